This is an optimization exercise on Yosys and OpenROAD, whose aim is small area, not a production implementation.
The RTL was checked by simulation tests, not by an equivalence proof against the original design.
Order is by start time. A run may have started before the one above it ended, and the first run may already hold edits.
The series may have gaps, and a smaller design here may also do less where the tests do not look.
Power figures rest on the tool's default switching activity, not on a simulated workload.

File: design/flow/run.sh
#!/bin/bash
# synth_recipe.tcl (not shown) runs the flow's synth.tcl, then flattens the netlist and writes it again
# the make line also repeats each setting of config.mk as NAME=value (left out here)
make -C /OpenROAD-flow-scripts/flow DESIGN_CONFIG=/design/flow/config.mk WORK_HOME=/design/flow/orfs CLKGATE_MAP_FILE= SYNTH_SCRIPT=/design/flow/synth_recipe.tcl finish
File: design/flow/config.mk
export PLATFORM = sky130hd
export DESIGN_NAME = reg_file
export DESIGN_NICKNAME = reg_file
export VERILOG_FILES = /design/flow/design.v
export SDC_FILE = /design/flow/constraint.sdc
export NUM_CORES = 4
export LEC_CHECK = 0
export CAP_MARGIN = 20
export CORE_MARGIN = 2
export CORE_UTILIZATION = 40
export SLEW_MARGIN = 20
File: design/flow/constraint.sdc
create_clock -name core_clock -period 6.0 [get_ports {i_clk}]
set_input_delay 1.2000 -clock core_clock [delete_from_list [all_inputs] [get_ports {i_clk}]]
set_output_delay 1.2000 -clock core_clock [all_outputs]
set_load 0.01 [all_outputs]
File: design/flow/design.v
package reg_file_pkg;
  localparam int DATA_W = 32;
  localparam int ADDR_W = 5;
  localparam logic [ADDR_W-1:0] REG_ZERO = 5'd0;
  localparam logic [ADDR_W-1:0] REG_SP   = 5'd29;
  localparam logic [ADDR_W-1:0] REG_RA   = 5'd31;
endpackage
module reg_file_rport
#(
  parameter int DW = reg_file_pkg::DATA_W,
  parameter int AW = reg_file_pkg::ADDR_W
) (
  input  logic [AW-1:0]          i_raddr,
  input  logic [(2**AW)*DW-1:0]  i_regs,
  input  logic                   i_we,
  input  logic [AW-1:0]          i_waddr,
  input  logic [DW-1:0]          i_wdata,
  output logic [DW-1:0]          o_rdata
);
  always_comb begin
    o_rdata = i_regs[i_raddr*DW +: DW];
    if (i_raddr == '0) begin
      o_rdata = '0;
    end
  end
  logic unused_bypass;
  assign unused_bypass = ^{i_we, i_waddr, i_wdata};
endmodule
module reg_file
#(
  parameter int DATA_W = reg_file_pkg::DATA_W,
  parameter int ADDR_W = reg_file_pkg::ADDR_W
) (
  input  logic              i_clk,
  input  logic              i_rst,
  input  logic [ADDR_W-1:0] i_raddr_a,
  input  logic [ADDR_W-1:0] i_raddr_b,
  input  logic              i_we,
  input  logic [ADDR_W-1:0] i_waddr,
  input  logic [DATA_W-1:0] i_wdata,
  output logic [DATA_W-1:0] out_a,
  output logic [DATA_W-1:0] out_b,
  output logic [31:0]       wr_cnt
);
  localparam int DEPTH = 2**ADDR_W;
  logic [DEPTH*DATA_W-1:0] regs_q;
  logic [DEPTH*DATA_W-1:0] regs_d;
  logic [31:0]             wr_cnt_q, wr_cnt_d;
  logic                    wr_valid;
  assign wr_valid = i_we && (i_waddr != reg_file_pkg::REG_ZERO);
  always_comb begin
    regs_d   = regs_q;
    wr_cnt_d = wr_cnt_q;
    if (wr_valid) begin
      regs_d[i_waddr*DATA_W +: DATA_W] = i_wdata;
      wr_cnt_d                         = wr_cnt_q + 32'd1;
    end
  end
  always_ff @(posedge i_clk or posedge i_rst) begin
    if (i_rst) begin
      regs_q   <= '0;
      wr_cnt_q <= '0;
    end else begin
      regs_q   <= regs_d;
      wr_cnt_q <= wr_cnt_d;
    end
  end
  assign wr_cnt = wr_cnt_q;
  reg_file_rport #(.DW(DATA_W), .AW(ADDR_W)) u_rport_a (
    .i_raddr (i_raddr_a),
    .i_regs  (regs_q),
    .i_we    (i_we),
    .i_waddr (i_waddr),
    .i_wdata (i_wdata),
    .o_rdata (out_a)
  );
  reg_file_rport #(.DW(DATA_W), .AW(ADDR_W)) u_rport_b (
    .i_raddr (i_raddr_b),
    .i_regs  (regs_q),
    .i_we    (i_we),
    .i_waddr (i_waddr),
    .i_wdata (i_wdata),
    .o_rdata (out_b)
  );
endmodule
==> results_dict.tcl, run 1 <==
set metrics [dict create \
    vias_per_cell 6.18 \
    clk_latency_ns 0.73 \
    slew_viol_final 0 \
    drc 0 \
    synthAdderAreaFrac_pct 0.0670 \
    clock_path_buffers 3 \
    fmax_mhz 182 \
    dpl.hpwl_um 110000 \
    grt_util_met2_pct 39.5 \
    synthTopCellsByArea "dfrtp_1 (47%), mux2_2 (21%), mux4_2 (21%)" \
    die_area_um2 143000 \
    wl_um 177000 \
    synthSimpleGateAreaFrac_pct 2.03 \
    place_area_um2 60000 \
    synthMuxAreaShare_pct 43.9 \
    die_h_um 378 \
    r2r-end "wr_cnt_q[31]" \
    ioPinCount 146 \
    power_density_nw_per_um2 368 \
    routabilityCongestion 0.827 \
    required_ns 4.80 \
    wl_per_cell_um 31.1 \
    postCtsHoldBufs 0 \
    fin_worst_skew_ns 0.0130 \
    arrival_ns 4.29 \
    drtAntennaViolNets 0 \
    synth_top_cell_area_share_pct 47.1 \
    holdPathEnd "regs_q[15]" \
    synth-main-ff-cell "dfrtp_1" \
    cts-htree-levels 3 \
    ff2ff_path_depth 5 \
    synth.yosys.seq_area_share_pct 47.1 \
    multi_input_area_um2 27900 \
    grt_pass1_vias 36200 \
    synthCells 3670 \
    synthXorXnorAreaFrac_pct 0.484 \
    syn_area_um2 56100 \
    clk_pin_slew_worst_paths_ns 0.06 \
    async_flop_share_pct 100 \
    synth_compound_area_share_pct 2.96 \
    yosysTopAreaCell "dfrtp_1" \
    clockRootBuffer "clkbuf_16" \
    path_class "input port to primary output" \
    fin_crit_sh_pct 91.4 \
    setup_tns_ns 0 \
    status "finished clean" \
    slew_headroom_pct 27.2 \
    hold_viol_final 0 \
    grt.total_usage_pct 24.9 \
    coreArea_um2 139000 \
    rsz0062_at_grt "no" \
    min_path_cells 0 \
    ys_warn_count 2 \
    dieWidth_um 378 \
    netlist-cell-type-count 53 \
    tritoncts "done" \
    fillers 12200 \
    min_period_ns 5.49 \
    reg2reg_slack_ns 4.15 \
    cts_buffers 118 \
    hp-class "flop to flop" \
    drv_cap 0 \
    cts_resized 0 \
    grt_pass1_wl_um 260000 \
    endpoint_kind "primary output" \
    stdcell_count 5680 \
    post_cts_buffers 0 \
    antenna_found_initial 9 \
    initial_core_util_pct 40.2 \
    row_count 137 \
    tightest_slew_ns 1.09 \
    dr.pass1.iters 7 \
    grt_max_degree 144 \
    syn_to_final_growth_pct 14.3 \
    hp-start "regs_q[15]" \
    register_area_um2 26400 \
    io_buffers 145 \
    syn_area_per_cell_um2 15.3 \
    first_iter_violations 2909 \
    grt_remaining_overflow 0 \
    ir_worst_vdd_uv 242 \
    synth-edff-count 0 \
    p_leak_nw 27.5 \
    grt_util_met3_pct 4.46 \
    critPathLaunchType "input port" \
    nets 3753 \
    crit_fanout 45 \
    setup_viol 0 \
    grt.busiest_layer "met2" \
    syn-num-nets 3723 \
    drive_above_1_share_pct 52.8 \
    r2r_start "wr_cnt_q[18]" \
    fin_area_um2 64100 \
    cts.sinks 1056 \
    place_inst 5456 \
    synth_comb_area_leader "multiplexers" \
    met1_usage_pct 34.6 \
    num_vias 35100 \
    ys_ff_latch 1056 \
]
[layer usage]
metal  vias up  share of wire [%]  routed length [um]
li1      14300                  -                   -
met1     19400                 43               75800
met2      1165                 47               83600
met3       303                6.3               11200
met4         6                3.3                5820
met5         -              0.018                  32
[report_power, final]
part / internal [mW] / switching [mW]
Clock: 4.60 / 3.10
Sequential: 8.95 / 1.30
Combinational: 3.47 / 2.13
Total: 17.0 / 6.54
[cells by family (layout without fill, tap and decap cells)]
family | Yosys count | count (layout)
mux | 1683 | 1683
fa+ha+maj | 3 | 3
other cells | 0 | 2
flops | 1056 | 1056
compound gates | 254 | 254
simple gates | 220 | 220
xor+xnor | 31 | 31
buf+inv | 423 | 555
[through the flow]
step / util, % / power, mW / hold slack, ns / worst slack [ns]
after floorplan: - / 14.2 / 0.441 / -9.76
after global placement: 43.1 / 15.8 / 0.379 / 0.102
after detailed placement: 43.1 / 15.9 / 0.383 / 0.415
after CTS: 46.0 / 23.7 / 0.397 / 0.415
after global routing: 46.0 / 24.6 / 0.408 / 0.404
final: 46.0 / 23.6 / 0.394 / 0.514
[synth_stat cells, drive strengths merged (10+ instances only)]
| cell | count |
|---|---|
| a221oi | 27 |
| mux2i | 92 |
| xor2 | 10 |
| dfrtp | 1056 |
| buf | 198 |
| nand2 | 72 |
| nand3 | 16 |
| nand4 | 14 |
| o21ai | 42 |
| clkbuf | 219 |
| a21oi | 64 |
| and3 | 10 |
| mux2 | 1079 |
| a22oi | 46 |
| mux4 | 512 |
| xnor2 | 21 |
| a211oi | 15 |
| a2111oi | 15 |
| a31oi | 31 |
| nor2 | 43 |
| nor2b | 25 |
[area by class of cell]
type | count | share of cell area, %
diodes | 2 | 0.00781
inverters | 6 | 0.0410
repair buffers | 327 | 5.02
clock inverters | 48 | 0.869
clock buffers | 174 | 5.60
flip-flops and latches | 1056 | 41.2
multi-input cells | 2191 | 43.6
well taps | 1876 | 3.66
[cell usage in the layout (no fill, tap or decap), types with 19 or more instances in the layout]
master,instances
buf_12,40
mux2i_1,92
a21oi_1,64
buf_2,26
a31oi_1,31
clkdlybuf4s50_1,113
a221oi_1,27
mux2_2,1032
buf_4,142
clkbuf_1,19
nor2b_1,21
clkbuf_16,123
nand2_1,62
a22oi_1,46
dfrtp_1,1056
mux2_1,47
o21ai_0,42
mux4_2,512
xnor2_1,21
clkbuf_8,32
nor2_1,35
clkinv_2,28
[state kept, by name, indices dropped and copies added (netlist names)]
register,flops
wr_cnt_q,32
regs_q,1024
[worst max-delay path by stage]
stage                 startpoint         to  slack, ns  cells after the start
floorplan                  i_rst  regs_q[0]      -9.76                      1
global placement    i_raddr_b[0]  out_b[26]       0.10                      8
detailed placement  i_raddr_b[0]  out_b[26]       0.42                      8
CTS                 i_raddr_b[0]  out_b[26]       0.41                      8
global route        i_raddr_b[0]  out_b[26]       0.40                      8
finish              i_raddr_b[2]  out_b[26]       0.51                     10
[critical path, stage by stage]
cell and delay [ns]:
buf_8 0.38, buf_4 0.32, buf_4 0.25, mux4_2 0.22, a22oi_1 0.09, nand2_1 0.17, a21oi_1 0.08, a2111oi_1 0.69
buf_4 0.24, clkdlybuf4s50_1 0.57
==> run 2, diff against run 1 <==
==> design/flow/design.v (replaced) <==
package reg_file_pkg;
  localparam int DATA_W = 32;
  localparam int ADDR_W = 5;
  localparam logic [ADDR_W-1:0] REG_ZERO = 5'd0;
  localparam logic [ADDR_W-1:0] REG_SP   = 5'd29;
  localparam logic [ADDR_W-1:0] REG_RA   = 5'd31;
endpackage
module reg_file_rport
#(
  parameter int DW = reg_file_pkg::DATA_W
) (
  input  logic [30:0]      i_sel,    
  input  logic [31*DW-1:0] i_regs,   
  output logic [DW-1:0]    o_rdata
);
  for (genvar b = 0; b < DW; b++) begin : g_bit
    logic [9:0] nhit;   
    for (genvar k = 0; k < 10; k++) begin : g_tri
      reg_file_aoi222 u_tri (
        .a1 (i_sel[3*k]),   .a2 (i_regs[(3*k)*DW + b]),
        .b1 (i_sel[3*k+1]), .b2 (i_regs[(3*k+1)*DW + b]),
        .c1 (i_sel[3*k+2]), .c2 (i_regs[(3*k+2)*DW + b]),
        .y  (nhit[k])
      );
    end
    reg_file_rcomb u_comb (
      .i_nhit (nhit),
      .i_sel  (i_sel[30]),
      .i_reg  (i_regs[30*DW + b]),
      .o_y    (o_rdata[b])
    );
  end
endmodule
module reg_file_aoi222 (
  input  logic a1, a2, b1, b2, c1, c2,
  output logic y
);
  assign y = ~((a1 & a2) | (b1 & b2) | (c1 & c2));
endmodule
module reg_file_rcomb (
  input  logic [9:0] i_nhit,
  input  logic       i_sel,
  input  logic       i_reg,
  output logic       o_y
);
  assign o_y = ~(&i_nhit) | (i_sel & i_reg);
endmodule
module reg_file
#(
  parameter int DATA_W = reg_file_pkg::DATA_W,
  parameter int ADDR_W = reg_file_pkg::ADDR_W
) (
  input  logic              i_clk,
  input  logic              i_rst,
  input  logic [ADDR_W-1:0] i_raddr_a,
  input  logic [ADDR_W-1:0] i_raddr_b,
  input  logic              i_we,
  input  logic [ADDR_W-1:0] i_waddr,
  input  logic [DATA_W-1:0] i_wdata,
  output logic [DATA_W-1:0] out_a,
  output logic [DATA_W-1:0] out_b,
  output logic [31:0]       wr_cnt
);
  localparam int DEPTH = 2**ADDR_W;
  logic [(DEPTH-1)*DATA_W-1:0] regs_q;          
  logic [DEPTH-1:1]            wsel;            
  logic [DEPTH-1:1]            valid_q;         
  logic [DEPTH-2:0]            sel_a, sel_b;    
  logic [31:0]                 wr_cnt_q;
  logic                        wr_valid;
  assign wr_valid = i_we && (i_waddr != reg_file_pkg::REG_ZERO);
  for (genvar g = 1; g < DEPTH; g++) begin : g_reg
    logic [DATA_W-1:0] data_q;
    logic              valid;
    assign wsel[g] = i_we && (i_waddr == g);
    always_ff @(posedge i_clk) begin
      if (wsel[g]) data_q <= i_wdata;
    end
    always_ff @(posedge i_clk or posedge i_rst) begin
      if (i_rst)        valid <= 1'b0;
      else if (wsel[g]) valid <= 1'b1;
    end
    assign regs_q[(g-1)*DATA_W +: DATA_W] = data_q;
    assign valid_q[g]  = valid;
    assign sel_a[g-1]  = valid && (i_raddr_a == g);
    assign sel_b[g-1]  = valid && (i_raddr_b == g);
  end
  always_ff @(posedge i_clk or posedge i_rst) begin
    if (i_rst)         wr_cnt_q <= '0;
    else if (wr_valid) wr_cnt_q <= wr_cnt_q + 32'd1;
  end
  assign wr_cnt = wr_cnt_q;
  reg_file_rport #(.DW(DATA_W)) u_rport_a (
    .i_sel   (sel_a),
    .i_regs  (regs_q),
    .o_rdata (out_a)
  );
  reg_file_rport #(.DW(DATA_W)) u_rport_b (
    .i_sel   (sel_b),
    .i_regs  (regs_q),
    .o_rdata (out_b)
  );
endmodule
==> design/flow/flow/run.sh (new file) <==
#!/bin/bash
# Layout flow: the standard ORFS flow (standard.sh, unchanged synthesis) with three
# changes to how the layout is made:
#  - ports are buffered with buf_1 instead of the default delay-buffer cell,
#  - clock tree synthesis inserts no dummy loads,
#  - the global-route stage recovers area/power on paths with positive slack.
# Each tool's full output goes to make.log here; ORFS's own per-step logs stay under orfs/logs.
set -euo pipefail
bash standard.sh \
  "BUFFER_PORTS_ARGS=-buffer_cell sky130_fd_sc_hd__buf_1" \
  "CTS_ARGS=-sink_clustering_enable -repair_clock_nets -dont_use_dummy_load" \
  "RECOVER_POWER=100" \
  finish > make.log 2>&1
==> design/flow/standard.sh (new file) <==
#!/bin/bash
# synth_recipe.tcl (not shown) runs the flow's synth.tcl, then flattens the netlist and writes it again
# the make line also repeats each setting of config.mk as NAME=value (left out here)
make -C /OpenROAD-flow-scripts/flow DESIGN_CONFIG=/design/flow/config.mk WORK_HOME=/design/flow/orfs CLKGATE_MAP_FILE= SYNTH_SCRIPT=/design/flow/synth_recipe.tcl "${@:-finish}"
--- a/design/flow/config.mk
+++ b/design/flow/config.mk
@@ -7,5 +7,7 @@
 export LEC_CHECK = 0
 export CAP_MARGIN = 20
 export CORE_MARGIN = 2
-export CORE_UTILIZATION = 40
+export CORE_UTILIZATION = 55
 export SLEW_MARGIN = 20
+export SYNTH_HIERARCHICAL = 1
+export SYNTH_MINIMUM_KEEP_SIZE = 0
removed: design/flow/run.sh
==> results_dict.tcl, run 2 <==
set metrics [dict create \
    status "complete, but fails checks" \
    failed_layout_checks "max-capacitance violations, max-slew violations" \
    stdcell_count 3573 \
    tightest_slew_ns 3.60 \
    wl_um 170000 \
    drv_cap 53 \
    syn_to_final_growth_pct 13.5 \
    setup_viol 0 \
    antenna_found_initial 14 \
    first_iter_violations 8298 \
    fillers 5414 \
    cts.sinks 1055 \
    yosysMostFrequentCell "edfxtp_1" \
    hold_viol_final 0 \
    yosysTopAreaCell "edfxtp_1" \
    grt_pass1_wl_um 229000 \
    cts-htree-levels 3 \
    hp-class "flop to flop" \
    dpl.hpwl_um 102000 \
    row_count 100 \
    path_class "input port to flop" \
    synthTopCellsByArea "edfxtp_1 (72%), a222oi_1 (16%), dfrtp_1 (3.8%)" \
    crit_path_frequent_cell "clkbuf_1" \
    nets 2649 \
    grt_max_degree 64 \
    place_inst 3457 \
    slew_viol_final 1147 \
    r2r-end "wr_cnt_q[24]" \
    grt_pass1_vias 30400 \
    dieWidth_um 278 \
    power_density_nw_per_um2 319 \
    tritoncts "done" \
    multi_input_area_um2 9910 \
    synthCells 2220 \
    path_cells "clkbuf_1 -> nand2b_2 -> nor2_1 -> clkbuf_1" \
    syn-num-nets 2271 \
    cts_buffers 106 \
    min_period_ns 5.77 \
    max_stage_delay_ns 2.65 \
    crit_end "g_reg[30].data_q[2]" \
    io_buffers 145 \
    regMostFlops "g.data_q" \
    final_cell_mix "edfxtp_1 (992), a222oi_1 (640), nand4_1 (137)" \
    dr.pass1.iters 14 \
    die_h_um 278 \
    setup_tns_ns 0 \
    async_flop_share_pct 5.97 \
    ys_warn_count 7 \
    endpoint_kind "flop" \
    arrival_ns 6.01 \
    clock_path_buffers 3 \
    cts_resized 0 \
    grt.total_usage_pct 43.1 \
    ys_ff_latch 1055 \
    wl_per_cell_um 47.5 \
    clk_pin_slew_worst_paths_ns 0.06 \
    num_vias 31400 \
    synth_top_cell_area_share_pct 72.2 \
    final_common_cell "edfxtp_1" \
    required_ns 6.24 \
    synth.yosys.seq_area_share_pct 76.0 \
    ioPinCount 146 \
    synth-edff-count 992 \
    synth-main-ff-cell "edfxtp_1" \
    grt_remaining_overflow 0 \
    clockRootBuffer "clkbuf_16" \
    die_area_um2 77200 \
    r2r_start "wr_cnt_q[0]" \
    coreArea_um2 74300 \
    syn_area_um2 41300 \
    fin_worst_skew_ns 0.00898 \
    slew_headroom_pct -141 \
    top_regs "g.data_q (992), wr_cnt_q (32), g.valid (31)" \
    netlist-cell-type-count 40 \
    fin_crit_sh_pct 96.2 \
    p_leak_nw 15.1 \
    drive_above_1_share_pct 10.7 \
    reg2reg_slack_ns 3.36 \
    postCtsHoldBufs 0 \
    fmax_mhz 173 \
    syn_area_per_cell_um2 18.6 \
    clk_latency_ns 0.64 \
    initial_core_util_pct 55.5 \
    vias_per_cell 8.79 \
    critPathLaunchType "input port" \
    rsz0062_at_grt "no" \
    ir_worst_vdd_uv 230 \
    largest_reg_flops 992 \
    register_area_um2 31400 \
    post_cts_buffers 0 \
    crit_start "i_waddr[1]" \
    slowest_stage "nor2_1" \
    drtAntennaViolNets 0 \
    crit_fanout 18 \
    routabilityCongestion 0.951 \
    drc 0 \
    yosys-top-cells-count "edfxtp_1 (992), a222oi_1 (640), nand4_1 (137)" \
    ff2ff_path_depth 5 \
]
## run 2: changes by cell type after synthesis, moves of 141 or more
cell      change
a222oi_1    +640
buf_2       -141
clkbuf_1    -219
dfrtp_1     -993
edfxtp_1    +992
mux2_2     -1032
mux4_2      -512
## run 2: logic make-up after synthesis
group	share of synthesized area [%]
flip-flops	76.0
AO/OA/AOI/OAI	17.4
AND/OR/NAND/NOR	5.81
XOR/XNOR	0.658
buffers and inverters	0.0970
adder cells (fa/ha/maj)	0.0303
## run 2: routing by layer
metal | GRT usage, % | routed length, um | up-vias
met2 | 61.4 | 71000 | 3537
met5 | 0.876 | 248 | -
li1 | - | - | 11700
met1 | 54.7 | 55400 | 15500
met3 | 19.3 | 31200 | 756
met4 | 25.2 | 12000 | 20
## run 2: cell type report
class	count	area share (%)
Sequential cell	1055	67.0
Multi-Input combinational cell	1159	21.2
Clock buffer	106	5.67
Timing Repair Buffer	275	3.54
Tap cell	969	2.59
Antenna cell	8	0.0428
Inverter	1	0.00802
## run 2: stage by stage
stage	hold WS (ns)	instance area, um^2	utilization (%)	worst slack (ns)	power [mW]
after floorplan	0.446	41300	-	1.78	8.86
after global placement	0.459	44600	60.0	0.971	9.41
after global routing	0.491	46800	63.0	0.419	15.2
after detailed placement	0.466	44700	60.1	0.957	9.43
after CTS	0.483	47300	63.6	0.945	14.9
final	0.478	46800	63.0	0.227	14.9
## run 2: critical path, delay by kind of cell
kind	cells	cell delay [ns]
AND/OR/NAND/NOR	2	2.86
buffers and inverters	2	1.87
## run 2: worst min path at each step
stage	startpoint	endpoint	slack, ns	depth (start not counted)
final	wr_cnt_q[31]	wr_cnt_q[31]	0.48	1
after global routing	wr_cnt_q[31]	wr_cnt_q[31]	0.49	1
after CTS	wr_cnt_q[31]	wr_cnt_q[31]	0.48	1
after detailed placement	g_reg[15].valid	g_reg[15].valid	0.47	1
after global placement	wr_cnt_q[31]	wr_cnt_q[31]	0.46	1
after floorplan	g_reg[10].valid	g_reg[10].valid	0.45	1
## run 2: per-module statistics from Yosys (local to each module, per instance), a selection
module	times used	area, um^2	flip-flops and latches
reg_file_rcomb	64	27.5	0
reg_file_aoi222	640	10.0	0
reg_file	1	33100	1055
## run 2: report_power, final
group | internal, mW | switching [mW] | total, mW | leakage, nW
combinational | 0.285 | 0.700 | 0.984 | 4.07
sequential | 8.22 | 0.120 | 8.34 | 9.73
clock | 3.07 | 2.52 | 5.59 | 1.31
total | 11.6 | 3.34 | 14.9 | 15.1
==> run 3, diff against run 2 <==
==> design/flow/run.sh (new file) <==
#!/bin/bash
# synth_recipe.tcl (not shown) runs the flow's synth.tcl, then flattens the netlist and writes it again
# the make line also repeats each setting of config.mk as NAME=value (left out here)
make -C /OpenROAD-flow-scripts/flow DESIGN_CONFIG=/design/flow/config.mk WORK_HOME=/design/flow/orfs CLKGATE_MAP_FILE= SYNTH_SCRIPT=/design/flow/synth_recipe.tcl finish
--- a/design/flow/config.mk
+++ b/design/flow/config.mk
@@ -7,7 +7,8 @@
 export LEC_CHECK = 0
 export CAP_MARGIN = 20
 export CORE_MARGIN = 2
-export CORE_UTILIZATION = 55
+export CORE_UTILIZATION = 50
+export SETUP_SLACK_MARGIN = 0.2
 export SLEW_MARGIN = 20
 export SYNTH_HIERARCHICAL = 1
 export SYNTH_MINIMUM_KEEP_SIZE = 0
removed: design/flow/flow/run.sh
removed: design/flow/standard.sh
==> results_dict.tcl, run 3 <==
set metrics [dict create \
    grt_max_degree 64 \
    synthMuxAreaShare_pct 0 \
    rsz0062_at_grt "yes" \
    place_area_um2 46000 \
    min_path_cells 1 \
    synthXorXnorAreaFrac_pct 0.658 \
    min_period_ns 5.88 \
    slowest_stage "and3_2" \
    drv_cap 0 \
    wl_per_cell_um 43.5 \
    synthSimpleGateAreaFrac_pct 5.81 \
    power_density_nw_per_um2 328 \
    holdPathEnd "g_reg[29].valid" \
    grt_remaining_overflow 0 \
    seq_power_share_pct 51.2 \
    net-switching-power_mw 3.62 \
    p_leak_nw 16.4 \
    hp-start "g_reg[29].valid" \
    clockRootBuffer "clkbuf_16" \
    ys_ff_latch 1055 \
    synthAdderAreaFrac_pct 0.0303 \
    synth-main-ff-cell "edfxtp_1" \
    regMostFlops "g.data_q" \
    first_iter_violations 7696 \
    ioPinCount 146 \
    max_stage_delay_ns 0.75 \
    ys_warn_count 7 \
    required_ns 4.80 \
    place_inst 3587 \
    status "finished clean" \
    grt.total_usage_pct 38.0 \
    io_buffers 145 \
    p_sw_share_pct 22.2 \
    ff2ff_path_depth 5 \
    synth_compound_area_share_pct 17.4 \
    clock_path_buffers 3 \
    wl_um 165000 \
    hp-class "flop to flop" \
    antenna_found_initial 5 \
    place_ws_ns 0.108 \
    clockPowerShare_pct 41.7 \
    synth_top_cell_area_share_pct 72.2 \
    tightest_slew_ns 1.22 \
    comb_power_share_pct 7.1 \
    crit_path_frequent_cell "clkdlybuf4s50_1" \
    fmax_mhz 170 \
    setup_viol 0 \
    coreArea_um2 81800 \
    routabilityCongestion 0.936 \
    synth.yosys.seq_area_share_pct 76.0 \
    critPathLaunchType "input port" \
    final_cell_mix "edfxtp_1 (992), a222oi_1 (640), nand4_1 (137)" \
    cts_buffers 107 \
    fin_worst_skew_ns 0.00387 \
    syn-num-nets 2271 \
    final_common_cell "edfxtp_1" \
    row_count 105 \
    slew_viol_final 0 \
    drive_above_1_share_pct 17.4 \
    cp.buffers_inverters 3 \
    die_h_um 291 \
    stdcell_count 3788 \
    drc 0 \
    dpl.hpwl_um 98000 \
    vias_per_cell 8.18 \
    fin_crit_sh_pct 97.9 \
    nets 2679 \
    post_cts_buffers 0 \
    cpLargestDelayFamily "simple AND/OR/NAND/NOR gates" \
    die_area_um2 84800 \
    r2r-end "wr_cnt_q[28]" \
    largest_reg_flops 992 \
    dr.pass1.iters 13 \
    r2r_start "wr_cnt_q[0]" \
    fillers 5976 \
    hold_viol_final 0 \
    crit_fanout 12 \
    fin_ws_ns 0.124 \
    ir_worst_vdd_uv 340 \
    critical_path_depth 8 \
    yosys-top-cells-count "edfxtp_1 (992), a222oi_1 (640), nand4_1 (137)" \
    clk_pin_slew_worst_paths_ns 0.06 \
    final_util_pct 60.6 \
    drtAntennaViolNets 0 \
    synth-edff-count 992 \
    fin_area_um2 49600 \
    cts.sinks 1055 \
    syn_area_um2 41300 \
    async_flop_share_pct 5.97 \
    grt_pass1_wl_um 226000 \
    slew_headroom_pct 18.8 \
    synthCells 2220 \
    path_class "input port to primary output" \
    grt_pass1_vias 30500 \
    reg2reg_slack_ns 4.09 \
    cts-htree-levels 3 \
    syn_area_per_cell_um2 18.6 \
    arrival_ns 4.68 \
    path_cells "clkdlybuf4s50_1 -> nor3b_1 -> and3_2 -> buf_4 -> a222oi_1 -> nand4_1 -> a2111o_1 -> clkdlybuf4s50_1" \
    clk_latency_ns 0.66 \
    yosysTopAreaCell "edfxtp_1" \
    initial_core_util_pct 50.4 \
    top_regs "g.data_q (992), wr_cnt_q (32), g.valid (31)" \
    netlist-cell-type-count 40 \
    internal-power_mw 12.7 \
    setup_tns_ns 0 \
    endpoint_kind "primary output" \
    dieWidth_um 291 \
    yosysMostFrequentCell "edfxtp_1" \
    synth_comb_area_leader "compound AO/OA/AOI/OAI gates" \
    tritoncts "done" \
    synthTopCellsByArea "edfxtp_1 (72%), a222oi_1 (16%), dfrtp_1 (3.8%)" \
    syn_to_final_growth_pct 20.3 \
    num_vias 31000 \
]
[run 3: cell counts after synthesis]
Identical to the previous run, type by type.
[run 3: stage by stage]
| stage | hold WS, ns | total power, mW |
|---|---|---|
| after floorplan | 0.446 | 8.86 |
| after global placement | 0.459 | 9.59 |
| after detailed placement | 0.466 | 9.61 |
| after CTS | 0.481 | 16.3 |
| after global routing | 0.490 | 16.6 |
| final | 0.482 | 16.3 |
[run 3: area by class of cell]
cell class                      count  area, um^2  share of cell area (%)
Multi-Input combinational cell   1159       10200                    20.5
Tap cell                         1070        1340                    2.70
Timing Repair Buffer              304        3150                    6.36
Inverter                            1        3.75                 0.00757
Clock inverter                     60         668                    1.35
Sequential cell                  1055       31400                    63.2
Antenna cell                        5        12.5                  0.0252
Clock buffer                      134        2880                    5.81
[run 3: worst register-to-register path, stage by stage, from the launching register on]
cell     delay (ns)
dfrtp_1        0.48
ha_1           0.31
nand4_4        0.15
nor4b_4        0.48
nand4_1        0.21
xnor2_1        0.17
[run 3: modules after synthesis, one instance, submodules excluded, excerpt]
module	flip-flops and latches	times used	cells	cell area, um^2
reg_file_aoi222	0	640	1	10.0
reg_file	1055	1	1324	33100
reg_file_rcomb	0	64	4	27.5
[run 3: worst max-delay path by stage]
stage	slack, ns	end	startpoint
2_1_floorplan	1.78	g_reg[20].data_q[0]	i_waddr[4]
4_1_cts	0.20	out_a[25]	i_raddr_a[0]
5_1_grt	0.15	out_b[25]	i_raddr_b[2]
3_5_place_dp	0.11	out_a[25]	i_raddr_a[3]
3_3_place_gp	0.11	out_a[25]	i_raddr_a[3]
6_report	0.12	out_b[25]	i_raddr_b[1]
[run 3: kinds of logic (layout without fill, tap and decap cells)]
logic type / count (synthesis) / count (layout)
buffers and inverters: 6 / 499
and+or+nand+nor: 421 / 421
AOI/OAI and AO/OA: 706 / 706
xor gates and xnor gates: 31 / 31
DFF: 1055 / 1055
adders and majority gates: 1 / 1
other: 0 / 5
[run 3: timing repair]
action                                  4_1_cts  5_1_grt
resized for setup                             2       11
endpoints found under the setup margin        1       14
pin swaps                                     1        2
hold buffers                                  0        0
endpoints found under the hold margin         0        0
[run 3: power by group through the flow]
| stage | logic [mW] | registers, mW | clock network [mW] |
|---|---|---|---|
| 2_1_floorplan | 0.415 | 8.45 | 0 |
| 3_3_place_gp | 1.11 | 8.47 | 0 |
| 3_5_place_dp | 1.13 | 8.48 | 0 |
| 4_1_cts | 1.13 | 8.33 | 6.82 |
| 5_1_grt | 1.19 | 8.34 | 7.10 |
| 6_report | 1.16 | 8.33 | 6.78 |
[run 3: metal layers]
layer | global-route usage (%) | vias up | wire length (um)
li1 | - | 11800 | -
met1 | 50.2 | 15500 | 56200
met2 | 54.3 | 3196 | 69700
met3 | 13.8 | 561 | 27700
met4 | 22.5 | 4 | 11300
met5 | 0 | - | 26
==> run 4, diff against run 3 <==
==> design/flow/flow/run.sh (new file) <==
#!/bin/bash
# Layout flow: the standard ORFS flow (standard.sh, unchanged synthesis) with two
# changes to how the layout is made:
#  - ports are buffered with buf_1 instead of the default delay-buffer cell,
#  - clock tree synthesis inserts no dummy loads.
# make's full output goes to make.log here; ORFS's own per-step logs stay under orfs/logs.
set -euo pipefail
bash standard.sh \
  "BUFFER_PORTS_ARGS=-buffer_cell sky130_fd_sc_hd__buf_1" \
  "CTS_ARGS=-sink_clustering_enable -repair_clock_nets -dont_use_dummy_load" \
  finish > make.log 2>&1
==> design/flow/standard.sh (new file) <==
#!/bin/bash
# synth_recipe.tcl (not shown) runs the flow's synth.tcl, then flattens the netlist and writes it again
# the make line also repeats each setting of config.mk as NAME=value (left out here)
make -C /OpenROAD-flow-scripts/flow DESIGN_CONFIG=/design/flow/config.mk WORK_HOME=/design/flow/orfs CLKGATE_MAP_FILE= SYNTH_SCRIPT=/design/flow/synth_recipe.tcl "${@:-finish}"
--- a/design/flow/config.mk
+++ b/design/flow/config.mk
@@ -7,8 +7,8 @@
 export LEC_CHECK = 0
 export CAP_MARGIN = 20
 export CORE_MARGIN = 2
-export CORE_UTILIZATION = 50
-export SETUP_SLACK_MARGIN = 0.2
+export CORE_UTILIZATION = 55
+export SETUP_SLACK_MARGIN = 0.1
 export SLEW_MARGIN = 20
 export SYNTH_HIERARCHICAL = 1
 export SYNTH_MINIMUM_KEEP_SIZE = 0
removed: design/flow/run.sh
==> results_dict.tcl, run 4 <==
set metrics [dict create \
    slew_headroom_pct 13.4 \
    die_h_um 278 \
    yosys-top-cells-count "edfxtp_1 (992), a222oi_1 (640), nand4_1 (137)" \
    regMostFlops "g.data_q" \
    final_cell_mix "edfxtp_1 (992), a222oi_1 (640), nand4_1 (137)" \
    hp-class "flop to flop" \
    row_count 100 \
    arrival_ns 4.12 \
    cts-htree-levels 3 \
    dpl.hpwl_um 102000 \
    synthCells 2220 \
    tightest_slew_ns 1.30 \
    syn_to_final_growth_pct 14.9 \
    yosysMostFrequentCell "edfxtp_1" \
    synth-edff-count 992 \
    tritoncts "done" \
    drive_above_1_share_pct 15.1 \
    fin_crit_sh_pct 88.7 \
    top_regs "g.data_q (992), wr_cnt_q (32), g.valid (31)" \
    path_class "input port to primary output" \
    hold_viol_final 0 \
    syn_area_um2 41300 \
    slew_viol_final 0 \
    initial_core_util_pct 55.5 \
    setup_viol 0 \
    synth.yosys.seq_area_share_pct 76.0 \
    vias_per_cell 8.81 \
    nets 2649 \
    async_flop_share_pct 5.97 \
    postCtsHoldBufs 0 \
    dr.pass1.iters 11 \
    grt_remaining_overflow 0 \
    num_vias 31500 \
    largest_reg_flops 992 \
    ys_ff_latch 1055 \
    path_cells "buf_1 -> nor3b_1 -> and3_2 -> a222oi_1 -> nand4_1 -> a2111o_1 -> buf_1" \
    fin_area_um2 47400 \
    grt_pass1_vias 30400 \
    first_iter_violations 8634 \
    drv_cap 0 \
    cp.buffers_inverters 2 \
    yosysTopAreaCell "edfxtp_1" \
    synth-main-ff-cell "edfxtp_1" \
    drtAntennaViolNets 0 \
    crit_path_frequent_cell "buf_1" \
    cts.sinks 1055 \
    antenna_found_initial 13 \
    clock_path_buffers 3 \
    netlist-cell-type-count 40 \
    grt.total_usage_pct 43.1 \
    cts_buffers 106 \
    fillers 5310 \
    drc 0 \
    cts_resized 0 \
    power_density_nw_per_um2 315 \
    synth_top_cell_area_share_pct 72.2 \
    coreArea_um2 74300 \
    syn_area_per_cell_um2 18.6 \
    required_ns 4.80 \
    wl_per_cell_um 47.6 \
    syn-num-nets 2271 \
    clk_pin_slew_worst_paths_ns 0.06 \
    fin_total_pwr_mw 14.9 \
    fin_worst_skew_ns 0.00958 \
    cpLargestDelayFamily "simple AND/OR/NAND/NOR gates" \
    clk_latency_ns 0.64 \
    ir_worst_vdd_uv 227 \
    routabilityCongestion 0.951 \
    endpoint_kind "primary output" \
    critPathLaunchType "input port" \
    p_leak_nw 15.4 \
    synthTopCellsByArea "edfxtp_1 (72%), a222oi_1 (16%), dfrtp_1 (3.8%)" \
    slowest_stage "and3_2" \
    ioPinCount 146 \
    setup_tns_ns 0 \
    min_period_ns 5.32 \
    crit_fanout 32 \
    final_common_cell "edfxtp_1" \
    io_buffers 145 \
    fmax_mhz 188 \
    max_stage_delay_ns 1.03 \
    ys_warn_count 7 \
    grt_pass1_wl_um 229000 \
    hold_ws_ns 0.478 \
    post_cts_buffers 0 \
    die_area_um2 77200 \
    wl_um 170000 \
    clockRootBuffer "clkbuf_16" \
    place_area_um2 44700 \
    dieWidth_um 278 \
    rsz0062_at_grt "no" \
    status "finished clean" \
    grt_max_degree 64 \
]
run 4: cell counts after synthesis:
No cell type changed its count.
run 4: kinds of logic after synthesis:
logic type	after synthesis	synth area share, %
flops	1055	76.0
fa+ha+maj	1	0.0303
xor+xnor	31	0.658
buf+inv	6	0.0970
compound gates	706	17.4
simple gates	421	5.81
run 4: worst paths after layout:
| path | slack, ns | from | cells after the start | to |
|---|---|---|---|---|
| setup reg to reg | 4.06 | wr_cnt_q[0] | 5 | wr_cnt_q[24] |
| min in group asynchronous | 0.78 | i_rst | 3 | g_reg[24].valid |
| hold reg to reg | 0.48 | wr_cnt_q[31] | 1 | wr_cnt_q[31] |
| max in group asynchronous | 4.66 | i_rst | 3 | g_reg[14].valid |
| hold / removal | 0.48 | wr_cnt_q[31] | 1 | wr_cnt_q[31] |
| setup / recovery | 0.68 | i_raddr_b[2] | 7 | out_b[9] |
run 4: metrics by stage:
| stage | setup WS, ns | utilization, % | std cells |
|---|---|---|---|
| floorplan | 1.78 | - | 2220 |
| global placement | 0.971 | 60.0 | 3454 |
| detailed placement | 0.957 | 60.1 | 3457 |
| CTS | 0.945 | 63.6 | 3563 |
| global route | 0.694 | 63.7 | 3568 |
| finish | 0.677 | 63.8 | 3574 |
run 4: where the power goes:
group	switching (mW)	internal, mW	leakage (nW)
Combinational	0.709	0.297	4.41
Clock	2.51	3.07	1.31
Sequential	0.121	8.21	9.73
Total	3.34	11.6	15.4
run 4: worst reg2reg max path: stages, from the launching register on:
cell,delay (ns)
dfrtp_1,0.49
ha_1,0.33
nand4_4,0.16
nor4b_4,0.48
nand3_1,0.19
xnor2_1,0.17
run 4: modules after synthesis, one instance, submodules excluded, a selection:
module | cells inside | times used | area [um^2] | flops+latches
reg_file_rcomb | 4 | 64 | 27.5 | 0
reg_file | 1324 | 1 | 33100 | 1055
reg_file_aoi222 | 1 | 640 | 10.0 | 0
run 4: area by class of cell:
| class | count | area, um^2 | share of cell area [%] |
|---|---|---|---|
| Timing Repair Buffer | 275 | 1980 | 4.18 |
| Clock buffer | 106 | 2650 | 5.60 |
| Antenna cell | 9 | 22.5 | 0.0475 |
| Sequential cell | 1055 | 31400 | 66.2 |
| Tap cell | 969 | 1210 | 2.56 |
| Multi-Input combinational cell | 1159 | 10200 | 21.4 |
| Inverter | 1 | 3.75 | 0.00792 |
run 4: routing by layer:
metal	GRT usage (%)	part of all wire, %	up-vias
li1	-	-	11700
met1	54.7	32	15500
met2	61.4	42	3584
met3	19.3	19	728
met4	25.2	6.6	14
met5	0.876	0.075	-
==> run 5, diff against run 4 <==
==> design/flow/run.sh (new file) <==
#!/bin/bash
# synth_recipe.tcl (not shown) runs the flow's synth.tcl, then flattens the netlist and writes it again
# the make line also repeats each setting of config.mk as NAME=value (left out here)
make -C /OpenROAD-flow-scripts/flow DESIGN_CONFIG=/design/flow/config.mk WORK_HOME=/design/flow/orfs CLKGATE_MAP_FILE= SYNTH_SCRIPT=/design/flow/synth_recipe.tcl finish
--- a/design/flow/config.mk
+++ b/design/flow/config.mk
@@ -7,8 +7,9 @@
 export LEC_CHECK = 0
 export CAP_MARGIN = 20
 export CORE_MARGIN = 2
-export CORE_UTILIZATION = 55
-export SETUP_SLACK_MARGIN = 0.1
+export CORE_UTILIZATION = 50
+export CTS_BUF_LIST = sky130_fd_sc_hd__clkbuf_4 sky130_fd_sc_hd__clkbuf_8
+export SETUP_SLACK_MARGIN = 0.2
 export SLEW_MARGIN = 20
 export SYNTH_HIERARCHICAL = 1
 export SYNTH_MINIMUM_KEEP_SIZE = 0
removed: design/flow/flow/run.sh
removed: design/flow/standard.sh
==> results_dict.tcl, run 5 <==
set metrics [dict create \
    antenna_found_initial 9 \
    drtAntennaViolNets 0 \
    synthMuxAreaShare_pct 0 \
    num_vias 31500 \
    hold_viol_final 0 \
    io_buffers 145 \
    syn_area_per_cell_um2 18.6 \
    internal-power_mw 11.9 \
    slew_headroom_pct 17.4 \
    syn-num-nets 2271 \
    synth-main-ff-cell "edfxtp_1" \
    final_common_cell "edfxtp_1" \
    final_cell_mix "edfxtp_1 (992), a222oi_1 (640), clkbuf_8 (173)" \
    die_area_um2 84800 \
    setup_viol 0 \
    ys_ff_latch 1055 \
    clockRootBuffer "clkbuf_8" \
    max_stage_delay_ns 0.56 \
    synth_compound_area_share_pct 17.4 \
    hp-start "g_reg[29].valid" \
    min_period_ns 5.94 \
    yosysTopAreaCell "edfxtp_1" \
    grt_pass1_vias 31200 \
    power_density_nw_per_um2 317 \
    synthCells 2220 \
    path_cells "clkdlybuf4s50_1 -> and3_1 -> and3_2 -> buf_4 -> a222oi_1 -> nand4_1 -> a2111o_1 -> clkdlybuf4s50_1" \
    crit_path_frequent_cell "clkdlybuf4s50_1" \
    setup_tns_ns 0 \
    slew_viol_final 0 \
    endpoint_kind "primary output" \
    tritoncts "done" \
    cts-htree-levels 4 \
    ff2ff_path_depth 5 \
    yosys-top-cells-count "edfxtp_1 (992), a222oi_1 (640), nand4_1 (137)" \
    wl_um 166000 \
    min_path_cells 1 \
    fmax_mhz 168 \
    grt_util_met3_pct 14.8 \
    syn_area_um2 41300 \
    synthSimpleGateAreaFrac_pct 5.81 \
    fin_worst_skew_ns 0.00406 \
    comb_power_share_pct 7.4 \
    reg2reg_slack_ns 4.09 \
    fin_area_um2 49400 \
    grt.total_usage_pct 38.4 \
    grt_util_met2_pct 54.6 \
    top_regs "g.data_q (992), wr_cnt_q (32), g.valid (31)" \
    dr.pass1.iters 13 \
    fin_ws_ns 0.0625 \
    clock_path_buffers 3 \
    arrival_ns 4.74 \
    critPathLaunchType "input port" \
    regMostFlops "g.data_q" \
    cts.sinks 1055 \
    synth-edff-count 992 \
    status "finished clean" \
    async_flop_share_pct 5.97 \
    grt_max_degree 64 \
    dieWidth_um 291 \
    ioPinCount 146 \
    clk_pin_slew_worst_paths_ns 0.06 \
    synthXorXnorAreaFrac_pct 0.658 \
    postCtsHoldBufs 0 \
    first_iter_violations 7620 \
    final_util_pct 60.3 \
    drv_cap 0 \
    coreArea_um2 81800 \
    clockPowerShare_pct 39.4 \
    synth_top_cell_area_share_pct 72.2 \
    fillers 6065 \
    row_count 105 \
    place_area_um2 46000 \
    crit_fanout 14 \
    yosysMostFrequentCell "edfxtp_1" \
    slowest_stage "clkdlybuf4s50_1" \
    tightest_slew_ns 1.24 \
    hold_ws_ns 0.478 \
    synthTopCellsByArea "edfxtp_1 (72%), a222oi_1 (16%), dfrtp_1 (3.8%)" \
    clk_latency_ns 0.83 \
    synth.yosys.seq_area_share_pct 76.0 \
    dpl.hpwl_um 98000 \
    routabilityCongestion 0.936 \
    initial_core_util_pct 50.4 \
    fin_crit_sh_pct 99.0 \
    rsz0062_at_grt "yes" \
    p_sw_share_pct 24.2 \
    drc 0 \
    net-switching-power_mw 3.79 \
    hp-class "flop to flop" \
    wl_per_cell_um 42.5 \
    drive_above_1_share_pct 20.4 \
    synthAdderAreaFrac_pct 0.0303 \
    holdPathEnd "g_reg[29].valid" \
    r2r_start "wr_cnt_q[0]" \
    die_h_um 291 \
    r2r-end "wr_cnt_q[28]" \
    met1_usage_pct 50.0 \
    vias_per_cell 8.07 \
    ir_worst_vdd_uv 200 \
    path_class "input port to primary output" \
    cts_buffers 170 \
    grt_remaining_overflow 0 \
    seq_power_share_pct 53.2 \
    nets 2741 \
    post_cts_buffers 0 \
    p_leak_nw 16.4 \
    required_ns 4.80 \
    netlist-cell-type-count 40 \
    place_ws_ns 0.108 \
    synth_comb_area_leader "compound AO/OA/AOI/OAI gates" \
    grt.busiest_layer "met2" \
    largest_reg_flops 992 \
    syn_to_final_growth_pct 19.7 \
    grt_pass1_wl_um 227000 \
    ys_warn_count 7 \
]
==> run 5: cells by family (layout without fill, tap and decap cells) <==
logic type | Yosys count | count (layout)
compound gates | 706 | 706
xor+xnor | 31 | 31
flops | 1055 | 1055
simple gates | 421 | 421
fa+ha+maj | 1 | 1
buf+inv | 6 | 618
other cells | 0 | 8
==> run 5: timing repair <==
action | 4_1_cts | 5_1_grt
gates resized for setup | 3 | 6
gates cloned | 0 | 0
endpoints found under the setup margin | 2 | 16
hold endpoints to repair | 0 | 0
pin swaps | 1 | 3
==> run 5: area by class of cell <==
class / count / area, um^2 / area share (%)
Clock inverter: 97 / 643 / 1.30
Clock buffer: 217 / 2710 / 5.49
Timing Repair Buffer: 303 / 3120 / 6.32
Tap cell: 1070 / 1340 / 2.71
Multi-Input combinational cell: 1159 / 10200 / 20.6
Sequential cell: 1055 / 31400 / 63.5
Inverter: 1 / 3.75 / 0.00760
Antenna cell: 8 / 20.0 / 0.0405
==> run 5: power by group through the flow <==
stage	sequential, mW	clock [mW]	combinational [mW]
after floorplan	8.45	0	0.415
after global placement	8.47	0	1.11
after detailed placement	8.48	0	1.13
after CTS	8.33	6.20	1.13
after global routing	8.34	6.54	1.19
final	8.33	6.17	1.16
==> run 5: worst max-delay path by stage <==
stage                 startpoint                  end  slack [ns]  depth (start not counted)
CTS                 i_raddr_a[0]            out_a[25]        0.20                          9
global placement    i_raddr_a[3]            out_a[25]        0.11                          9
finish              i_raddr_a[4]            out_a[25]        0.06                          8
floorplan             i_waddr[4]  g_reg[20].data_q[0]        1.78                          3
detailed placement  i_raddr_a[3]            out_a[25]        0.11                          9
global route        i_raddr_a[0]            out_a[25]        0.11                          9
==> run 5: routing by layer <==
layer / vias to the layer above / part of all wire (%)
met5: - / 0.025
met4: 6 / 7.1
met3: 635 / 17
met2: 3228 / 42
met1: 15700 / 34
li1: 12000 / -
==> run 5: through the flow <==
| step | power (mW) | std cells |
|---|---|---|
| floorplan | 8.86 | 2220 |
| global placement | 9.59 | 3586 |
| detailed placement | 9.61 | 3587 |
| CTS | 15.7 | 3901 |
| global route | 16.1 | 3904 |
| finish | 15.7 | 3910 |
==> run 5: worst max-delay path: cells and delay by family <==
kind | cells | cell delay [ns]
buffers and inverters | 3 | 1.41
AND/OR/NAND/NOR | 3 | 1.18
AO/OA/AOI/OAI | 2 | 0.92
==> run 5: Yosys stat by module (local to each module, per instance), excerpt <==
module,area [um^2],flops+latches
reg_file,33100,1055
reg_file_aoi222,10.0,0
reg_file_rcomb,27.5,0
==> run 6, diff against run 5 <==
==> design/flow/flow/run.sh (new file) <==
#!/bin/bash
# Layout flow: the standard ORFS flow (standard.sh, unchanged synthesis) with these
# changes to how the layout is made:
#  - ports are buffered with buf_1 instead of the default delay-buffer cell,
#  - clock tree synthesis uses clkbuf_16 with larger sink clusters and inserts no dummy loads.
# make's full output goes to make.log here; ORFS's own per-step logs stay under orfs/logs.
set -euo pipefail
bash standard.sh \
  "BUFFER_PORTS_ARGS=-buffer_cell sky130_fd_sc_hd__buf_1" \
  "CTS_ARGS=-sink_clustering_enable -repair_clock_nets -dont_use_dummy_load -buf_list sky130_fd_sc_hd__clkbuf_16 -sink_clustering_size 25 -sink_clustering_max_diameter 80" \
  finish > make.log 2>&1
==> design/flow/standard.sh (new file) <==
#!/bin/bash
# synth_recipe.tcl (not shown) runs the flow's synth.tcl, then flattens the netlist and writes it again
# the make line also repeats each setting of config.mk as NAME=value (left out here)
make -C /OpenROAD-flow-scripts/flow DESIGN_CONFIG=/design/flow/config.mk WORK_HOME=/design/flow/orfs CLKGATE_MAP_FILE= SYNTH_SCRIPT=/design/flow/synth_recipe.tcl "${@:-finish}"
==> design/flow/config.mk (replaced) <==
export PLATFORM = sky130hd
export DESIGN_NAME = reg_file
export DESIGN_NICKNAME = reg_file
export VERILOG_FILES = /design/flow/design.v
export SDC_FILE = /design/flow/constraint.sdc
export NUM_CORES = 4
export LEC_CHECK = 0
export CAP_MARGIN = 20
export CORE_MARGIN = 2
export CORE_UTILIZATION = 55
export GPL_TIMING_DRIVEN = 0
export SETUP_SLACK_MARGIN = 0.1
export SLEW_MARGIN = 20
export SYNTH_HIERARCHICAL = 1
export SYNTH_MINIMUM_KEEP_SIZE = 0
removed: design/flow/run.sh
==> results_dict.tcl, run 6 <==
set metrics [dict create \
    regMostFlops "g.data_q" \
    stdcell_count 3511 \
    yosys-top-cells-count "edfxtp_1 (992), a222oi_1 (640), nand4_1 (137)" \
    ioPinCount 146 \
    tritoncts "done" \
    slew_viol_final 0 \
    syn_area_per_cell_um2 18.6 \
    path_cells "buf_1 -> nor2b_1 -> nor2b_1 -> and3_2 -> buf_16 -> a222oi_1 -> nand4_1 -> a2111o_1 -> buf_1" \
    slowest_stage "and3_2" \
    die_h_um 278 \
    syn_to_final_growth_pct 14.4 \
    coreArea_um2 74300 \
    yosysMostFrequentCell "edfxtp_1" \
    synthCells 2220 \
    syn-num-nets 2271 \
    fin_area_um2 47200 \
    hp-class "flop to flop" \
    nets 2586 \
    grt_max_degree 34 \
    arrival_ns 4.22 \
    synth-main-ff-cell "edfxtp_1" \
    ys_ff_latch 1055 \
    antenna_found_initial 13 \
    fmax_mhz 185 \
    fillers 5286 \
    cts-htree-levels 2 \
    setup_viol 0 \
    top_regs "g.data_q (992), wr_cnt_q (32), g.valid (31)" \
    required_ns 4.80 \
    slew_headroom_pct 35.7 \
    grt_remaining_overflow 0 \
    endpoint_kind "primary output" \
    netlist-cell-type-count 40 \
    place_inst 3452 \
    rsz0062_at_grt "no" \
    die_area_um2 77200 \
    min_period_ns 5.42 \
    num_vias 30800 \
    fin_worst_skew_ns 0.0250 \
    synthTopCellsByArea "edfxtp_1 (72%), a222oi_1 (16%), dfrtp_1 (3.8%)" \
    drc 0 \
    dpl.hpwl_um 103000 \
    tightest_slew_ns 0.965 \
    cts_buffers 49 \
    drv_cap 0 \
    fin_crit_sh_pct 90.3 \
    cpLargestDelayFamily "simple AND/OR/NAND/NOR gates" \
    wl_um 165000 \
    cts.sinks 1055 \
    wl_per_cell_um 47.0 \
    p_leak_nw 15.1 \
    power_density_nw_per_um2 275 \
    final_common_cell "edfxtp_1" \
    vias_per_cell 8.78 \
    place_area_um2 45900 \
    drtAntennaViolNets 0 \
    drive_above_1_share_pct 13.6 \
    async_flop_share_pct 5.97 \
    max_stage_delay_ns 0.83 \
    critPathLaunchType "input port" \
    synth_top_cell_area_share_pct 72.2 \
    ir_worst_vdd_uv 253 \
    hold_ws_ns 0.482 \
    hold_viol_final 0 \
    io_buffers 143 \
    cts_resized 0 \
    ys_warn_count 7 \
    status "finished clean" \
    clk_pin_slew_worst_paths_ns 0.08 \
    min_path_cells 1 \
    dieWidth_um 278 \
    clockRootBuffer "clkbuf_16" \
    row_count 100 \
    postCtsHoldBufs 0 \
    critical_path_depth 9 \
    ff2ff_path_depth 5 \
    grt_pass1_wl_um 223000 \
    initial_core_util_pct 55.5 \
    post_cts_buffers 0 \
    syn_area_um2 41300 \
    cp.buffers_inverters 3 \
    grt.total_usage_pct 41.9 \
    synth-edff-count 992 \
    dr.pass1.iters 14 \
    grt_pass1_vias 30000 \
    first_iter_violations 8154 \
    final_cell_mix "edfxtp_1 (992), a222oi_1 (640), nand4_1 (137)" \
    largest_reg_flops 992 \
    clock_path_buffers 3 \
    yosysTopAreaCell "edfxtp_1" \
    routabilityCongestion 0.854 \
    crit_fanout 19 \
    path_class "input port to primary output" \
    clk_latency_ns 0.65 \
    synth.yosys.seq_area_share_pct 76.0 \
]
run 6: cell counts after synthesis:
No cell type changed its count.
run 6: kinds of logic (layout without fill, tap and decap cells):
kind of cell	Yosys count	after routing	share of synthesized area (%)
AO/OA/AOI/OAI	706	706	17.4
flip-flops	1055	1055	76.0
adder cells (fa/ha/maj)	1	1	0.0303
other	0	9	0
XOR/XNOR	31	31	0.658
buffers and inverters	6	319	0.0970
AND/OR/NAND/NOR	421	421	5.81
run 6: stage by stage:
step                utilization [%]  setup TNS [ns]  total power, mW  setup WS (ns)
finish                         63.5               0             13.0          0.584
global route                   63.5               0             13.3          0.613
CTS                            63.4               0             12.9          0.798
detailed placement             61.8               0             9.45          0.812
global placement               57.9         -321.56             9.36          -2.40
floorplan                         -               0             8.86           1.78
run 6: power breakdown:
part / leakage, nW / switching (mW) / total, mW / internal [mW]
sequential: 9.73 / 0.119 / 8.31 / 8.19
clock: 0.604 / 2.19 / 3.65 / 1.46
combinational: 4.73 / 0.713 / 1.03 / 0.313
run 6: cell type report:
type / count / area (um^2) / area share (%)
antenna: 9 / 22.5 / 0.0477
buffer: 5 / 36.3 / 0.0769
clock buffer: 49 / 1230 / 2.60
inverter: 1 / 6.26 / 0.0133
multi-input combinational: 1159 / 10300 / 21.7
sequential: 1055 / 31400 / 66.4
tap: 969 / 1210 / 2.57
timing repair buffer: 264 / 3090 / 6.54
run 6: modules after synthesis (local to each module, per instance), a selection:
module,flops+latches,cell area (um^2)
reg_file_aoi222,0,10.0
reg_file,1055,33100
reg_file_rcomb,0,27.5
run 6: layer usage:
| metal | vias to the layer above | track usage (%) | routed length, um |
|---|---|---|---|
| met5 | - | 0.438 | 54 |
| met2 | 3309 | 59.9 | 69600 |
| met1 | 15300 | 54.1 | 54400 |
| met4 | 8 | 22.7 | 10800 |
| met3 | 668 | 17.9 | 30200 |
| li1 | 11500 | - | - |
run 6: worst paths after layout:
| check | from | endpoint | slack, ns |
|---|---|---|---|
| setup / recovery | i_raddr_a[1] | out_a[20] | 0.58 |
| hold reg to reg | wr_cnt_q[31] | wr_cnt_q[31] | 0.48 |
| setup reg to reg | wr_cnt_q[4] | wr_cnt_q[24] | 4.17 |
| min in group asynchronous | i_rst | wr_cnt_q[6] | 0.54 |
| max in group asynchronous | i_rst | g_reg[18].valid | 4.92 |
| hold / removal | wr_cnt_q[31] | wr_cnt_q[31] | 0.48 |
==> run 7, diff against run 6 <==
==> design/flow/flow/run.sh (replaced) <==
#!/bin/bash
# Layout flow: the standard ORFS flow (standard.sh, unchanged synthesis) with these
# changes to how the layout is made:
#  - ports are buffered with buf_1 instead of the default delay-buffer cell,
#  - clock tree synthesis uses clkbuf_8 with mid-size sink clusters and inserts no dummy loads.
# make's full output goes to make.log here; ORFS's own per-step logs stay under orfs/logs.
set -euo pipefail
bash standard.sh \
  "BUFFER_PORTS_ARGS=-buffer_cell sky130_fd_sc_hd__buf_1" \
  "CTS_ARGS=-sink_clustering_enable -repair_clock_nets -dont_use_dummy_load -buf_list sky130_fd_sc_hd__clkbuf_8 -sink_clustering_size 16 -sink_clustering_max_diameter 60" \
  finish > make.log 2>&1
--- a/design/flow/config.mk
+++ b/design/flow/config.mk
@@ -8,7 +8,6 @@
 export CAP_MARGIN = 20
 export CORE_MARGIN = 2
 export CORE_UTILIZATION = 55
-export GPL_TIMING_DRIVEN = 0
 export SETUP_SLACK_MARGIN = 0.1
 export SLEW_MARGIN = 20
 export SYNTH_HIERARCHICAL = 1
==> results_dict.tcl, run 7 <==
set metrics [dict create \
    status "finished clean" \
    fmax_mhz 187 \
    hold_viol_final 0 \
    clk_pin_slew_worst_paths_ns 0.08 \
    power_density_nw_per_um2 278 \
    synth-edff-count 992 \
    synth_top_cell_area_share_pct 72.2 \
    grt_max_degree 64 \
    largest_reg_flops 992 \
    num_vias 31100 \
    tightest_slew_ns 1.27 \
    dieWidth_um 278 \
    place_ws_ns 0.957 \
    fin_ws_ns 0.641 \
    io_buffers 145 \
    grt.total_usage_pct 43.0 \
    dr.pass1.iters 12 \
    drc 0 \
    clockPowerShare_pct 26.8 \
    endpoint_kind "primary output" \
    clockRootBuffer "clkbuf_8" \
    antenna_found_initial 14 \
    cts-htree-levels 3 \
    internal-power_mw 9.68 \
    place_area_um2 44700 \
    dpl.hpwl_um 102000 \
    regMostFlops "g.data_q" \
    netlist-cell-type-count 40 \
    nets 2622 \
    required_ns 4.80 \
    async_flop_share_pct 5.97 \
    slew_headroom_pct 15.0 \
    ir_worst_vdd_uv 256 \
    drtAntennaViolNets 0 \
    hp-class "flop to flop" \
    die_h_um 278 \
    p_sw_share_pct 24.0 \
    synthTopCellsByArea "edfxtp_1 (72%), a222oi_1 (16%), dfrtp_1 (3.8%)" \
    cts.sinks 1055 \
    row_count 100 \
    ys_warn_count 7 \
    cts_buffers 79 \
    stdcell_count 3546 \
    synth.yosys.seq_area_share_pct 76.0 \
    tritoncts "done" \
    grt_pass1_vias 30000 \
    slew_viol_final 0 \
    cts_resized 0 \
    yosysMostFrequentCell "edfxtp_1" \
    net-switching-power_mw 3.06 \
    clk_latency_ns 0.71 \
    fin_worst_skew_ns 0.0194 \
    vias_per_cell 8.78 \
    ys_ff_latch 1055 \
    fin_area_um2 45800 \
    syn_to_final_growth_pct 11.1 \
    grt_pass1_wl_um 228000 \
    rsz0062_at_grt "no" \
    hold_ws_ns 0.487 \
    die_area_um2 77200 \
    grt_remaining_overflow 0 \
    synth-main-ff-cell "edfxtp_1" \
    synthCells 2220 \
    critPathLaunchType "input port" \
    wl_per_cell_um 47.7 \
    p_leak_nw 14.7 \
    path_class "input port to primary output" \
    crit_fanout 23 \
    final_util_pct 61.6 \
    drive_above_1_share_pct 14.2 \
    top_regs "g.data_q (992), wr_cnt_q (32), g.valid (31)" \
    syn_area_um2 41300 \
    syn-num-nets 2271 \
    initial_core_util_pct 55.5 \
    setup_viol 0 \
    first_iter_violations 8543 \
    clock_path_buffers 3 \
    yosys-top-cells-count "edfxtp_1 (992), a222oi_1 (640), nand4_1 (137)" \
    fin_crit_sh_pct 89.3 \
    arrival_ns 4.16 \
    wl_um 169000 \
    routabilityCongestion 0.951 \
    yosysTopAreaCell "edfxtp_1" \
    comb_power_share_pct 7.9 \
    coreArea_um2 74300 \
    syn_area_per_cell_um2 18.6 \
    drv_cap 0 \
    postCtsHoldBufs 0 \
    min_period_ns 5.36 \
    final_common_cell "edfxtp_1" \
    place_inst 3457 \
    post_cts_buffers 0 \
    final_cell_mix "edfxtp_1 (992), a222oi_1 (640), nand4_1 (137)" \
    setup_tns_ns 0 \
    seq_power_share_pct 65.3 \
    fin_total_pwr_mw 12.7 \
    ioPinCount 146 \
]
[run 7: final timing paths]
check,endpoint,depth (start not counted),slack [ns],startpoint
worst max register to register,wr_cnt_q[28],5,4.06,wr_cnt_q[1]
worst min-delay path,wr_cnt_q[31],1,0.49,wr_cnt_q[31]
min in group asynchronous,g_reg[25].valid,3,0.71,i_rst
worst min register to register,wr_cnt_q[31],1,0.49,wr_cnt_q[31]
worst max-delay path,out_b[16],8,0.64,i_raddr_b[1]
max in group asynchronous,wr_cnt_q[15],3,4.72,i_rst
[run 7: logic make-up after synthesis]
| kind of cell | synth area share [%] |
|---|---|
| flip-flops | 76.0 |
| AO/OA/AOI/OAI | 17.4 |
| AND/OR/NAND/NOR | 5.81 |
| XOR/XNOR | 0.658 |
| buffers and inverters | 0.0970 |
| adder cells (fa/ha/maj) | 0.0303 |
[run 7: layer usage]
layer  up-vias  wire [um]  track usage, %
met2      3478      70600            61.0
met1     15400      55700            55.6
met3       722      30900            17.8
met5         -         64           0.500
met4        10      11900            25.3
li1      11600          -               -
[run 7: modules after synthesis (local to each module, per instance), a selection]
module	copies in the design	cell area (um^2)	cells
reg_file_rcomb	64	27.5	4
reg_file	1	33100	1324
reg_file_aoi222	640	10.0	1
[run 7: area by class of cell]
cell class / count / area [um^2]
inverters: 1 / 3.75
well taps: 969 / 1210
flip-flops and latches: 1055 / 31400
diodes: 8 / 20.0
clock buffers: 79 / 1090
repair buffers: 275 / 1980
fillers: 5472 / 28500
multi-input cells: 1159 / 10200
[run 7: power groups by stage]
stage / logic, mW / registers (mW) / clock network, mW
floorplan: 0.415 / 8.45 / 0
detailed placement: 0.958 / 8.47 / 0
finish: 1.01 / 8.32 / 3.42
CTS: 0.961 / 8.31 / 3.40
global route: 1.03 / 8.33 / 3.66
global placement: 0.939 / 8.47 / 0
[run 7: worst max-delay path, stage by stage]
cell and delay (ns):
buf_1 0.24, nor3b_1 0.47, and3_2 1.03, buf_4 0.37, a222oi_1 0.09, nand4_1 0.14
a2111o_1 0.18, buf_1 0.42
==> run 8, diff against run 7 <==
==> design/flow/config.mk (replaced) <==
export PLATFORM = sky130hd
export DESIGN_NAME = reg_file
export DESIGN_NICKNAME = reg_file
export VERILOG_FILES = /design/flow/design.v
export SDC_FILE = /design/flow/constraint.sdc
export NUM_CORES = 4
export LEC_CHECK = 0
export CAP_MARGIN = 5
export CORE_MARGIN = 2
export CORE_UTILIZATION = 60
export SETUP_SLACK_MARGIN = 0.1
export SLEW_MARGIN = 5
export SYNTH_HIERARCHICAL = 1
export SYNTH_MINIMUM_KEEP_SIZE = 0
==> results_dict.tcl, run 8 <==
set metrics [dict create \
    die_area_um2 70900 \
    crit_end "out_a[13]" \
    min_period_ns 5.39 \
    nets 2582 \
    setup_viol 0 \
    vias_per_cell 9.06 \
    reg2reg_slack_ns 4.10 \
    grt_pass1_vias 30100 \
    top_regs "g.data_q (992), wr_cnt_q (32), g.valid (31)" \
    p_leak_nw 14.4 \
    arrival_ns 4.19 \
    initial_core_util_pct 60.4 \
    setup_tns_ns 0 \
    drc 0 \
    grt_pass1_wl_um 220000 \
    tritoncts "done" \
    ys_warn_count 7 \
    cts.sinks 1055 \
    first_iter_violations 8966 \
    syn_to_final_growth_pct 9.21 \
    synth-main-ff-cell "edfxtp_1" \
    slew_viol_final 0 \
    cts_buffers 79 \
    ys_ff_latch 1055 \
    async_flop_share_pct 5.97 \
    crit_fanout 32 \
    post_cts_buffers 0 \
    drtAntennaViolNets 0 \
    dpl.hpwl_um 89400 \
    postCtsHoldBufs 0 \
    yosys-top-cells-count "edfxtp_1 (992), a222oi_1 (640), nand4_1 (137)" \
    largest_reg_flops 992 \
    clock_path_buffers 3 \
    ff2ff_path_depth 5 \
    grt.total_usage_pct 45.0 \
    dieWidth_um 266 \
    crit_start "i_raddr_a[2]" \
    syn-num-nets 2271 \
    grt_max_degree 64 \
    final_util_pct 65.9 \
    clk_latency_ns 0.70 \
    drv_cap 0 \
    rsz0062_at_grt "no" \
    required_ns 4.80 \
    coreArea_um2 68300 \
    clockRootBuffer "clkbuf_8" \
    ir_worst_vdd_uv 216 \
    fmax_mhz 186 \
    drive_above_1_share_pct 12.3 \
    wl_per_cell_um 47.2 \
    regMostFlops "g.data_q" \
    row_count 96 \
    ioPinCount 146 \
    synthTopCellsByArea "edfxtp_1 (72%), a222oi_1 (16%), dfrtp_1 (3.8%)" \
    hp-class "flop to flop" \
    dr.pass1.iters 14 \
    r2r_start "wr_cnt_q[0]" \
    yosysTopAreaCell "edfxtp_1" \
    num_vias 31000 \
    fin_worst_skew_ns 0.0282 \
    final_common_cell "edfxtp_1" \
    r2r-end "wr_cnt_q[28]" \
    synth.yosys.seq_area_share_pct 76.0 \
    slew_headroom_pct 5.41 \
    status "finished clean" \
    antenna_found_initial 10 \
    synthCells 2220 \
    netlist-cell-type-count 40 \
    cts_resized 0 \
    cts-htree-levels 3 \
    endpoint_kind "primary output" \
    die_h_um 266 \
    tightest_slew_ns 1.42 \
    synth-edff-count 992 \
    critPathLaunchType "input port" \
    yosysMostFrequentCell "edfxtp_1" \
    wl_um 161000 \
    synth_top_cell_area_share_pct 72.2 \
    power_density_nw_per_um2 281 \
    routabilityCongestion 0.965 \
    syn_area_per_cell_um2 18.6 \
    hold_viol_final 0 \
    io_buffers 145 \
    final_cell_mix "edfxtp_1 (992), a222oi_1 (640), buf_1 (142)" \
    grt_remaining_overflow 0 \
    path_class "input port to primary output" \
    hp-start "wr_cnt_q[31]" \
    fin_crit_sh_pct 89.8 \
    syn_area_um2 41300 \
    clk_pin_slew_worst_paths_ns 0.07 \
]
[run 8: cell counts after synthesis]
Identical to the previous run, type by type.
[run 8: worst min path at each step]
stage	endpoint	slack [ns]	cells past startpoint
after floorplan	g_reg[10].valid	0.45	1
after global placement	wr_cnt_q[31]	0.46	1
after detailed placement	wr_cnt_q[31]	0.46	1
after CTS	wr_cnt_q[31]	0.48	1
after global routing	g_reg[4].valid	0.51	1
final	wr_cnt_q[31]	0.48	1
[run 8: per-stage QoR]
| stage | power (mW) | hold WS (ns) | instances | worst slack, ns | area, um^2 |
|---|---|---|---|---|---|
| after floorplan | 8.86 | 0.446 | 2220 | 1.78 | 41300 |
| after global placement | 9.36 | 0.465 | 3330 | 0.963 | 43900 |
| after detailed placement | 9.39 | 0.464 | 3330 | 0.878 | 43900 |
| after CTS | 12.6 | 0.482 | 3409 | 0.878 | 45000 |
| after global routing | 12.9 | 0.512 | 3414 | 0.707 | 45000 |
| final | 12.7 | 0.481 | 3422 | 0.610 | 45100 |
[run 8: power breakdown]
| part | leakage [nW] | total [mW] | switching [mW] | internal, mW |
|---|---|---|---|---|
| registers | 9.73 | 8.32 | 0.126 | 8.20 |
| clock network | 0.568 | 3.39 | 2.20 | 1.18 |
| logic | 4.08 | 0.952 | 0.671 | 0.281 |
[run 8: layout make-up]
| type | count | area, um^2 |
|---|---|---|
| antenna | 11 | 27.5 |
| clock buffer | 79 | 1090 |
| fill | 4700 | 23300 |
| sequential | 1055 | 31400 |
| multi-input combinational | 1159 | 10100 |
| inverter | 1 | 3.75 |
| timing repair buffer | 235 | 1320 |
| tap | 882 | 1100 |
[run 8: modules after synthesis (local to each module, per instance), excerpt]
module	cells	cell area [um^2]
reg_file_aoi222	1	10.0
reg_file_rcomb	4	27.5
reg_file	1324	33100
[run 8: logic make-up (layout without fill, tap and decap cells)]
logic type,count (synthesis),count (layout),synth area share (%)
buffers and inverters,6,315,0.0970
other,0,11,0
xor gates and xnor gates,31,31,0.658
AOI/OAI and AO/OA,706,706,17.4
adders and majority gates,1,1,0.0303
DFF,1055,1055,76.0
and+or+nand+nor,421,421,5.81
[run 8: per-layer routing]
layer,up-vias,track usage (%),share of wire (%)
met5,-,0,0.032
met4,8,26.9,7.1
met3,777,16.7,18
met2,3475,67.1,44
met1,15300,56.6,31
li1,11500,-,-
[run 8: critical path, cell delays in order]
cell and delay [ns]:
buf_1 0.23, nor2b_1 0.40, and2_1 0.24, and3_2 1.13, a222oi_1 0.29, nand4_1 0.15
a2111o_1 0.32, buf_1 0.22
==> run 9, diff against run 8 <==
==> design/flow/flow/run.sh (replaced) <==
#!/bin/bash
# Layout flow: the standard ORFS flow (standard.sh, unchanged synthesis) with these
# changes to how the layout is made:
#  - ports are buffered with buf_1 instead of the default delay-buffer cell,
#  - clock tree synthesis uses clkbuf_4 with small sink clusters and inserts no dummy loads.
# make's full output goes to make.log here; ORFS's own per-step logs stay under orfs/logs.
set -euo pipefail
bash standard.sh \
  "BUFFER_PORTS_ARGS=-buffer_cell sky130_fd_sc_hd__buf_1" \
  "CTS_ARGS=-sink_clustering_enable -repair_clock_nets -dont_use_dummy_load -buf_list sky130_fd_sc_hd__clkbuf_4 -sink_clustering_size 10 -sink_clustering_max_diameter 45" \
  finish > make.log 2>&1
==> design/flow/config.mk (replaced) <==
export PLATFORM = sky130hd
export DESIGN_NAME = reg_file
export DESIGN_NICKNAME = reg_file
export VERILOG_FILES = /design/flow/design.v
export SDC_FILE = /design/flow/constraint.sdc
export NUM_CORES = 4
export LEC_CHECK = 0
export CAP_MARGIN = 20
export CORE_MARGIN = 2
export CORE_UTILIZATION = 55
export SETUP_SLACK_MARGIN = 0.1
export SLEW_MARGIN = 20
export SYNTH_HIERARCHICAL = 1
export SYNTH_MINIMUM_KEEP_SIZE = 0
==> results_dict.tcl, run 9 <==
set metrics [dict create \
    tightest_slew_ns 1.30 \
    dpl.hpwl_um 102000 \
    num_vias 31500 \
    vias_per_cell 8.75 \
    endpoint_kind "primary output" \
    synth-main-ff-cell "edfxtp_1" \
    cts_buffers 133 \
    syn_to_final_growth_pct 10.9 \
    slowest_stage "and3_2" \
    rsz0062_at_grt "no" \
    fin_worst_skew_ns 0.0386 \
    grt_remaining_overflow 0 \
    async_flop_share_pct 5.97 \
    clk_latency_ns 1.04 \
    seq_power_share_pct 66.0 \
    cts_resized 0 \
    post_cts_buffers 0 \
    fin_crit_sh_pct 89.5 \
    net-switching-power_mw 3.09 \
    syn_area_per_cell_um2 18.6 \
    fmax_mhz 186 \
    cp.buffers_inverters 2 \
    final_cell_mix "edfxtp_1 (992), a222oi_1 (640), nand4_1 (137)" \
    drv_cap 0 \
    synth-edff-count 992 \
    ioPinCount 146 \
    clockRootBuffer "clkbuf_4" \
    yosysMostFrequentCell "edfxtp_1" \
    synthTopCellsByArea "edfxtp_1 (72%), a222oi_1 (16%), dfrtp_1 (3.8%)" \
    critPathLaunchType "input port" \
    yosys-top-cells-count "edfxtp_1 (992), a222oi_1 (640), nand4_1 (137)" \
    fin_total_pwr_mw 12.6 \
    ys_warn_count 7 \
    netlist-cell-type-count 40 \
    synthCells 2220 \
    clockPowerShare_pct 26.0 \
    largest_reg_flops 992 \
    grt_pass1_vias 30400 \
    syn-num-nets 2271 \
    grt_max_degree 64 \
    io_buffers 145 \
    tritoncts "done" \
    crit_fanout 32 \
    coreArea_um2 74300 \
    power_density_nw_per_um2 276 \
    cts.sinks 1055 \
    internal-power_mw 9.52 \
    wl_per_cell_um 47.0 \
    dieWidth_um 278 \
    setup_viol 0 \
    p_sw_share_pct 24.5 \
    wl_um 169000 \
    top_regs "g.data_q (992), wr_cnt_q (32), g.valid (31)" \
    setup_tns_ns 0 \
    min_period_ns 5.37 \
    nets 2676 \
    row_count 100 \
    status "finished clean" \
    regMostFlops "g.data_q" \
    initial_core_util_pct 55.5 \
    postCtsHoldBufs 0 \
    first_iter_violations 8719 \
    syn_area_um2 41300 \
    yosysTopAreaCell "edfxtp_1" \
    hold_viol_final 0 \
    die_area_um2 77200 \
    path_cells "buf_1 -> nor2b_1 -> nor2b_1 -> and3_2 -> a222oi_1 -> nand4_1 -> a2111o_1 -> buf_1" \
    clock_path_buffers 3 \
    drtAntennaViolNets 0 \
    comb_power_share_pct 8.0 \
    ir_worst_vdd_uv 209 \
    slew_viol_final 0 \
    cts-htree-levels 4 \
    fillers 5520 \
    clk_pin_slew_worst_paths_ns 0.11 \
    path_class "input port to primary output" \
    grt.total_usage_pct 43.2 \
    synth_top_cell_area_share_pct 72.2 \
    hp-class "input port to async pin" \
    synth.yosys.seq_area_share_pct 76.0 \
    routabilityCongestion 0.951 \
    hold_ws_ns 0.391 \
    required_ns 4.80 \
    drive_above_1_share_pct 16.0 \
    ys_ff_latch 1055 \
    antenna_found_initial 11 \
    arrival_ns 4.17 \
    cpLargestDelayFamily "simple AND/OR/NAND/NOR gates" \
    p_leak_nw 14.7 \
    final_common_cell "edfxtp_1" \
    drc 0 \
    max_stage_delay_ns 1.11 \
    die_h_um 278 \
    slew_headroom_pct 13.7 \
    dr.pass1.iters 13 \
    grt_pass1_wl_um 228000 \
]
## run 9: cell counts after synthesis
Identical to the previous run, type by type.
## run 9: path summary, 6_finish.rpt
path / depth (start not counted) / start / end / slack (ns)
worst max-delay path: 8 / i_raddr_a[1] / out_a[9] / 0.63
worst min-delay path: 3 / i_rst / g_reg[2].valid / 0.39
worst max register to register: 5 / wr_cnt_q[1] / wr_cnt_q[28] / 4.05
worst min register to register: 1 / wr_cnt_q[31] / wr_cnt_q[31] / 0.48
max in group asynchronous: 3 / i_rst / wr_cnt_q[25] / 5.01
min in group core_clock: 1 / wr_cnt_q[31] / wr_cnt_q[31] / 0.48
## run 9: cell families (layout without fill, tap and decap cells)
family | count (synthesis) | after routing | share of synthesized area [%]
DFF | 1055 | 1055 | 76.0
AOI/OAI and AO/OA | 706 | 706 | 17.4
and+or+nand+nor | 421 | 421 | 5.81
xor gates and xnor gates | 31 | 31 | 0.658
buffers and inverters | 6 | 409 | 0.0970
adders and majority gates | 1 | 1 | 0.0303
other | 0 | 13 | 0
## run 9: layout make-up
type	instances	area, um^2	area share [%]
Timing Repair Buffer	275	1980	4.33
Clock buffer	133	998	2.18
Inverter	1	3.75	0.00821
Tap cell	969	1210	2.65
Antenna cell	13	32.5	0.0711
Multi-Input combinational cell	1159	10200	22.2
Sequential cell	1055	31400	68.6
## run 9: per-module statistics from Yosys (local to each module, per instance), excerpt
module | cells | flops+latches | cell area (um^2)
reg_file_aoi222 | 1 | 0 | 10.0
reg_file_rcomb | 4 | 0 | 27.5
reg_file | 1324 | 1055 | 33100
## run 9: worst min-delay path: stages
cell and delay (ns):
buf_1 0.08, inv_2 0.04, buf_4 0.65
## run 9: layer usage
layer  up-vias  global-route usage [%]  part of all wire [%]
met5         -                   0.750                 0.081
met4         9                    27.0                   7.2
met3       759                    18.5                    18
met2      3530                    60.9                    42
met1     15500                    55.1                    33
li1      11700                       -                     -
## run 9: power groups by stage
stage / Clock [mW] / Sequential (mW) / Combinational (mW)
after global placement: 0 / 8.47 / 0.939
after floorplan: 0 / 8.45 / 0.415
after CTS: 3.28 / 8.31 / 0.961
final: 3.28 / 8.32 / 1.01
after detailed placement: 0 / 8.47 / 0.958
after global routing: 3.56 / 8.33 / 1.03
## run 9: stage by stage
| stage | util, % | worst slack [ns] | std cells | instance area [um^2] |
|---|---|---|---|---|
| 2_1_floorplan | - | 1.78 | 2220 | 41300 |
| 3_3_place_gp | 60.0 | 0.971 | 3454 | 44600 |
| 3_5_place_dp | 60.1 | 0.957 | 3457 | 44700 |
| 4_1_cts | 61.4 | 0.945 | 3590 | 45700 |
| 5_1_grt | 61.5 | 0.700 | 3601 | 45700 |
| 6_report | 61.5 | 0.627 | 3605 | 45700 |
==> run 10, diff against run 9 <==
==> design/flow/flow/run.sh (replaced) <==
#!/bin/bash
# Layout flow: the standard ORFS flow (standard.sh, unchanged synthesis) with these
# changes to how the layout is made:
#  - ports are buffered with buf_1 instead of the default delay-buffer cell,
#  - clock tree synthesis uses clkbuf_8 with mid-size sink clusters and inserts no dummy loads.
# make's full output goes to make.log here; ORFS's own per-step logs stay under orfs/logs.
set -euo pipefail
bash standard.sh \
  "BUFFER_PORTS_ARGS=-buffer_cell sky130_fd_sc_hd__buf_1" \
  "CTS_ARGS=-sink_clustering_enable -repair_clock_nets -dont_use_dummy_load -buf_list sky130_fd_sc_hd__clkbuf_8 -sink_clustering_size 16 -sink_clustering_max_diameter 60" \
  finish > make.log 2>&1
==> design/flow/config.mk (replaced) <==
export PLATFORM = sky130hd
export DESIGN_NAME = reg_file
export DESIGN_NICKNAME = reg_file
export VERILOG_FILES = /design/flow/design.v
export SDC_FILE = /design/flow/constraint.sdc
export NUM_CORES = 4
export LEC_CHECK = 0
export CAP_MARGIN = 0
export CORE_MARGIN = 2
export CORE_UTILIZATION = 70
export SETUP_SLACK_MARGIN = 0.1
export SLEW_MARGIN = 0
export SYNTH_HIERARCHICAL = 1
export SYNTH_MINIMUM_KEEP_SIZE = 0
==> results_dict.tcl, run 10 <==
set metrics [dict create \
    arrival_ns 4.42 \
    yosysTopAreaCell "edfxtp_1" \
    coreArea_um2 58000 \
    cts_resized 0 \
    syn-num-nets 2271 \
    die_area_um2 60900 \
    wl_per_cell_um 46.1 \
    final_util_pct 77.3 \
    rsz0062_at_grt "no" \
    setup_tns_ns 0 \
    ys_warn_count 7 \
    required_ns 4.80 \
    grt_pass1_vias 30700 \
    syn_area_per_cell_um2 18.6 \
    wl_um 152000 \
    cts-htree-levels 3 \
    yosys-top-cells-count "edfxtp_1 (992), a222oi_1 (640), nand4_1 (137)" \
    nets 2576 \
    dr.pass1.iters 14 \
    final_cell_mix "edfxtp_1 (992), a222oi_1 (640), buf_1 (144)" \
    largest_reg_flops 992 \
    tightest_slew_ns 1.52 \
    path_cells "buf_1 -> nor2b_1 -> nor2b_1 -> and3_2 -> a222oi_1 -> nand4_1 -> a2111o_1 -> buf_1" \
    regMostFlops "g.data_q" \
    grt_pass1_wl_um 211000 \
    synth.yosys.seq_area_share_pct 76.0 \
    clock_path_buffers 3 \
    status "complete, but fails checks" \
    yosysMostFrequentCell "edfxtp_1" \
    die_h_um 247 \
    fin_total_pwr_mw 12.6 \
    p_leak_nw 14.3 \
    postCtsHoldBufs 0 \
    clk_pin_slew_worst_paths_ns 0.07 \
    grt_max_degree 64 \
    ioPinCount 146 \
    grt_remaining_overflow 0 \
    tritoncts "done" \
    max_stage_delay_ns 0.98 \
    syn_area_um2 41300 \
    ir_worst_vdd_uv 255 \
    endpoint_kind "primary output" \
    slowest_stage "and3_2" \
    dpl.hpwl_um 86200 \
    drc 0 \
    synth_top_cell_area_share_pct 72.2 \
    row_count 88 \
    vias_per_cell 9.48 \
    first_iter_violations 8600 \
    post_cts_buffers 0 \
    synth-main-ff-cell "edfxtp_1" \
    drtAntennaViolNets 0 \
    path_class "input port to primary output" \
    drv_cap 1 \
    cp.buffers_inverters 2 \
    setup_viol 0 \
    drive_above_1_share_pct 12.0 \
    hp-class "flop to flop" \
    synthCells 2220 \
    final_common_cell "edfxtp_1" \
    cpLargestDelayFamily "simple AND/OR/NAND/NOR gates" \
    num_vias 31200 \
    slew_headroom_pct -1.90 \
    fin_crit_sh_pct 93.7 \
    failed_layout_checks "max-capacitance violations, max-slew violations" \
    antenna_found_initial 10 \
    io_buffers 145 \
    routabilityCongestion 1.04 \
    initial_core_util_pct 71.1 \
    clockRootBuffer "clkbuf_8" \
    syn_to_final_growth_pct 8.68 \
    fmax_mhz 178 \
    slew_viol_final 21 \
    grt.total_usage_pct 50.0 \
    min_period_ns 5.62 \
    cts.sinks 1055 \
    async_flop_share_pct 5.97 \
    dieWidth_um 247 \
    hold_viol_final 0 \
    synthTopCellsByArea "edfxtp_1 (72%), a222oi_1 (16%), dfrtp_1 (3.8%)" \
    fin_worst_skew_ns 0.0341 \
    crit_fanout 26 \
    reg2reg_slack_ns 4.16 \
    ys_ff_latch 1055 \
    top_regs "g.data_q (992), wr_cnt_q (32), g.valid (31)" \
    synth-edff-count 992 \
    clk_latency_ns 0.71 \
    netlist-cell-type-count 40 \
    cts_buffers 76 \
    power_density_nw_per_um2 280 \
    critPathLaunchType "input port" \
]
[run 10: cell counts after synthesis]
Identical to the previous run, type by type.
[run 10: final timing paths]
kind | start | end | cells past startpoint
setup / recovery | i_raddr_a[0] | out_a[16] | 8
hold / removal | wr_cnt_q[31] | wr_cnt_q[31] | 1
setup reg to reg | wr_cnt_q[0] | wr_cnt_q[28] | 5
hold reg to reg | wr_cnt_q[31] | wr_cnt_q[31] | 1
max in group asynchronous | i_rst | wr_cnt_q[27] | 3
min in group asynchronous | i_rst | g_reg[25].valid | 3
[run 10: metrics by stage]
step | hold slack (ns) | instances | setup WS [ns] | cell area [um^2]
6_report | 0.482 | 3298 | 0.378 | 44800
5_1_grt | 0.506 | 3294 | 0.490 | 44800
4_1_cts | 0.481 | 3287 | 0.891 | 44800
3_5_place_dp | 0.461 | 3211 | 0.885 | 43700
3_3_place_gp | 0.458 | 3211 | 0.872 | 43700
2_1_floorplan | 0.446 | 2220 | 1.78 | 41300
[run 10: logic make-up (layout without fill, tap and decap cells)]
| group | after synthesis | in the layout | synth area share, % |
|---|---|---|---|
| compound gates | 706 | 706 | 17.4 |
| xor+xnor | 31 | 31 | 0.658 |
| fa+ha+maj | 1 | 1 | 0.0303 |
| buf+inv | 6 | 309 | 0.0970 |
| flops | 1055 | 1055 | 76.0 |
| other cells | 0 | 10 | 0 |
| simple gates | 421 | 421 | 5.81 |
[run 10: per-module statistics from Yosys (local to each module, per instance), excerpt]
module           cells inside  copies in the design
reg_file                 1324                     1
reg_file_rcomb              4                    64
reg_file_aoi222             1                   640
[run 10: area by class of cell]
type | count | area (um^2)
well taps | 765 | 957
inverters | 1 | 3.75
diodes | 10 | 25.0
flip-flops and latches | 1055 | 31400
clock buffers | 76 | 1050
multi-input cells | 1159 | 10200
repair buffers | 232 | 1280
fillers | 3162 | 13200
[run 10: power by group]
group,switching (mW),internal [mW]
clock network,2.17,1.14
logic,0.647,0.279
registers,0.122,8.20
total,2.94,9.62
[run 10: worst reg2reg max path, delay by kind of cell (launching register included)]
family / cells / cell delay [ns]
fa+ha+maj: 1 / 0.31
simple gates: 3 / 0.77
xor+xnor: 1 / 0.16
flops: 1 / 0.49
[run 10: metal layers]
| layer | GRT usage [%] | routed length [um] | vias to the layer above |
|---|---|---|---|
| li1 | - | - | 11500 |
| met1 | 61.0 | 43500 | 14800 |
| met2 | 70.4 | 63300 | 4012 |
| met3 | 23.6 | 31500 | 986 |
| met4 | 35.2 | 13700 | 12 |
| met5 | 0.899 | 161 | - |
==> run 11, diff against run 10 <==
==> design/flow/flow/run.sh (replaced) <==
#!/bin/bash
# Layout flow: the standard ORFS flow (standard.sh, unchanged synthesis) with these
# changes to how the layout is made:
#  - ports are buffered with buf_1 instead of the default delay-buffer cell,
#  - clock tree synthesis uses clkbuf_4 with small sink clusters and inserts no dummy loads.
# make's full output goes to make.log here; ORFS's own per-step logs stay under orfs/logs.
set -euo pipefail
bash standard.sh \
  "BUFFER_PORTS_ARGS=-buffer_cell sky130_fd_sc_hd__buf_1" \
  "CTS_ARGS=-sink_clustering_enable -repair_clock_nets -dont_use_dummy_load -buf_list sky130_fd_sc_hd__clkbuf_4 -sink_clustering_size 10 -sink_clustering_max_diameter 45" \
  finish > make.log 2>&1
--- a/design/flow/config.mk
+++ b/design/flow/config.mk
@@ -7,7 +7,7 @@
 export LEC_CHECK = 0
 export CAP_MARGIN = 0
 export CORE_MARGIN = 2
-export CORE_UTILIZATION = 70
+export CORE_UTILIZATION = 65
 export SETUP_SLACK_MARGIN = 0.1
 export SLEW_MARGIN = 0
 export SYNTH_HIERARCHICAL = 1
==> results_dict.tcl, run 11 <==
set metrics [dict create \
    status "finished clean" \
    r2r_start "wr_cnt_q[0]" \
    row_count 92 \
    yosysMostFrequentCell "edfxtp_1" \
    dieWidth_um 256 \
    crit_fanout 13 \
    endpoint_kind "primary output" \
    cts_resized 0 \
    ys_warn_count 7 \
    drv_cap 0 \
    slew_viol_final 0 \
    seq_power_share_pct 66.4 \
    initial_core_util_pct 65.5 \
    setup_tns_ns 0 \
    clk_latency_ns 1.06 \
    synth.yosys.seq_area_share_pct 76.0 \
    ir_worst_vdd_uv 257 \
    synthCells 2220 \
    power_density_nw_per_um2 278 \
    tritoncts "done" \
    tightest_slew_ns 1.38 \
    wl_um 157000 \
    drive_above_1_share_pct 14.4 \
    clockPowerShare_pct 26.1 \
    die_area_um2 65500 \
    synth-main-ff-cell "edfxtp_1" \
    num_vias 31700 \
    synthTopCellsByArea "edfxtp_1 (72%), a222oi_1 (16%), dfrtp_1 (3.8%)" \
    yosys-top-cells-count "edfxtp_1 (992), a222oi_1 (640), nand4_1 (137)" \
    final_util_pct 71.5 \
    grt.total_usage_pct 47.5 \
    wl_per_cell_um 45.4 \
    syn_to_final_growth_pct 9.18 \
    setup_viol 0 \
    cts_buffers 133 \
    place_area_um2 44000 \
    hold_viol_final 0 \
    yosysTopAreaCell "edfxtp_1" \
    p_leak_nw 14.5 \
    dpl.hpwl_um 92000 \
    internal-power_mw 9.50 \
    antenna_found_initial 12 \
    stdcell_count 3460 \
    async_flop_share_pct 5.97 \
    routabilityCongestion 0.992 \
    drtAntennaViolNets 0 \
    p_sw_share_pct 24.2 \
    drc 0 \
    crit_start "i_raddr_a[1]" \
    clockRootBuffer "clkbuf_4" \
    syn-num-nets 2271 \
    regMostFlops "g.data_q" \
    required_ns 4.80 \
    coreArea_um2 63000 \
    dr.pass1.iters 17 \
    critPathLaunchType "input port" \
    netlist-cell-type-count 40 \
    fin_total_pwr_mw 12.5 \
    arrival_ns 4.16 \
    post_cts_buffers 0 \
    net-switching-power_mw 3.03 \
    fin_area_um2 45000 \
    hold_ws_ns 0.364 \
    reg2reg_slack_ns 4.14 \
    ys_ff_latch 1055 \
    comb_power_share_pct 7.4 \
    ioPinCount 146 \
    top_regs "g.data_q (992), wr_cnt_q (32), g.valid (31)" \
    nets 2647 \
    fmax_mhz 186 \
    r2r-end "wr_cnt_q[28]" \
    grt_remaining_overflow 0 \
    min_period_ns 5.36 \
    grt_max_degree 64 \
    place_inst 3307 \
    ff2ff_path_depth 5 \
    place_ws_ns 0.908 \
    clk_pin_slew_worst_paths_ns 0.10 \
    cts-htree-levels 4 \
    final_common_cell "edfxtp_1" \
    syn_area_um2 41300 \
    grt_pass1_wl_um 217000 \
    grt_pass1_vias 30700 \
    synth-edff-count 992 \
    fin_worst_skew_ns 0.0486 \
    rsz0062_at_grt "no" \
    path_class "input port to primary output" \
    final_cell_mix "edfxtp_1 (992), a222oi_1 (640), buf_1 (144)" \
    synth_top_cell_area_share_pct 72.2 \
    fillers 4025 \
    die_h_um 256 \
    cts.sinks 1055 \
    postCtsHoldBufs 0 \
    vias_per_cell 9.17 \
    largest_reg_flops 992 \
    syn_area_per_cell_um2 18.6 \
    first_iter_violations 8812 \
    fin_ws_ns 0.636 \
    crit_end "out_a[15]" \
    clock_path_buffers 3 \
    slew_headroom_pct 8.26 \
    io_buffers 145 \
    fin_crit_sh_pct 89.4 \
    hp-class "input port to async pin" \
]
-- run 11: how the worst min path moves through the flow --
stage                            to  slack [ns]  depth (start not counted)
floorplan           g_reg[10].valid        0.45                          1
global placement       wr_cnt_q[31]        0.46                          1
detailed placement  g_reg[25].valid        0.46                          1
CTS                    wr_cnt_q[20]        0.36                          3
global route           wr_cnt_q[24]        0.40                          3
finish                 wr_cnt_q[24]        0.36                          3
-- run 11: power by group through the flow --
stage	clock, mW	sequential [mW]	combinational, mW
2_1_floorplan	0	8.45	0.415
3_3_place_gp	0	8.47	0.868
3_5_place_dp	0	8.48	0.886
4_1_cts	3.26	8.31	0.887
5_1_grt	3.52	8.34	0.952
6_report	3.27	8.32	0.931
-- run 11: kinds of logic (layout without fill, tap and decap cells) --
group	count (synthesis)	count (layout)	synth area share (%)
compound gates	706	706	17.4
xor+xnor	31	31	0.658
fa+ha+maj	1	1	0.0303
buf+inv	6	380	0.0970
simple gates	421	421	5.81
other cells	0	20	0
flops	1055	1055	76.0
-- run 11: metal layers --
layer | vias up | wire length, um | global-route usage, %
met2 | 4010 | 65300 | 65.5
met5 | - | 272 | 2.92
met3 | 897 | 31600 | 23.1
met4 | 12 | 12300 | 31.0
li1 | 11700 | - | -
met1 | 15100 | 47500 | 59.6
-- run 11: area by class of cell --
cell class | count | area (um^2) | share of cell area (%)
antenna | 20 | 50.0 | 0.111
multi-input combinational | 1159 | 10100 | 22.5
inverter | 1 | 3.75 | 0.00833
clock buffer | 133 | 998 | 2.22
timing repair buffer | 246 | 1420 | 3.14
sequential | 1055 | 31400 | 69.6
tap | 846 | 1060 | 2.35
-- run 11: worst max-delay path: stages --
cell,delay [ns]
buf_1,0.18
nor2b_1,0.47
nor2b_1,0.33
and3_2,0.79
buf_4,0.37
a222oi_1,0.10
nand4_1,0.21
a2111o_1,0.28
buf_1,0.22
-- run 11: Yosys stat by module, one instance, submodules excluded, a selection --
module,copies in the design,flip-flops and latches,cells inside
reg_file,1,1055,1324
reg_file_rcomb,64,0,4
reg_file_aoi222,640,0,1
==> run 12, diff against run 11 <==
--- a/design/flow/design.v
+++ b/design/flow/design.v
@@ -45,6 +45,12 @@
 );
   assign o_y = ~(&i_nhit) | (i_sel & i_reg);
 endmodule
+module reg_file_ao22 (
+  input  logic a1, a2, b1, b2,
+  output logic y
+);
+  assign y = (a1 & a2) | (b1 & b2);
+endmodule
 module reg_file
 #(
   parameter int DATA_W = reg_file_pkg::DATA_W,
@@ -64,17 +70,26 @@
   localparam int DEPTH = 2**ADDR_W;
   logic [(DEPTH-1)*DATA_W-1:0] regs_q;          
   logic [DEPTH-1:1]            wsel;            
+  logic [DEPTH-1:1]            nwsel;           
   logic [DEPTH-1:1]            valid_q;         
   logic [DEPTH-2:0]            sel_a, sel_b;    
   logic [31:0]                 wr_cnt_q;
   logic                        wr_valid;
   assign wr_valid = i_we && (i_waddr != reg_file_pkg::REG_ZERO);
   for (genvar g = 1; g < DEPTH; g++) begin : g_reg
-    logic [DATA_W-1:0] data_q;
+    logic [DATA_W-1:0] data_q, data_d;
     logic              valid;
-    assign wsel[g] = i_we && (i_waddr == g);
+    assign wsel[g]  = i_we && (i_waddr == g);
+    assign nwsel[g] = ~wsel[g];
+    for (genvar b = 0; b < DATA_W; b++) begin : g_bit
+      reg_file_ao22 u_next (
+        .a1 (wsel[g]),  .a2 (i_wdata[b]),
+        .b1 (nwsel[g]), .b2 (data_q[b]),
+        .y  (data_d[b])
+      );
+    end
     always_ff @(posedge i_clk) begin
-      if (wsel[g]) data_q <= i_wdata;
+      data_q <= data_d;
     end
     always_ff @(posedge i_clk or posedge i_rst) begin
       if (i_rst)        valid <= 1'b0;
==> design/flow/flow/run.sh (replaced) <==
#!/bin/bash
# Layout flow: the standard ORFS flow (standard.sh, unchanged synthesis) with these
# changes to how the layout is made:
#  - ports are buffered with buf_1 instead of the default delay-buffer cell,
#  - clock tree synthesis uses clkbuf_8 with mid-size sink clusters and inserts no dummy loads.
# make's full output goes to make.log here; ORFS's own per-step logs stay under orfs/logs.
set -euo pipefail
bash standard.sh \
  "BUFFER_PORTS_ARGS=-buffer_cell sky130_fd_sc_hd__buf_1" \
  "CTS_ARGS=-sink_clustering_enable -repair_clock_nets -dont_use_dummy_load -buf_list sky130_fd_sc_hd__clkbuf_8 -sink_clustering_size 16 -sink_clustering_max_diameter 60" \
  finish > make.log 2>&1
==> design/flow/config.mk (replaced) <==
export PLATFORM = sky130hd
export DESIGN_NAME = reg_file
export DESIGN_NICKNAME = reg_file
export VERILOG_FILES = /design/flow/design.v
export SDC_FILE = /design/flow/constraint.sdc
export NUM_CORES = 4
export LEC_CHECK = 0
export CAP_MARGIN = 5
export CORE_MARGIN = 2
export CORE_UTILIZATION = 60
export SETUP_SLACK_MARGIN = 0.1
export SLEW_MARGIN = 5
export SYNTH_HIERARCHICAL = 1
export SYNTH_MINIMUM_KEEP_SIZE = 0
==> results_dict.tcl, run 12 <==
set metrics [dict create \
    drc 0 \
    tritoncts "done" \
    final_util_pct 66.9 \
    num_vias 41500 \
    routabilityCongestion 1.01 \
    netlist-cell-type-count 34 \
    yosysTopAreaCell "dfxtp_1" \
    place_area_um2 43000 \
    failed_layout_checks "max-capacitance violations, max-slew violations" \
    synth_top_cell_area_share_pct 49.5 \
    synthTopCellsByArea "dfxtp_1 (50%), a22o_1 (22%), a222oi_1 (16%)" \
    fin_worst_skew_ns 0.0110 \
    path_class "input port to primary output" \
    hp-start "wr_cnt_q[31]" \
    syn_to_final_growth_pct 10.2 \
    ys_warn_count 7 \
    ioPinCount 146 \
    fillers 5016 \
    largest_reg_flops 992 \
    grt_remaining_overflow 0 \
    endpoint_kind "primary output" \
    clock_path_buffers 3 \
    drtAntennaViolNets 0 \
    hold_viol_final 0 \
    first_iter_violations 10800 \
    cts_buffers 78 \
    cts.sinks 1055 \
    syn_area_um2 40100 \
    path_cells "buf_1 -> and3b_1 -> and3_1 -> buf_4 -> a222oi_1 -> nand4_1 -> a2111o_1 -> buf_1" \
    dr.pass1.iters 17 \
    min_path_cells 1 \
    multi_input_area_um2 18500 \
    dieWidth_um 262 \
    cts-htree-levels 3 \
    top_regs "g.data_q (992), wr_cnt_q (32), g.valid (31)" \
    fin_crit_sh_pct 94.3 \
    reg2reg_slack_ns 4.08 \
    vias_per_cell 9.18 \
    place_ws_ns 0.763 \
    wl_um 194000 \
    nets 3691 \
    holdPathEnd "wr_cnt_q[31]" \
    setup_tns_ns 0 \
    required_ns 4.80 \
    synthCells 3249 \
    synth.yosys.seq_area_share_pct 53.5 \
    fmax_mhz 177 \
    io_buffers 145 \
    ir_worst_vdd_uv 270 \
    crit_fanout 17 \
    ff2ff_path_depth 5 \
    grt_max_degree 64 \
    grt_pass1_wl_um 273000 \
    async_flop_share_pct 5.97 \
    drive_above_1_share_pct 7.39 \
    syn-num-nets 3300 \
    slew_viol_final 36 \
    row_count 94 \
    slew_headroom_pct -3.24 \
    cts_resized 0 \
    clk_latency_ns 0.75 \
    p_leak_nw 18.6 \
    fin_area_um2 44200 \
    syn_area_per_cell_um2 12.3 \
    clockRootBuffer "clkbuf_8" \
    power_density_nw_per_um2 344 \
    crit_path_frequent_cell "buf_1" \
    tightest_slew_ns 1.55 \
    fin_ws_ns 0.344 \
    register_area_um2 21400 \
    grt.total_usage_pct 53.5 \
    critPathLaunchType "input port" \
    status "complete, but fails checks" \
    max_stage_delay_ns 1.16 \
    slowest_stage "and3_1" \
    die_area_um2 68900 \
    wl_per_cell_um 42.9 \
    setup_viol 0 \
    min_period_ns 5.66 \
    fin_total_pwr_mw 15.2 \
    yosys-top-cells-count "a22o_1 (992), dfxtp_1 (992), a222oi_1 (640)" \
    regMostFlops "g.data_q" \
    postCtsHoldBufs 0 \
    antenna_found_initial 20 \
    clk_pin_slew_worst_paths_ns 0.09 \
    synth-edff-count 0 \
    coreArea_um2 66000 \
    rsz0062_at_grt "no" \
    r2r_start "wr_cnt_q[2]" \
    arrival_ns 4.46 \
    grt_pass1_vias 39700 \
    initial_core_util_pct 60.7 \
    synth-main-ff-cell "dfxtp_1" \
    post_cts_buffers 0 \
    r2r-end "wr_cnt_q[31]" \
    final_cell_mix "a22o_1 (992), dfxtp_1 (992), a222oi_1 (640)" \
    dpl.hpwl_um 113000 \
    drv_cap 2 \
    die_h_um 262 \
    hp-class "flop to flop" \
    ys_ff_latch 1055 \
]
==> run 12: cell count changes after synthesis, sizes merged, moves of 3 or more <==
cell / previous run / this run
nand4b: 3 / 0
and4b: 0 / 3
or2: 32 / 5
nor3b: 5 / 2
dfxtp: 0 / 992
nand2b: 2 / 30
edfxtp: 992 / 0
clkbuf: 0 / 4
nor2: 41 / 18
a22o: 0 / 992
buf: 5 / 2
nand2: 79 / 109
nand3: 15 / 10
inv: 1 / 34
==> run 12: layer usage <==
metal  part of all wire, %  global-route usage [%]  vias up
met3                    19                    26.4     1459
met5                 0.098                    1.59        -
met2                    38                    73.0     4671
met4                    11                    44.1       16
met1                    32                    62.7    19600
li1                      -                       -    15700
==> run 12: worst max-delay path by stage <==
stage | slack, ns | cells after the start | endpoint | start
after floorplan | 1.91 | 6 | out_a[0] | i_raddr_a[4]
after global placement | 0.81 | 9 | out_b[30] | i_raddr_b[4]
after detailed placement | 0.76 | 9 | out_b[30] | i_raddr_b[4]
after CTS | 0.77 | 8 | out_a[19] | i_raddr_a[4]
after global routing | 0.58 | 9 | out_b[30] | i_raddr_b[4]
final | 0.34 | 8 | out_a[23] | i_raddr_a[4]
==> run 12: stage by stage <==
step,hold slack (ns),instances
after CTS,0.483,4502
after global routing,0.497,4509
after floorplan,0.440,3249
after global placement,0.461,4424
after detailed placement,0.465,4424
final,0.480,4515
==> run 12: worst max-delay path, delay by kind of cell <==
kind,cells,cell delay (ns)
buffers and inverters,3,1.08
AO/OA/AOI/OAI,2,0.35
AND/OR/NAND/NOR,3,1.82
==> run 12: logic make-up after synthesis <==
| logic type | share of synthesized area (%) |
|---|---|
| buf+inv | 0.378 |
| simple gates | 5.88 |
| flops | 53.5 |
| xor+xnor | 0.677 |
| compound gates | 39.5 |
| fa+ha+maj | 0.0312 |
==> run 12: power by group <==
group | switching, mW | internal, mW
combinational | 1.05 | 1.10
clock | 2.32 | 1.17
sequential | 1.16 | 8.39
==> run 12: final cells by class <==
cell class | count | share of cell area [%]
diodes | 13 | 0.0737
clock buffers | 78 | 2.43
inverters | 34 | 0.289
multi-input cells | 2154 | 41.9
flip-flops and latches | 1055 | 48.5
well taps | 864 | 2.45
repair buffers | 317 | 4.32
==> run 12: modules after synthesis (local to each module, per instance), a selection <==
module / flops+latches / cells / copies in the design
reg_file: 1055 / 1361 / 1
reg_file_rcomb: 0 / 4 / 64
reg_file_aoi222: 0 / 1 / 640
reg_file_ao22: 0 / 1 / 992
==> run 13, diff against run 12 <==
==> design/flow/flow/run.sh (replaced) <==
#!/bin/bash
# Layout flow: the standard ORFS flow (standard.sh, unchanged synthesis) with these
# changes to how the layout is made:
#  - ports are buffered with buf_1 instead of the default delay-buffer cell,
#  - clock tree synthesis uses clkbuf_4 with small sink clusters and inserts no dummy loads.
# make's full output goes to make.log here; ORFS's own per-step logs stay under orfs/logs.
set -euo pipefail
bash standard.sh \
  "BUFFER_PORTS_ARGS=-buffer_cell sky130_fd_sc_hd__buf_1" \
  "CTS_ARGS=-sink_clustering_enable -repair_clock_nets -dont_use_dummy_load -buf_list sky130_fd_sc_hd__clkbuf_4 -sink_clustering_size 10 -sink_clustering_max_diameter 45" \
  finish > make.log 2>&1
--- a/design/flow/config.mk
+++ b/design/flow/config.mk
@@ -7,7 +7,7 @@
 export LEC_CHECK = 0
 export CAP_MARGIN = 5
 export CORE_MARGIN = 2
-export CORE_UTILIZATION = 60
+export CORE_UTILIZATION = 65
 export SETUP_SLACK_MARGIN = 0.1
 export SLEW_MARGIN = 5
 export SYNTH_HIERARCHICAL = 1
==> results_dict.tcl, run 13 <==
set metrics [dict create \
    arrival_ns 4.60 \
    required_ns 4.80 \
    place_area_um2 43200 \
    ir_worst_vdd_uv 241 \
    ff2ff_path_depth 5 \
    grt_remaining_overflow 0 \
    place_inst 4373 \
    grt_pass1_wl_um 272000 \
    clk_pin_slew_worst_paths_ns 0.10 \
    min_period_ns 5.80 \
    drc 0 \
    largest_reg_flops 992 \
    cts_buffers 131 \
    slew_headroom_pct 11.0 \
    row_count 91 \
    syn_to_final_growth_pct 10.3 \
    synthSimpleGateAreaFrac_pct 5.88 \
    wl_um 194000 \
    grt_max_degree 64 \
    coreArea_um2 61400 \
    p_leak_nw 18.8 \
    crit_fanout 18 \
    post_cts_buffers 0 \
    tritoncts "done" \
    synth_comb_area_leader "compound AO/OA/AOI/OAI gates" \
    synthXorXnorAreaFrac_pct 0.677 \
    path_class "input port to primary output" \
    syn_area_per_cell_um2 12.3 \
    die_area_um2 63700 \
    fin_area_um2 44200 \
    fmax_mhz 172 \
    first_iter_violations 13500 \
    regMostFlops "g.data_q" \
    synthTopCellsByArea "dfxtp_1 (50%), a22o_1 (22%), a222oi_1 (16%)" \
    cts_resized 0 \
    antenna_found_initial 16 \
    vias_per_cell 9.48 \
    grt_pass1_vias 40700 \
    num_vias 42900 \
    critPathLaunchType "input port" \
    io_buffers 145 \
    drv_cap 0 \
    final_cell_mix "a22o_1 (992), dfxtp_1 (992), a222oi_1 (640)" \
    clock_path_buffers 3 \
    routabilityCongestion 1.07 \
    top_regs "g.data_q (992), wr_cnt_q (32), g.valid (31)" \
    synth-main-ff-cell "dfxtp_1" \
    netlist-cell-type-count 34 \
    rsz0062_at_grt "no" \
    dieWidth_um 252 \
    setup_viol 0 \
    synth.yosys.seq_area_share_pct 53.5 \
    synthCells 3249 \
    setup_tns_ns 0 \
    synthAdderAreaFrac_pct 0.0312 \
    clockRootBuffer "clkbuf_4" \
    ys_warn_count 7 \
    endpoint_kind "primary output" \
    wl_per_cell_um 42.9 \
    slew_viol_final 0 \
    dr.pass1.iters 21 \
    synth_compound_area_share_pct 39.5 \
    cts-htree-levels 4 \
    ys_ff_latch 1055 \
    drtAntennaViolNets 0 \
    synth_top_cell_area_share_pct 49.5 \
    yosysTopAreaCell "dfxtp_1" \
    initial_core_util_pct 65.3 \
    yosys-top-cells-count "a22o_1 (992), dfxtp_1 (992), a222oi_1 (640)" \
    status "finished clean" \
    fin_crit_sh_pct 96.7 \
    tightest_slew_ns 1.33 \
    stdcell_count 4526 \
    cts.sinks 1055 \
    async_flop_share_pct 5.97 \
    fin_worst_skew_ns 0.0599 \
    syn-num-nets 3300 \
    nets 3767 \
    postCtsHoldBufs 0 \
    die_h_um 252 \
    dpl.hpwl_um 114000 \
    place_ws_ns 0.769 \
    synthMuxAreaShare_pct 0 \
    power_density_nw_per_um2 342 \
    hold_viol_final 0 \
    clk_latency_ns 1.09 \
    hp-class "input port to async pin" \
    fin_ws_ns 0.199 \
    synth-edff-count 0 \
    syn_area_um2 40100 \
    grt.total_usage_pct 58.4 \
    ioPinCount 146 \
    drive_above_1_share_pct 9.24 \
]
==> run 13: through the flow <==
step	utilization, %	power, mW	hold WS (ns)
4_1_cts	72.0	14.8	0.383
6_report	72.0	15.1	0.353
3_3_place_gp	70.4	11.5	0.467
5_1_grt	72.0	15.5	0.401
2_1_floorplan	-	10.7	0.440
3_5_place_dp	70.4	11.7	0.466
==> run 13: layout make-up <==
cell class	count	area, um^2
well taps	790	988
inverters	34	128
repair buffers	340	2120
diodes	22	55.1
clock buffers	131	983
multi-input cells	2154	18500
fillers	4360	17200
flip-flops and latches	1055	21400
==> run 13: final timing paths <==
path                             endpoint  slack (ns)    startpoint
setup / recovery                out_a[15]        0.20  i_raddr_a[0]
hold / removal                wr_cnt_q[9]        0.35         i_rst
setup reg to reg             wr_cnt_q[20]        4.03   wr_cnt_q[2]
hold reg to reg              wr_cnt_q[31]        0.48  wr_cnt_q[31]
max in group asynchronous  g_reg[2].valid        5.02         i_rst
min in group core_clock      wr_cnt_q[31]        0.48  wr_cnt_q[31]
==> run 13: kinds of logic (layout without fill, tap and decap cells) <==
family / Yosys count / in the layout
xor gates and xnor gates: 31 / 31
buffers and inverters: 40 / 505
and+or+nand+nor: 423 / 423
adders and majority gates: 1 / 1
other: 0 / 22
AOI/OAI and AO/OA: 1699 / 1699
DFF: 1055 / 1055
==> run 13: modules after synthesis, one instance, submodules excluded, a selection <==
| module | flops+latches | times used |
|---|---|---|
| reg_file | 1055 | 1 |
| reg_file_ao22 | 0 | 992 |
| reg_file_rcomb | 0 | 64 |
| reg_file_aoi222 | 0 | 640 |
==> run 13: metal layers <==
metal  GRT usage, %  share of wire, %  wire length, um  vias to the layer above
met2           76.2                37            72200                     5219
li1               -                 -                -                    15900
met5           7.41              0.38              732                        -
met4           42.3                10            19600                       24
met3           35.6                21            40400                     1728
met1           69.0                32            61100                    20000
==> run 13: report_power, final <==
group / internal [mW] / switching, mW / total, mW
Sequential: 8.39 / 1.20 / 9.59
Combinational: 1.11 / 1.06 / 2.17
Clock: 1.01 / 2.38 / 3.38
==> run 13: critical path, stage by stage <==
cell and delay [ns]:
buf_1 0.15, and2_0 0.38, and3_1 0.70, buf_4 0.44
a222oi_1 0.34, nand4_1 0.64, a2111o_1 0.59, buf_1 0.14
==> run 14, diff against run 13 <==
==> design/flow/flow/run.sh (replaced) <==
#!/bin/bash
# Layout flow: the standard ORFS flow (standard.sh, unchanged synthesis) with these
# changes to how the layout is made:
#  - ports are buffered with buf_1 instead of the default delay-buffer cell,
#  - clock tree synthesis uses clkbuf_8 with mid-size sink clusters and inserts no dummy loads.
# make's full output goes to make.log here; ORFS's own per-step logs stay under orfs/logs.
set -euo pipefail
bash standard.sh \
  "BUFFER_PORTS_ARGS=-buffer_cell sky130_fd_sc_hd__buf_1" \
  "CTS_ARGS=-sink_clustering_enable -repair_clock_nets -dont_use_dummy_load -buf_list sky130_fd_sc_hd__clkbuf_8 -sink_clustering_size 16 -sink_clustering_max_diameter 60" \
  finish > make.log 2>&1
==> design/flow/config.mk (replaced) <==
export PLATFORM = sky130hd
export DESIGN_NAME = reg_file
export DESIGN_NICKNAME = reg_file
export VERILOG_FILES = /design/flow/design.v
export SDC_FILE = /design/flow/constraint.sdc
export NUM_CORES = 4
export LEC_CHECK = 0
export CAP_MARGIN = 15
export CORE_MARGIN = 2
export CORE_UTILIZATION = 60
export SETUP_SLACK_MARGIN = 0.1
export SLEW_MARGIN = 15
export SYNTH_HIERARCHICAL = 1
export SYNTH_MINIMUM_KEEP_SIZE = 0
==> results_dict.tcl, run 14 <==
set metrics [dict create \
    dieWidth_um 262 \
    routabilityCongestion 1.01 \
    ff2ff_path_depth 5 \
    drive_above_1_share_pct 7.53 \
    setup_viol 0 \
    r2r_start "wr_cnt_q[2]" \
    slew_viol_final 0 \
    p_leak_nw 18.7 \
    slowest_stage "a2111o_1" \
    nets 3694 \
    drv_cap 0 \
    slew_headroom_pct 2.55 \
    syn-num-nets 3300 \
    wl_per_cell_um 43.1 \
    rsz0062_at_grt "no" \
    cts_resized 0 \
    yosysTopAreaCell "dfxtp_1" \
    synth_top_cell_area_share_pct 49.5 \
    setup_tns_ns 0 \
    grt.total_usage_pct 53.5 \
    hold_viol_final 0 \
    postCtsHoldBufs 0 \
    grt_remaining_overflow 0 \
    clk_pin_slew_worst_paths_ns 0.10 \
    syn_area_per_cell_um2 12.3 \
    fin_worst_skew_ns 0.0103 \
    ioPinCount 146 \
    synthSimpleGateAreaFrac_pct 5.88 \
    cts_buffers 78 \
    post_cts_buffers 0 \
    final_cell_mix "a22o_1 (992), dfxtp_1 (992), a222oi_1 (640)" \
    syn_area_um2 40100 \
    initial_core_util_pct 60.7 \
    hp-class "flop to flop" \
    reg2reg_slack_ns 4.04 \
    grt_pass1_wl_um 273000 \
    crit_path_frequent_cell "buf_1" \
    synth_comb_area_leader "compound AO/OA/AOI/OAI gates" \
    place_inst 4426 \
    path_cells "buf_1 -> and2_1 -> nor2b_1 -> and3_1 -> buf_4 -> a222oi_1 -> nand4_1 -> a2111o_1 -> buf_1" \
    yosys-top-cells-count "a22o_1 (992), dfxtp_1 (992), a222oi_1 (640)" \
    antenna_found_initial 28 \
    arrival_ns 4.37 \
    drtAntennaViolNets 0 \
    hold_ws_ns 0.486 \
    ir_worst_vdd_uv 211 \
    cts.sinks 1055 \
    coreArea_um2 66000 \
    power_density_nw_per_um2 343 \
    async_flop_share_pct 5.97 \
    dpl.hpwl_um 113000 \
    path_class "input port to primary output" \
    top_regs "g.data_q (992), wr_cnt_q (32), g.valid (31)" \
    crit_end "out_b[10]" \
    row_count 94 \
    synthMuxAreaShare_pct 0 \
    ys_warn_count 7 \
    io_buffers 145 \
    crit_start "i_raddr_b[2]" \
    grt_max_degree 64 \
    max_stage_delay_ns 0.63 \
    synthTopCellsByArea "dfxtp_1 (50%), a22o_1 (22%), a222oi_1 (16%)" \
    synthCells 3249 \
    tightest_slew_ns 1.46 \
    crit_fanout 10 \
    fin_ws_ns 0.425 \
    endpoint_kind "primary output" \
    tritoncts "done" \
    synth_compound_area_share_pct 39.5 \
    synth-main-ff-cell "dfxtp_1" \
    grt_pass1_vias 39700 \
    die_area_um2 68900 \
    wl_um 195000 \
    synthAdderAreaFrac_pct 0.0312 \
    die_h_um 262 \
    required_ns 4.80 \
    largest_reg_flops 992 \
    cts-htree-levels 3 \
    critPathLaunchType "input port" \
    status "finished clean" \
    clock_path_buffers 3 \
    drc 0 \
    synth-edff-count 0 \
    vias_per_cell 9.27 \
    min_period_ns 5.57 \
    ys_ff_latch 1055 \
    dr.pass1.iters 17 \
    final_util_pct 67.0 \
    synth.yosys.seq_area_share_pct 53.5 \
    place_ws_ns 0.774 \
    fmax_mhz 179 \
    clockRootBuffer "clkbuf_8" \
    syn_to_final_growth_pct 10.3 \
    fin_crit_sh_pct 92.9 \
    clk_latency_ns 0.74 \
    synthXorXnorAreaFrac_pct 0.677 \
    first_iter_violations 11400 \
    r2r-end "wr_cnt_q[30]" \
    stdcell_count 4518 \
    regMostFlops "g.data_q" \
    netlist-cell-type-count 34 \
    num_vias 41900 \
]
==> run 14: worst min path at each step <==
stage / slack, ns / depth (start not counted) / end / startpoint
detailed placement: 0.47 / 1 / wr_cnt_q[31] / wr_cnt_q[31]
CTS: 0.48 / 1 / wr_cnt_q[31] / wr_cnt_q[31]
global placement: 0.46 / 1 / g_reg[10].valid / g_reg[10].valid
global route: 0.50 / 1 / wr_cnt_q[31] / wr_cnt_q[31]
floorplan: 0.44 / 1 / g_reg[10].valid / g_reg[10].valid
finish: 0.49 / 1 / wr_cnt_q[31] / wr_cnt_q[31]
==> run 14: metal layers <==
layer,share of wire (%),up-vias,GRT usage (%)
li1,-,15700,-
met1,32,19900,61.8
met2,39,4812,73.0
met5,0.20,-,3.05
met4,10,32,43.3
met3,19,1457,28.3
==> run 14: Yosys stat by module, one instance, submodules excluded, a selection <==
module           cell area, um^2  copies in the design  cells  flops+latches
reg_file                   23200                     1   1361           1055
reg_file_ao22               8.76                   992      1              0
reg_file_aoi222             10.0                   640      1              0
reg_file_rcomb              27.5                    64      4              0
==> run 14: area by class of cell <==
cell class                 instances  area, um^2
fill                            5019       21800
sequential                      1055       21400
multi-input combinational       2154       18500
timing repair buffer             320        1980
tap                              864        1080
clock buffer                      78        1070
inverter                          34         128
antenna                           13        32.5
==> run 14: critical path, delay by kind of cell <==
kind / cells / cell delay, ns
simple gates: 4 / 1.37
compound gates: 2 / 1.10
buf+inv: 3 / 0.68
==> run 14: cells by family after synthesis <==
kind of cell	after synthesis
buf+inv	40
simple gates	423
compound gates	1699
xor+xnor	31
flops	1055
fa+ha+maj	1
==> run 14: power breakdown <==
| part | total (mW) | internal [mW] | switching [mW] |
|---|---|---|---|
| clock network | 3.47 | 1.17 | 2.30 |
| registers | 9.55 | 8.39 | 1.16 |
| logic | 2.16 | 1.10 | 1.06 |
| total | 15.2 | 10.7 | 4.52 |
==> run 14: per-stage QoR <==
stage          cell area [um^2]  total power [mW]
6_report                  44200              15.2
5_1_grt                   44200              15.6
4_1_cts                   44200              14.9
3_5_place_dp              43100              11.7
3_3_place_gp              43000              11.5
2_1_floorplan             40100              10.7
==> run 15, diff against run 14 <==
==> design/flow/flow/run.sh (replaced) <==
#!/bin/bash
# Layout flow: the standard ORFS flow (standard.sh, unchanged synthesis) with these
# changes to how the layout is made:
#  - ports are buffered with buf_1 instead of the default delay-buffer cell,
#  - clock tree synthesis uses clkbuf_4 with small sink clusters and inserts no dummy loads.
# make's full output goes to make.log here; ORFS's own per-step logs stay under orfs/logs.
set -euo pipefail
bash standard.sh \
  "BUFFER_PORTS_ARGS=-buffer_cell sky130_fd_sc_hd__buf_1" \
  "CTS_ARGS=-sink_clustering_enable -repair_clock_nets -dont_use_dummy_load -buf_list sky130_fd_sc_hd__clkbuf_4 -sink_clustering_size 10 -sink_clustering_max_diameter 45" \
  finish > make.log 2>&1
==> results_dict.tcl, run 15 <==
set metrics [dict create \
    seq_power_share_pct 63.2 \
    grt_max_degree 64 \
    clockRootBuffer "clkbuf_4" \
    async_flop_share_pct 5.97 \
    final_cell_mix "a22o_1 (992), dfxtp_1 (992), a222oi_1 (640)" \
    place_inst 4426 \
    wl_per_cell_um 42.9 \
    p_leak_nw 18.7 \
    syn_to_final_growth_pct 10.2 \
    hp-class "input port to async pin" \
    wl_um 196000 \
    cts.sinks 1055 \
    drv_cap 1 \
    first_iter_violations 11700 \
    drtAntennaViolNets 0 \
    clock_path_buffers 3 \
    yosysTopAreaCell "dfxtp_1" \
    dr.pass1.iters 15 \
    ir_worst_vdd_uv 206 \
    syn-num-nets 3300 \
    p_sw_share_pct 30.4 \
    synthCells 3249 \
    syn_area_per_cell_um2 12.3 \
    routabilityCongestion 1.01 \
    synth.yosys.seq_area_share_pct 53.5 \
    clk_pin_slew_worst_paths_ns 0.12 \
    failed_layout_checks "max-capacitance violations, max-slew violations" \
    regMostFlops "g.data_q" \
    drive_above_1_share_pct 8.95 \
    antenna_found_initial 19 \
    num_vias 42400 \
    dpl.hpwl_um 113000 \
    slew_viol_final 16 \
    ys_warn_count 7 \
    max_stage_delay_ns 1.33 \
    initial_core_util_pct 60.7 \
    ioPinCount 146 \
    rsz0062_at_grt "no" \
    grt_pass1_vias 40200 \
    comb_power_share_pct 14.3 \
    cts_resized 0 \
    largest_reg_flops 992 \
    net-switching-power_mw 4.60 \
    syn_area_um2 40100 \
    cts-htree-levels 4 \
    clockPowerShare_pct 22.6 \
    slowest_stage "and3_1" \
    fin_worst_skew_ns 0.0522 \
    status "complete, but fails checks" \
    grt_pass1_wl_um 275000 \
    synth-edff-count 0 \
    fmax_mhz 176 \
    postCtsHoldBufs 0 \
    fin_crit_sh_pct 95.0 \
    yosys-top-cells-count "a22o_1 (992), dfxtp_1 (992), a222oi_1 (640)" \
    netlist-cell-type-count 34 \
    internal-power_mw 10.5 \
    setup_viol 0 \
    path_cells "buf_1 -> nor2_1 -> and3_1 -> buf_4 -> a222oi_1 -> nand4_1 -> a2111o_1 -> buf_1" \
    required_ns 4.80 \
    arrival_ns 4.50 \
    post_cts_buffers 0 \
    stdcell_count 4573 \
    grt_remaining_overflow 0 \
    endpoint_kind "primary output" \
    ys_ff_latch 1055 \
    min_period_ns 5.70 \
    path_class "input port to primary output" \
    synth_top_cell_area_share_pct 49.5 \
    setup_tns_ns 0 \
    hold_viol_final 0 \
    nets 3751 \
    grt.total_usage_pct 54.1 \
    top_regs "g.data_q (992), wr_cnt_q (32), g.valid (31)" \
    row_count 94 \
    drc 0 \
    crit_fanout 15 \
    crit_path_frequent_cell "buf_1" \
    synth-main-ff-cell "dfxtp_1" \
    tritoncts "done" \
    power_density_nw_per_um2 343 \
    die_area_um2 68900 \
    cts_buffers 135 \
    die_h_um 262 \
    cp.buffers_inverters 3 \
    vias_per_cell 9.28 \
    io_buffers 145 \
    tightest_slew_ns 1.56 \
    coreArea_um2 66000 \
    cpLargestDelayFamily "simple AND/OR/NAND/NOR gates" \
    synthTopCellsByArea "dfxtp_1 (50%), a22o_1 (22%), a222oi_1 (16%)" \
    slew_headroom_pct -4.10 \
    critPathLaunchType "input port" \
    clk_latency_ns 1.05 \
    dieWidth_um 262 \
]
run 15: cell counts after synthesis:
No cell type changed its count.
run 15: metrics by stage:
| stage | worst slack [ns] | utilization (%) | power (mW) | hold slack, ns | area (um^2) |
|---|---|---|---|---|---|
| floorplan | 1.91 | - | 10.7 | 0.440 | 40100 |
| global placement | 0.812 | 65.2 | 11.5 | 0.461 | 43000 |
| detailed placement | 0.774 | 65.3 | 11.7 | 0.465 | 43100 |
| CTS | 0.756 | 66.8 | 14.9 | 0.367 | 44100 |
| global route | 0.413 | 66.9 | 15.5 | 0.412 | 44100 |
| finish | 0.302 | 66.9 | 15.1 | 0.390 | 44200 |
run 15: cell type report:
type	instances	area (um^2)
Antenna cell	11	27.5
Clock buffer	135	1010
Fill cell	5063	21800
Inverter	34	128
Multi-Input combinational cell	2154	18500
Sequential cell	1055	21400
Tap cell	864	1080
Timing Repair Buffer	320	1980
run 15: per-layer routing:
| metal | part of all wire, % | vias to the layer above | GRT usage (%) | wire, um |
|---|---|---|---|---|
| met2 | 38 | 4991 | 73.8 | 75100 |
| met5 | 0.14 | - | 2.01 | 283 |
| met3 | 19 | 1519 | 27.9 | 37900 |
| met1 | 32 | 20000 | 62.8 | 62300 |
| met4 | 10 | 18 | 44.4 | 20400 |
| li1 | - | 15900 | - | - |
run 15: cells by family after synthesis:
group | after synthesis | share of synthesized area (%)
AO/OA/AOI/OAI | 1699 | 39.5
buffers and inverters | 40 | 0.378
XOR/XNOR | 31 | 0.677
flip-flops | 1055 | 53.5
adder cells (fa/ha/maj) | 1 | 0.0312
AND/OR/NAND/NOR | 423 | 5.88
run 15: worst register-to-register path, delay by kind of cell, from the launching register on:
| kind | cells | cell delay, ns |
|---|---|---|
| XOR/XNOR | 1 | 0.17 |
| AND/OR/NAND/NOR | 4 | 1.19 |
| flip-flops | 1 | 0.46 |
run 15: path summary, 6_finish.rpt:
| path | slack [ns] | depth (start not counted) | start | end |
|---|---|---|---|---|
| max in group asynchronous | 4.94 | 3 | i_rst | g_reg[11].valid |
| worst min-delay path | 0.39 | 3 | i_rst | g_reg[22].valid |
| worst max register to register | 4.08 | 5 | wr_cnt_q[3] | wr_cnt_q[26] |
| min in group core_clock | 0.48 | 1 | wr_cnt_q[31] | wr_cnt_q[31] |
| worst min register to register | 0.48 | 1 | wr_cnt_q[31] | wr_cnt_q[31] |
| worst max-delay path | 0.30 | 8 | i_raddr_a[1] | out_a[6] |
run 15: modules after synthesis (local to each module, per instance), a selection:
| module | flip-flops and latches | cells |
|---|---|---|
| reg_file | 1055 | 1361 |
| reg_file_ao22 | 0 | 1 |
| reg_file_aoi222 | 0 | 1 |
| reg_file_rcomb | 0 | 4 |
run 15: power by group through the flow:
stage | Combinational, mW | Sequential [mW] | Clock (mW)
final | 2.16 | 9.56 | 3.41
after global placement | 1.97 | 9.50 | 0
after detailed placement | 2.05 | 9.61 | 0
after floorplan | 1.38 | 9.30 | 0
after CTS | 2.06 | 9.47 | 3.35
after global routing | 2.25 | 9.68 | 3.63
==> run 16, diff against run 15 <==
==> design/flow/flow/run.sh (replaced) <==
#!/bin/bash
# Layout flow: the standard ORFS flow (standard.sh, unchanged synthesis) with these
# changes to how the layout is made:
#  - ports are buffered with buf_1 instead of the default delay-buffer cell,
#  - clock tree synthesis uses clkbuf_8 with mid-size sink clusters and inserts no dummy loads.
# make's full output goes to make.log here; ORFS's own per-step logs stay under orfs/logs.
set -euo pipefail
bash standard.sh \
  "BUFFER_PORTS_ARGS=-buffer_cell sky130_fd_sc_hd__buf_1" \
  "CTS_ARGS=-sink_clustering_enable -repair_clock_nets -dont_use_dummy_load -buf_list sky130_fd_sc_hd__clkbuf_8 -sink_clustering_size 16 -sink_clustering_max_diameter 60" \
  finish > make.log 2>&1
--- a/design/flow/config.mk
+++ b/design/flow/config.mk
@@ -5,10 +5,10 @@
 export SDC_FILE = /design/flow/constraint.sdc
 export NUM_CORES = 4
 export LEC_CHECK = 0
-export CAP_MARGIN = 15
+export CAP_MARGIN = 10
 export CORE_MARGIN = 2
 export CORE_UTILIZATION = 60
 export SETUP_SLACK_MARGIN = 0.1
-export SLEW_MARGIN = 15
+export SLEW_MARGIN = 10
 export SYNTH_HIERARCHICAL = 1
 export SYNTH_MINIMUM_KEEP_SIZE = 0
==> results_dict.tcl, run 16 <==
set metrics [dict create \
    io_buffers 145 \
    coreArea_um2 66000 \
    ys_ff_latch 1055 \
    required_ns 4.80 \
    synth_compound_area_share_pct 39.5 \
    synthTopCellsByArea "dfxtp_1 (50%), a22o_1 (22%), a222oi_1 (16%)" \
    synth_top_cell_area_share_pct 49.5 \
    cts-htree-levels 3 \
    cts_resized 0 \
    max_stage_delay_ns 1.16 \
    fmax_mhz 177 \
    synth_comb_area_leader "compound AO/OA/AOI/OAI gates" \
    row_count 94 \
    cts.sinks 1055 \
    die_area_um2 68900 \
    synthCells 3249 \
    grt_pass1_wl_um 273000 \
    first_iter_violations 10800 \
    tritoncts "done" \
    drv_cap 1 \
    min_path_cells 1 \
    endpoint_kind "primary output" \
    syn_area_per_cell_um2 12.3 \
    nets 3691 \
    stdcell_count 4517 \
    synthSimpleGateAreaFrac_pct 5.88 \
    num_vias 41500 \
    drc 0 \
    async_flop_share_pct 5.97 \
    ioPinCount 146 \
    synthXorXnorAreaFrac_pct 0.677 \
    arrival_ns 4.44 \
    syn_to_final_growth_pct 10.2 \
    grt.total_usage_pct 53.5 \
    dr.pass1.iters 14 \
    slew_headroom_pct -2.66 \
    synth.yosys.seq_area_share_pct 53.5 \
    drive_above_1_share_pct 7.42 \
    cpLargestDelayFamily "simple AND/OR/NAND/NOR gates" \
    dieWidth_um 262 \
    routabilityCongestion 1.01 \
    hold_ws_ns 0.480 \
    power_density_nw_per_um2 344 \
    setup_tns_ns 0 \
    yosys-top-cells-count "a22o_1 (992), dfxtp_1 (992), a222oi_1 (640)" \
    clockRootBuffer "clkbuf_8" \
    place_inst 4424 \
    clock_path_buffers 3 \
    setup_viol 0 \
    grt_max_degree 64 \
    fin_worst_skew_ns 0.0112 \
    synthAdderAreaFrac_pct 0.0312 \
    failed_layout_checks "max-capacitance violations, max-slew violations" \
    clk_pin_slew_worst_paths_ns 0.09 \
    syn_area_um2 40100 \
    ys_warn_count 7 \
    vias_per_cell 9.19 \
    hp-class "flop to flop" \
    wl_per_cell_um 42.9 \
    grt_pass1_vias 39700 \
    netlist-cell-type-count 34 \
    final_cell_mix "a22o_1 (992), dfxtp_1 (992), a222oi_1 (640)" \
    rsz0062_at_grt "no" \
    slowest_stage "and3_1" \
    post_cts_buffers 0 \
    dpl.hpwl_um 113000 \
    crit_path_frequent_cell "buf_1" \
    tightest_slew_ns 1.54 \
    ff2ff_path_depth 5 \
    die_h_um 262 \
    clk_latency_ns 0.75 \
    min_period_ns 5.64 \
    synthMuxAreaShare_pct 0 \
    cp.buffers_inverters 3 \
    critical_path_depth 8 \
    status "complete, but fails checks" \
    crit_fanout 17 \
    ir_worst_vdd_uv 273 \
    synth-main-ff-cell "dfxtp_1" \
    postCtsHoldBufs 0 \
    hold_viol_final 0 \
    antenna_found_initial 20 \
    wl_um 194000 \
    yosysTopAreaCell "dfxtp_1" \
    regMostFlops "g.data_q" \
    p_leak_nw 18.6 \
    critPathLaunchType "input port" \
    initial_core_util_pct 60.7 \
    path_cells "buf_1 -> and3b_1 -> and3_1 -> buf_4 -> a222oi_1 -> nand4_1 -> a2111o_1 -> buf_1" \
    top_regs "g.data_q (992), wr_cnt_q (32), g.valid (31)" \
    drtAntennaViolNets 0 \
    cts_buffers 78 \
    largest_reg_flops 992 \
    grt_remaining_overflow 0 \
    path_class "input port to primary output" \
    synth-edff-count 0 \
    slew_viol_final 19 \
    fin_crit_sh_pct 94.0 \
    syn-num-nets 3300 \
]
## run 16: cell counts after synthesis
Identical to the previous run, type by type.
## run 16: stage by stage
stage | total power, mW | worst slack [ns] | cell area (um^2) | utilization, %
finish | 15.2 | 0.360 | 44200 | 66.9
global route | 15.6 | 0.584 | 44100 | 66.9
CTS | 15.0 | 0.772 | 44100 | 66.9
detailed placement | 11.7 | 0.763 | 43000 | 65.2
global placement | 11.5 | 0.812 | 43000 | 65.2
floorplan | 10.7 | 1.91 | 40100 | -
## run 16: where the power goes
group / total (mW) / internal, mW / leakage [nW] / switching [mW]
Clock: 3.49 / 1.17 / 0.561 / 2.32
Combinational: 2.15 / 1.10 / 9.05 / 1.05
Sequential: 9.55 / 8.39 / 9.03 / 1.16
Total: 15.2 / 10.7 / 18.6 / 4.53
## run 16: layer usage
| metal | global-route usage, % | share of wire (%) | up-vias |
|---|---|---|---|
| li1 | - | - | 15700 |
| met1 | 62.7 | 32 | 19600 |
| met2 | 73.0 | 39 | 4692 |
| met3 | 26.4 | 19 | 1438 |
| met4 | 44.1 | 10 | 14 |
| met5 | 1.59 | 0.088 | - |
## run 16: kinds of logic after synthesis
group	after synthesis
flip-flops	1055
AND/OR/NAND/NOR	423
adder cells (fa/ha/maj)	1
buffers and inverters	40
AO/OA/AOI/OAI	1699
XOR/XNOR	31
## run 16: final timing paths
path | startpoint | endpoint | slack, ns
worst max-delay path | i_raddr_a[4] | out_a[23] | 0.36
worst min-delay path | wr_cnt_q[31] | wr_cnt_q[31] | 0.48
worst max register to register | wr_cnt_q[2] | wr_cnt_q[31] | 4.08
worst min register to register | wr_cnt_q[31] | wr_cnt_q[31] | 0.48
max in group asynchronous | i_rst | g_reg[5].valid | 4.68
min in group asynchronous | i_rst | wr_cnt_q[5] | 0.70
## run 16: final cells by class
| class | count | area (um^2) |
|---|---|---|
| fillers | 5016 | 21800 |
| multi-input cells | 2154 | 18500 |
| diodes | 15 | 37.5 |
| clock buffers | 78 | 1070 |
| well taps | 864 | 1080 |
| flip-flops and latches | 1055 | 21400 |
| repair buffers | 317 | 1910 |
| inverters | 34 | 128 |
## run 16: per-module statistics from Yosys (local to each module, per instance), excerpt
module | cells inside | area, um^2
reg_file | 1361 | 23200
reg_file_ao22 | 1 | 8.76
reg_file_rcomb | 4 | 27.5
reg_file_aoi222 | 1 | 10.0

-- what the ideal ports hide --
No port has a modelled driver above. Below, the same layouts with a new extraction and two added sets of constraints. Step 1, drivers: a clkbuf_16 drives i_clk and a buf_2 each remaining input, both assumed. Step 2, shift: input delay + t, output delay - t, t = (earliest + latest rising clock arrival at the registers) / 2. This alone moves slack from input paths to output paths. a / b / c = ideal ports / drivers / drivers and shift; a / b = the first two.
run	shift t [ns]	setup WS [ns]	worst data-port slew with drivers (ns)
run 1	0.805	0.514 / 0.451 / 0.451	0.23
run 2	0.730	0.227 / 0.264 / -0.466	0.13
run 3	0.728	0.124 / 0.102 / 0.102	0.14
run 4	0.730	0.677 / 0.620 / 0.620	0.13
run 5	0.897	0.062 / 0.037 / 0.037	0.14
run 6	0.707	0.584 / 0.539 / 0.539	0.14
run 7	0.780	0.641 / 0.582 / 0.582	0.13
run 8	0.776	0.610 / 0.577 / 0.577	0.11
run 9	1.095	0.627 / 0.583 / 0.583	0.14
run 10	0.768	0.378 / 0.356 / 0.356	0.26
run 11	1.103	0.636 / 0.613 / 0.613	0.15
run 12	0.801	0.344 / 0.308 / 0.308	0.19
run 13	1.147	0.199 / 0.178 / 0.178	0.13
run 14	0.803	0.425 / 0.350 / 0.350	0.19
run 15	1.111	0.302 / 0.277 / 0.277	0.17
run 16	0.803	0.360 / 0.323 / 0.323	0.19
The setup slack of run 2, which loses most, moves by +0.037 ns with the drivers and by -0.693 ns with both steps.
